Context: an optimization exercise on an open-source flow, tuned for a short achievable clock period and few clock cycles per item. The choices shown serve that exercise and are no tape-out recipe.
The RTL was checked by simulation tests, not by an equivalence proof against the original design.
The runs stand in the order in which they began. Some may have run side by side, so a run need not build on the results above it, and the first need not be the original design.
Not every run is shown, and edits may drop behaviour that the tests do not exercise.
Power and IR drop assume default switching activity.

==> flow/design.v <==
package gbn_pkg;
	localparam int WINDOW_DEPTH_DEF  = 4;
	localparam int PENDING_DEPTH_DEF = 16;
	localparam int SEQ_W   = 32;
	localparam int TAG_W   = 6;
	localparam int LEN_W   = 7;
	localparam int LIMIT_W = 3;
	localparam logic [LIMIT_W-1:0] LIMIT_RESET = LIMIT_W'(4);
	localparam logic [1:0] ACT_SEND    = 2'd0;
	localparam logic [1:0] ACT_TIMEOUT = 2'd1;
	localparam logic [1:0] ACT_ACK     = 2'd2;
	typedef struct packed {
		logic [SEQ_W-1:0] seq;
		logic [TAG_W-1:0] tag;
		logic [LEN_W-1:0] len;
	} frame_t;
	typedef struct packed {
		logic shift;
		logic recirc;
		logic append;
	} win_ctrl_t;
endpackage
module gbn_cell (
	input  logic             clk,
	input  logic             arst_n,
	input  gbn_pkg::win_ctrl_t ctrl,
	input  logic             prev_valid,
	input  logic             next_valid,
	input  gbn_pkg::frame_t  next_frame,
	input  gbn_pkg::frame_t  head_frame,
	input  gbn_pkg::frame_t  append_frame,
	output logic             valid,
	output gbn_pkg::frame_t  frame
);
	logic            valid_q;
	gbn_pkg::frame_t frame_q;
	always_ff @(posedge clk or negedge arst_n) begin
		if (!arst_n) begin
			valid_q <= 1'b0;
		end else if (ctrl.shift) begin
			valid_q <= next_valid | (ctrl.recirc & valid_q);
		end else if (ctrl.append && !valid_q && prev_valid) begin
			valid_q <= 1'b1;
		end
	end
	always_ff @(posedge clk) begin
		if (ctrl.shift) begin
			if (next_valid) begin
				frame_q <= next_frame;
			end else if (ctrl.recirc && valid_q) begin
				frame_q <= head_frame;
			end
		end else if (ctrl.append && !valid_q && prev_valid) begin
			frame_q <= append_frame;
		end
	end
	assign valid = valid_q;
	assign frame = frame_q;
endmodule
module gbn_pend_fifo #(
	parameter int DEPTH = gbn_pkg::PENDING_DEPTH_DEF
) (
	input  logic                       clk,
	input  logic                       arst_n,
	input  logic                       wr_en,
	input  gbn_pkg::frame_t            wr_data,
	input  logic                       rd_en,
	output gbn_pkg::frame_t            rd_data,
	output logic [$clog2(DEPTH+1)-1:0] count
);
	localparam int PW = $clog2(DEPTH);
	localparam int NW = $clog2(DEPTH + 1);
	logic [gbn_pkg::SEQ_W+gbn_pkg::TAG_W+gbn_pkg::LEN_W-1:0] mem [DEPTH];
	gbn_pkg::frame_t rd_data_q;
	logic [PW-1:0]   head_q;
	logic [PW-1:0]   tail_q;
	logic [NW-1:0]   count_q;
	always_ff @(posedge clk) begin
		if (wr_en) begin
			mem[tail_q] <= wr_data;
		end
		if (rd_en) begin
			rd_data_q <= mem[head_q];
		end
	end
	always_ff @(posedge clk or negedge arst_n) begin
		if (!arst_n) begin
			head_q  <= '0;
			tail_q  <= '0;
			count_q <= '0;
		end else begin
			if (wr_en) begin
				tail_q <= (tail_q == PW'(DEPTH - 1)) ? '0 : tail_q + 1'b1;
			end
			if (rd_en) begin
				head_q <= (head_q == PW'(DEPTH - 1)) ? '0 : head_q + 1'b1;
			end
			if (wr_en && !rd_en) begin
				count_q <= count_q + 1'b1;
			end else if (rd_en && !wr_en) begin
				count_q <= count_q - 1'b1;
			end
		end
	end
	assign rd_data = rd_data_q;
	assign count   = count_q;
endmodule
module go_back_n_sender_core #(
	parameter int WINDOW_DEPTH  = gbn_pkg::WINDOW_DEPTH_DEF,
	parameter int PENDING_DEPTH = gbn_pkg::PENDING_DEPTH_DEF
) (
	input  logic                         clk,
	input  logic                         arst_n,
	input  logic                         cfg_wr_en,
	input  logic [gbn_pkg::LIMIT_W-1:0]  cfg_wr_data,
	input  logic                         in_valid,
	output logic                         in_stall,
	input  logic [1:0]                   action,
	input  logic [gbn_pkg::SEQ_W-1:0]    frame_seq,
	input  logic [gbn_pkg::TAG_W-1:0]    frame_tag,
	input  logic [gbn_pkg::LEN_W-1:0]    frame_length,
	input  logic [gbn_pkg::SEQ_W-1:0]    ack_number,
	output logic                         out_valid,
	input  logic                         out_stall,
	output logic [gbn_pkg::SEQ_W-1:0]    out_seq,
	output logic [gbn_pkg::TAG_W-1:0]    out_tag,
	output logic [gbn_pkg::LEN_W-1:0]    out_length,
	output logic                         dropped,
	output logic                         last
);
	localparam int CW  = $clog2(WINDOW_DEPTH + 1);
	localparam int LW  = (CW > gbn_pkg::LIMIT_W) ? CW : gbn_pkg::LIMIT_W;
	localparam int NW  = $clog2(PENDING_DEPTH + 1);
	localparam int FW  = gbn_pkg::SEQ_W + gbn_pkg::TAG_W + gbn_pkg::LEN_W;
	localparam logic [2:0] ST_IDLE   = 3'd0;
	localparam logic [2:0] ST_RETIRE = 3'd1;
	localparam logic [2:0] ST_REFILL = 3'd2;
	localparam logic [2:0] ST_EMIT   = 3'd3;
	localparam logic [2:0] ST_ROTATE = 3'd4;
	localparam logic [2:0] ST_DROP   = 3'd5;
	logic [2:0]                  state_q;
	logic [gbn_pkg::LIMIT_W-1:0] limit_q;
	logic [CW-1:0]               win_count_q;
	logic [CW-1:0]               rot_q;
	logic [gbn_pkg::SEQ_W-1:0]   ack_q;
	logic                        drop_q;
	logic                        emitted_q;
	logic                        out_valid_q;
	gbn_pkg::frame_t             out_frame_q;
	logic                        dropped_q;
	logic                        last_q;
	logic                        accept;
	logic                        out_free;
	logic                        out_load;
	gbn_pkg::frame_t             out_frame_d;
	logic                        dropped_d;
	logic                        last_d;
	logic [LW-1:0]               lim;
	logic [LW:0]                 win_ext;
	logic                        can_refill;
	logic                        retire_hit;
	gbn_pkg::win_ctrl_t          ctrl;
	logic [WINDOW_DEPTH*FW-1:0]  win_frame;
	gbn_pkg::frame_t             win_head;
	logic [WINDOW_DEPTH-1:0]     win_valid;
	logic                        fifo_wr;
	logic                        fifo_rd;
	gbn_pkg::frame_t             fifo_wr_data;
	gbn_pkg::frame_t             fifo_rd_data;
	logic [NW-1:0]               pend_count;
	assign accept   = in_valid && !in_stall;
	assign in_stall = (state_q != ST_IDLE);
	assign out_free = !out_valid_q || !out_stall;
	always_comb begin
		if (limit_q == '0) begin
			lim = LW'(1);
		end else if (LW'(limit_q) > LW'(WINDOW_DEPTH)) begin
			lim = LW'(WINDOW_DEPTH);
		end else begin
			lim = LW'(limit_q);
		end
	end
	assign win_ext    = {1'b0, LW'(win_count_q)};
	assign can_refill = (win_ext < {1'b0, lim}) && (pend_count != '0);
	assign win_head   = win_frame[0 +: FW];
	assign retire_hit = win_valid[0] && (win_head.seq <= ack_q);
	assign fifo_wr_data = {frame_seq, frame_tag, frame_length};
	assign fifo_wr      = accept && (action == gbn_pkg::ACT_SEND)
	                      && (pend_count != NW'(PENDING_DEPTH));
	assign fifo_rd      = (state_q == ST_REFILL) && can_refill;
	always_comb begin
		ctrl        = '0;
		out_load    = 1'b0;
		out_frame_d = fifo_rd_data;
		dropped_d   = drop_q;
		last_d      = 1'b0;
		unique case (state_q)
			ST_RETIRE: begin
				ctrl.shift = retire_hit;
			end
			ST_EMIT: begin
				out_load    = out_free;
				ctrl.append = out_free;
				last_d      = (win_ext + 1'b1 >= {1'b0, lim}) || (pend_count == '0);
			end
			ST_ROTATE: begin
				out_load    = out_free;
				ctrl.shift  = out_free;
				ctrl.recirc = 1'b1;
				out_frame_d = win_frame[0 +: FW];
				dropped_d   = 1'b0;
				last_d      = (rot_q + CW'(1)) == win_count_q;
			end
			ST_DROP: begin
				out_load    = out_free;
				out_frame_d = '0;
				dropped_d   = 1'b1;
				last_d      = 1'b1;
			end
			default: begin
			end
		endcase
	end
	always_ff @(posedge clk or negedge arst_n) begin
		if (!arst_n) begin
			limit_q <= gbn_pkg::LIMIT_RESET;
		end else if (cfg_wr_en) begin
			limit_q <= cfg_wr_data;
		end
	end
	always_ff @(posedge clk or negedge arst_n) begin
		if (!arst_n) begin
			state_q     <= ST_IDLE;
			win_count_q <= '0;
			rot_q       <= '0;
			drop_q      <= 1'b0;
			emitted_q   <= 1'b0;
		end else begin
			unique case (state_q)
				ST_IDLE: begin
					emitted_q <= 1'b0;
					rot_q     <= '0;
					if (accept) begin
						priority case (action)
							gbn_pkg::ACT_SEND: begin
								drop_q  <= (pend_count == NW'(PENDING_DEPTH));
								state_q <= ST_REFILL;
							end
							gbn_pkg::ACT_TIMEOUT: begin
								if (win_count_q != '0) begin
									state_q <= ST_ROTATE;
								end
							end
							gbn_pkg::ACT_ACK: begin
								drop_q  <= 1'b0;
								state_q <= ST_RETIRE;
							end
							default: begin
							end
						endcase
					end
				end
				ST_RETIRE: begin
					if (retire_hit) begin
						win_count_q <= win_count_q - 1'b1;
					end else begin
						state_q <= ST_REFILL;
					end
				end
				ST_REFILL: begin
					if (can_refill) begin
						state_q <= ST_EMIT;
					end else if (drop_q && !emitted_q) begin
						state_q <= ST_DROP;
					end else begin
						state_q <= ST_IDLE;
					end
				end
				ST_EMIT: begin
					if (out_free) begin
						win_count_q <= win_count_q + 1'b1;
						emitted_q   <= 1'b1;
						state_q     <= ST_REFILL;
					end
				end
				ST_ROTATE: begin
					if (out_free) begin
						rot_q <= rot_q + 1'b1;
						if (last_d) begin
							state_q <= ST_IDLE;
						end
					end
				end
				ST_DROP: begin
					if (out_free) begin
						state_q <= ST_IDLE;
					end
				end
				default: begin
					state_q <= ST_IDLE;
				end
			endcase
		end
	end
	always_ff @(posedge clk) begin
		if (accept) begin
			ack_q <= ack_number;
		end
	end
	always_ff @(posedge clk or negedge arst_n) begin
		if (!arst_n) begin
			out_valid_q <= 1'b0;
		end else if (out_load) begin
			out_valid_q <= 1'b1;
		end else if (!out_stall) begin
			out_valid_q <= 1'b0;
		end
	end
	always_ff @(posedge clk) begin
		if (out_load) begin
			out_frame_q <= out_frame_d;
			dropped_q   <= dropped_d;
			last_q      <= last_d;
		end
	end
	assign out_valid  = out_valid_q;
	assign out_seq    = out_frame_q.seq;
	assign out_tag    = out_frame_q.tag;
	assign out_length = out_frame_q.len;
	assign dropped    = dropped_q;
	assign last       = last_q;
	gbn_pend_fifo #(
		.DEPTH (PENDING_DEPTH)
	) u_pend (
		.clk     (clk),
		.arst_n  (arst_n),
		.wr_en   (fifo_wr),
		.wr_data (fifo_wr_data),
		.rd_en   (fifo_rd),
		.rd_data (fifo_rd_data),
		.count   (pend_count)
	);
	for (genvar j = 0; j < WINDOW_DEPTH; j++) begin : g_cell
		logic            prev_v;
		logic            next_v;
		gbn_pkg::frame_t next_f;
		if (j == 0) begin : g_first
			assign prev_v = 1'b1;
		end else begin : g_mid
			assign prev_v = win_valid[j-1];
		end
		if (j == WINDOW_DEPTH - 1) begin : g_top
			assign next_v = 1'b0;
			assign next_f = '0;
		end else begin : g_below
			assign next_v = win_valid[j+1];
			assign next_f = win_frame[(j+1)*FW +: FW];
		end
		gbn_cell u_cell (
			.clk          (clk),
			.arst_n       (arst_n),
			.ctrl         (ctrl),
			.prev_valid   (prev_v),
			.next_valid   (next_v),
			.next_frame   (next_f),
			.head_frame   (win_frame[0 +: FW]),
			.append_frame (fifo_rd_data),
			.valid        (win_valid[j]),
			.frame        (win_frame[j*FW +: FW])
		);
	end
endmodule
==> flow/run.sh <==
#!/bin/bash
# synth_recipe.tcl (not shown) runs the flow's synth.tcl, then flattens the netlist and writes it again
# the make line also repeats each setting of config.mk as NAME=value (left out here)
make -C /OpenROAD-flow-scripts/flow DESIGN_CONFIG=/design/flow/config.mk WORK_HOME=/design/flow/orfs CLKGATE_MAP_FILE= SYNTH_SCRIPT=/design/flow/synth_recipe.tcl finish
==> flow/config.mk <==
export PLATFORM = sky130hd
export DESIGN_NAME = go_back_n_sender_core
export DESIGN_NICKNAME = go_back_n_sender_core
export VERILOG_FILES = /design/flow/design.v
export SDC_FILE = /design/flow/constraint.sdc
export NUM_CORES = 4
export LEC_CHECK = 0
export CAP_MARGIN = 20
export CORE_MARGIN = 2
export CORE_UTILIZATION = 40
export SLEW_MARGIN = 20
==> flow/constraint.sdc <==
create_clock -name core_clock -period 4.5 [get_ports {clk}]
set_input_delay 0.9000 -clock core_clock [delete_from_list [all_inputs] [get_ports {clk}]]
set_output_delay 0.9000 -clock core_clock [all_outputs]
set_load 0.01 [all_outputs]
==> run notes, run 1 <==
status=no timing/DRC/antenna violations; H-tree levels=3; GR Overflow Total=0; Ys Warns=3; CP max FO=64; total track usage=18.3%; Die Span X=334 µm; slowest stage delay, CP=between 700 and 800 ps; fin nets=2,790; CTS tree=done; DRC violations left=0; vias in the first global route=23,400; global-route wire length before repair=152,000 µm; area delta synth->final=16.6%; router iterations before antenna repair=5; type of origin of the critical path=register; syn_area_per_cell=17.7 µm²; CP Cell Sequence=ha_1 > a21oi_1 > o21ai_0 > a2111oi_1 > a21oi_1 > o21ai_4 > buf_4 > mux2_2; GPL Wtd Cong=0.804; largest net degree at the start of global routing=93; post-synthesis instance total=2,464; final WL=between 100,000 and 150,000 µm; final max-slew violation count=0; Sw Ratio=a little under a third; placed cell area=0.0472 mm²; num rows=approximately 120; Clk Latency, worst-skew pair=680 ps; PD cells=approximately 590 mW/mm²; clock share of power=30.2%; slowest stage cell, crit path=buf_4; Pint=20,800 µW; leading area contributor after synthesis=edfxtp_1; register bit count reported by yosys=1,056; Max Cap Viol=0; Final Cycle Share=87.4%; Required @ worst endpoint=4910 ps; combinational power share=26.3%; Sink Count=around 1,100; Flop pwr share=43.5%; clock skew=25.7 ps; routed length on met1=roughly 44,000 µm; Worst Setup End Kind=register; Initial Util=40.2%; Finish-stage setup viols=0; initial antenna violation count=11; post-CTS sizing=0; via count=22,400; IO Pins=between 100 and 150; cts hold-fix bufs=0; commonest non-fill, non-tap cell in the layout=edfxtp_1; synthesized cell area=0.0436 mm²; ys async rst share=3.03%; worst min-delay path category=input pin to asynchronous set/reset pin; unrepaired setup endpoints after global routing=no; Clk Tree Root Cell=clkbuf_16; VDD IR-drop max=0.367 mV; post-route total power=about 30,000 µW; most used cell, CP=a21oi_1; most frequent cells in the layout=1,024 x edfxtp_1, 184 x mux2_2, 159 x o21ai_0; Routed WL per cell=24.7 µm; Max Clock Freq=254 MHz; Post-DP HPWL=about 60,000 µm; initial DRC count=1,819; Critical Path AT=4340 ps; Sw Pwr=9040 µW; Min Clock Period, post-route=3930 ps; WL met3=5970 µm; top cell type's share of synthesized area=70.6%; CP delay by family, top=compound AO/OA/AOI/OAI gates; library cells used by synthesis=55; Die ar.=approximately 0.11 mm²; proportion of synthesized chip area in sequential cells=72.4%; antenna violation net count after detailed routing=0; CTS Buf Count=109; layout cell share with drive strength beyond 1=roughly a fifth; Die Y=334 µm; dominant cells by area after synthesis=edfxtp_1 71%, mux2_2 4.8%, mux4_2 4.7%; Top FF cell, synth=edfxtp_1; critical path type=register to register; Mapped Nets=2,607; Clock Tree Buf Depth=3; post-route cell area=0.0508 mm²; relative slew slack=a little under a third; Final Hold Vio Count=0; IO Port Bufs=135; Lkg Pwr=0.0167 µW; core area=0.108 mm²; EDFF count, synth=~1,000; Worst Setup Slack post-DPL=624 ps; Buf/Inv on CP=1; Vias per Instance=5.39; Post-CTS Setup Inserts=0; slew of the pin with the lowest slew margin=roughly 1000 ps; clk slew on worst S/H paths=60 ps; met2 WL=49,600 µm; Final WS setup=568 ps; DR top layer=met5
==> synth_stat cells (12+ instances only) <==
cell / n
o21ai_0: 159
mux2i_1: 135
buf_6: 12
buf_1: 17
mux2_2: 184
a221oi_1: 45
a21oi_1: 68
a22oi_1: 45
edfxtp_1: 1024
mux2_1: 134
nor2_1: 26
ha_1: 54
mux4_2: 90
nand2_1: 132
clkbuf_1: 88
nand2b_1: 51
inv_1: 50
dfrtp_1: 31
==> path summary, 6_finish.rpt <==
path                       slack (ps)                         start                      endpoint  cells past startpoint
setup / recovery                  570  g_cell[0].u_cell.frame_q[36]  g_cell[0].u_cell.frame_q[32]                      8
hold / removal                    320                        arst_n             u_pend.count_q[3]                      1
setup reg to reg                  570  g_cell[0].u_cell.frame_q[36]  g_cell[0].u_cell.frame_q[32]                      8
hold reg to reg                   530             u_pend.count_q[4]             u_pend.count_q[4]                      1
max in group asynchronous        3530                        arst_n              u_pend.head_q[0]                      1
min in group core_clock           530             u_pend.count_q[4]             u_pend.count_q[4]                      1
==> logic make-up (layout without fill, tap and decap cells) <==
| family | count (synthesis) | after routing | share of synthesized area (%) |
|---|---|---|---|
| other | 0 | 3 | 0 |
| AO/OA/AOI/OAI | 361 | 361 | 5.15 |
| XOR/XNOR | 15 | 15 | 0.302 |
| multiplexers | 543 | 543 | 16.0 |
| AND/OR/NAND/NOR | 252 | 252 | 2.69 |
| buffers and inverters | 181 | 450 | 1.83 |
| adder cells (fa/ha/maj) | 56 | 56 | 1.64 |
| flip-flops | 1056 | 1056 | 72.4 |
==> state kept, by name, indices dropped and copies added (netlist names), 5 cells and up <==
name                   flops
u_pend.mem               720
g_cell.u_cell.frame_q    180
u_pend.rd_data_q          45
u_pend.count_q             5
ack_q                     32
out_frame_q               45
==> stage by stage <==
step	TNS [ps]	util, %	cells	hold slack (ps)
detailed placement	0	43.6	3950	512
global placement	0	43.6	3950	495
global route	0	46.9	4148	363
floorplan	-164360	-	2464	471
finish	0	46.9	4150	321
CTS	0	46.9	4147	308
==> area by class of cell <==
class	count	area (µm²)
fill	9036	57600
sequential	1056	31600
multi-input combinational	1227	11500
clock buffer	137	2910
timing repair buffer	203	2270
tap	1414	1770
clock inverter	60	648
inverter	50	188
antenna	3	7.51
==> routing by layer <==
layer / GRT usage [%] / vias up
met4: 5.25 / 14
met3: 3.94 / 156
met2: 30.3 / 563
met1: 24.4 / 11500
li1: - / 10200
met5: 0 / -
==> power by group through the flow <==
| stage | clock (µW) | sequential [µW] | combinational [µW] |
|---|---|---|---|
| after CTS | 9210 | 13000 | 7930 |
| after global placement | 0 | 13100 | 7720 |
| after detailed placement | 0 | 13200 | 7910 |
| after floorplan | 0 | 12700 | 5360 |
| final | 9020 | 13000 | 7850 |
| after global routing | 9590 | 13100 | 8570 |
==> worst reg2reg max path: cells and delay by family, from the launching register on <==
family                     cells  cell delay, ps
DFF                            1             450
muxes                          1             490
AOI/OAI and AO/OA              5            1660
adders and majority gates      1             350
buffers and inverters          1             720
Testbench counts, summed over its fixed seeds: cycles 8,585, items 2,400.
==> run 2: changes to the inputs <==
==> flow/design.v (replaced) <==
package gbn_pkg;
	localparam int WINDOW_DEPTH_DEF  = 4;
	localparam int PENDING_DEPTH_DEF = 16;
	localparam int SEQ_W   = 32;
	localparam int TAG_W   = 6;
	localparam int LEN_W   = 7;
	localparam int LIMIT_W = 3;
	localparam logic [LIMIT_W-1:0] LIMIT_RESET = LIMIT_W'(4);
	localparam logic [1:0] ACT_SEND    = 2'd0;
	localparam logic [1:0] ACT_TIMEOUT = 2'd1;
	localparam logic [1:0] ACT_ACK     = 2'd2;
	typedef struct packed {
		logic [SEQ_W-1:0] seq;
		logic [TAG_W-1:0] tag;
		logic [LEN_W-1:0] len;
	} frame_t;
	typedef struct packed {
		logic shift;
		logic recirc;
		logic append;
	} win_ctrl_t;
endpackage
module go_back_n_sender_core #(
	parameter int WINDOW_DEPTH  = gbn_pkg::WINDOW_DEPTH_DEF,
	parameter int PENDING_DEPTH = gbn_pkg::PENDING_DEPTH_DEF
) (
	input  logic                         clk,
	input  logic                         arst_n,
	input  logic                         cfg_wr_en,
	input  logic [gbn_pkg::LIMIT_W-1:0]  cfg_wr_data,
	input  logic                         in_valid,
	output logic                         in_stall,
	input  logic [1:0]                   action,
	input  logic [gbn_pkg::SEQ_W-1:0]    frame_seq,
	input  logic [gbn_pkg::TAG_W-1:0]    frame_tag,
	input  logic [gbn_pkg::LEN_W-1:0]    frame_length,
	input  logic [gbn_pkg::SEQ_W-1:0]    ack_number,
	output logic                         out_valid,
	input  logic                         out_stall,
	output logic [gbn_pkg::SEQ_W-1:0]    out_seq,
	output logic [gbn_pkg::TAG_W-1:0]    out_tag,
	output logic [gbn_pkg::LEN_W-1:0]    out_length,
	output logic                         dropped,
	output logic                         last
);
	localparam int SEQ_W = gbn_pkg::SEQ_W;
	localparam int FW    = gbn_pkg::SEQ_W + gbn_pkg::TAG_W + gbn_pkg::LEN_W;
	localparam int RW    = 5;               
	localparam int RING  = 1 << RW;         
	localparam int NC    = 2 * WINDOW_DEPTH;  
	localparam int DQW   = 4;               
	localparam int DQD   = 1 << DQW;
	localparam int CQW   = 2;               
	localparam int CQD   = 1 << CQW;
	logic [gbn_pkg::LIMIT_W-1:0] limit_q;
	logic [2:0]                  lim_c;
	always_ff @(posedge clk or negedge arst_n) begin
		if (!arst_n) begin
			limit_q <= gbn_pkg::LIMIT_RESET;
		end else if (cfg_wr_en) begin
			limit_q <= cfg_wr_data;
		end
	end
	always_comb begin
		if (limit_q == '0) begin
			lim_c = 3'd1;
		end else if (limit_q > 3'(WINDOW_DEPTH)) begin
			lim_c = 3'(WINDOW_DEPTH);
		end else begin
			lim_c = limit_q;
		end
	end
	logic [FW-1:0]     ring [RING];
	logic [RW-1:0]     head_q;      
	logic [RW-1:0]     tail_q;      
	logic [2:0]        win_q;       
	logic [4:0]        bl_q;        
	logic              i_v;
	logic [1:0]        i_act;
	logic [FW-1:0]     i_fr;
	logic [SEQ_W-1:0]  i_ack;
	logic [2:0]        i_lim;
	logic              p_v;
	logic [1:0]        p_act;
	logic [FW-1:0]     p_fr;
	logic [2:0]        p_lim;
	logic [NC-1:0]     p_le;        
	logic [2:0]        p_kprev;     
	logic              accept;
	logic              stall_q;
	assign accept   = in_valid && !stall_q;
	assign in_stall = stall_q;
	always_ff @(posedge clk or negedge arst_n) begin
		if (!arst_n) begin
			i_v <= 1'b0;
			p_v <= 1'b0;
		end else begin
			i_v <= accept;
			p_v <= i_v;
		end
	end
	always_ff @(posedge clk) begin
		if (accept) begin
			i_act <= action;
			i_fr  <= {frame_seq, frame_tag, frame_length};
			i_ack <= ack_number;
			i_lim <= lim_c;
		end
	end
	logic              p_wr;        
	logic [RING-1:0]   le_all;
	logic [2*RING-1:0] le_dbl;
	logic [RING-1:0]   le_rot;
	logic              le_byp;
	logic [RW-1:0]     byp_j;
	logic [NC-1:0]     le_i;
	assign p_wr = p_v && (p_act == gbn_pkg::ACT_SEND) && (bl_q != 5'(PENDING_DEPTH));
	for (genvar s = 0; s < RING; s++) begin : g_cmp
		assign le_all[s] = ring[s][FW-1 -: SEQ_W] <= i_ack;
	end
	assign le_dbl = {le_all, le_all};
	assign le_rot = le_dbl[head_q +: RING];
	assign le_byp = p_fr[FW-1 -: SEQ_W] <= i_ack;
	assign byp_j  = tail_q - head_q;
	always_comb begin
		for (int j = 0; j < NC; j++) begin
			le_i[j] = (p_wr && byp_j == RW'(j)) ? le_byp : le_rot[j];
		end
	end
	always_ff @(posedge clk) begin
		if (i_v) begin
			p_act <= i_act;
			p_fr  <= i_fr;
			p_lim <= i_lim;
			p_le  <= le_i;
		end
	end
	logic [WINDOW_DEPTH-1:0] hit;
	logic [2:0]        k;           
	logic [2:0]        win_mid;     
	logic [4:0]        bl_mid;      
	logic [2:0]        room;
	logic [2:0]        m;           
	logic              full;
	logic              d_push;
	logic [RW-1:0]     d_start;
	logic [2:0]        d_cnt;
	logic              d_drop;
	logic              d_zero;
	assign full = (bl_q == 5'(PENDING_DEPTH));
	always_comb begin
		for (int i = 0; i < WINDOW_DEPTH; i++) begin
			hit[i] = p_le[i + 32'(p_kprev)] && (3'(i) < win_q);
		end
		k = '0;
		if (p_act == gbn_pkg::ACT_ACK) begin
			if (hit[0]) k = 3'd1;
			if (hit[0] && hit[1]) k = 3'd2;
			if (hit[0] && hit[1] && hit[2]) k = 3'd3;
			if (hit[0] && hit[1] && hit[2] && hit[3]) k = 3'd4;
		end
		win_mid = win_q - k;
		bl_mid  = bl_q + 5'(p_wr);
		room    = (p_lim > win_mid) ? (p_lim - win_mid) : 3'd0;
		m       = (5'(room) > bl_mid) ? bl_mid[2:0] : room;
		if (p_act == gbn_pkg::ACT_TIMEOUT || p_act == 2'd3) begin
			m = '0;
		end
		d_start = head_q + RW'(win_q);
		d_cnt   = m;
		d_drop  = 1'b0;
		d_zero  = 1'b0;
		d_push  = 1'b0;
		unique case (p_act)
			gbn_pkg::ACT_SEND: begin
				d_drop = full;
				d_zero = full && (m == '0);
				d_cnt  = (m == '0) ? 3'd1 : m;
				d_push = full || (m != '0);
			end
			gbn_pkg::ACT_TIMEOUT: begin
				d_start = head_q;
				d_cnt   = win_q;
				d_push  = (win_q != '0);
			end
			gbn_pkg::ACT_ACK: begin
				d_push = (m != '0);
			end
			default: begin
			end
		endcase
		if (!p_v) begin
			d_push = 1'b0;
		end
	end
	always_ff @(posedge clk or negedge arst_n) begin
		if (!arst_n) begin
			head_q  <= '0;
			tail_q  <= '0;
			win_q   <= '0;
			bl_q    <= '0;
			p_kprev <= '0;
		end else begin
			p_kprev <= '0;
			if (p_v) begin
				head_q  <= head_q + RW'(k);
				tail_q  <= tail_q + RW'(p_wr);
				win_q   <= win_mid + m;
				bl_q    <= bl_mid - 5'(m);
				p_kprev <= k;
			end
		end
	end
	always_ff @(posedge clk) begin
		if (p_wr) begin
			ring[tail_q] <= p_fr;
		end
	end
	logic [RW-1:0]     dq_start [DQD];
	logic [2:0]        dq_cnt   [DQD];
	logic              dq_drop  [DQD];
	logic              dq_zero  [DQD];
	logic [RW-1:0]     dq_hd    [DQD];    
	logic [DQW-1:0]    dq_wp;
	logic [DQW-1:0]    dq_rp;
	logic [DQW:0]      dq_n;
	logic              dq_pop;
	always_ff @(posedge clk) begin
		if (d_push) begin
			dq_start[dq_wp] <= d_start;
			dq_cnt[dq_wp]   <= d_cnt;
			dq_drop[dq_wp]  <= d_drop;
			dq_zero[dq_wp]  <= d_zero;
			dq_hd[dq_wp]    <= head_q;
		end
	end
	always_ff @(posedge clk or negedge arst_n) begin
		if (!arst_n) begin
			dq_wp <= '0;
			dq_rp <= '0;
			dq_n  <= '0;
		end else begin
			if (d_push) dq_wp <= dq_wp + 1'b1;
			if (dq_pop) dq_rp <= dq_rp + 1'b1;
			dq_n <= dq_n + (DQW+1)'(d_push) - (DQW+1)'(dq_pop);
		end
	end
	logic              g_v;
	logic [RW-1:0]     g_ptr;
	logic [2:0]        g_rem;
	logic              g_drop;
	logic              g_zero;
	logic [RW-1:0]     g_hd;
	logic [FW+1:0]     cq [CQD];           
	logic [CQW-1:0]    cq_wp;
	logic [CQW-1:0]    cq_rp;
	logic [CQW:0]      cq_n;
	logic              cq_push;
	logic              cq_pop;
	logic              g_done;
	logic              out_v_q;
	assign cq_push = g_v && (cq_n != (CQW+1)'(CQD));
	assign g_done  = !g_v || (cq_push && g_rem == 3'd1);
	assign dq_pop  = g_done && (dq_n != '0);
	always_ff @(posedge clk or negedge arst_n) begin
		if (!arst_n) begin
			g_v <= 1'b0;
		end else if (g_done) begin
			g_v <= (dq_n != '0);
		end
	end
	always_ff @(posedge clk) begin
		if (g_done) begin
			g_ptr  <= dq_start[dq_rp];
			g_rem  <= dq_cnt[dq_rp];
			g_drop <= dq_drop[dq_rp];
			g_zero <= dq_zero[dq_rp];
			g_hd   <= dq_hd[dq_rp];
		end else if (cq_push) begin
			g_ptr <= g_ptr + 1'b1;
			g_rem <= g_rem - 1'b1;
		end
	end
	always_ff @(posedge clk) begin
		if (cq_push) begin
			cq[cq_wp] <= {(g_zero ? FW'(0) : ring[g_ptr]), g_drop, g_rem == 3'd1};
		end
	end
	assign cq_pop = out_v_q && !out_stall;
	always_ff @(posedge clk or negedge arst_n) begin
		if (!arst_n) begin
			cq_wp   <= '0;
			cq_rp   <= '0;
			cq_n    <= '0;
			out_v_q <= 1'b0;
		end else begin
			if (cq_push) cq_wp <= cq_wp + 1'b1;
			if (cq_pop)  cq_rp <= cq_rp + 1'b1;
			cq_n    <= cq_n + (CQW+1)'(cq_push) - (CQW+1)'(cq_pop);
			out_v_q <= (cq_n + (CQW+1)'(cq_push) - (CQW+1)'(cq_pop)) != '0;
		end
	end
	assign out_valid = out_v_q;
	assign {out_seq, out_tag, out_length, dropped, last} = cq[cq_rp];
	logic [RW-1:0]     old_hd;
	logic              old_v;
	logic [RW-1:0]     old_dist;
	assign old_v  = g_v || (dq_n != '0);
	assign old_hd = g_v ? g_hd : dq_hd[dq_rp];
	assign old_dist   = tail_q - old_hd;
	always_ff @(posedge clk or negedge arst_n) begin
		if (!arst_n) begin
			stall_q <= 1'b0;
		end else begin
			stall_q <= (dq_n >= (DQW+1)'(DQD - 3)) || (old_v && old_dist >= RW'(RING - 4));
		end
	end
endmodule
==> run 2 against run 1 <==
Now fails the layout checks on setup timing. Non-clock buffer count rose by 430. Clock power rose by 110%. Setup slack got worse by 2000 ps. Die area rose by 140%. Sequential share of layout area fell by 11 points. Clock skew rose by 15 ps. Register-to-register slack got worse by 2000 ps. Area after synthesis rose by 140%.
==> run notes, run 2 <==
status=failed layout checks (was no timing/DRC/antenna violations); Fail Reasons=setup timing; clk slew on worst S/H paths=60 ps (about the same); Final WS setup=-1410 ps (was 568 ps); Routed WL per cell=30.6 µm (was 24.7 µm); antenna violation net count after detailed routing=0 (unchanged); Max Clock Freq=169 MHz (was 254 MHz); initial antenna violation count=10 (was 11); Vias per Instance=6.06 (was 5.39); Final Hold Vio Count=0 (unchanged); IO Port Bufs=135 (unchanged); critical path type=register to register (unchanged); fin nets=8,218 (was 2,790); CTS tree=done (unchanged); most frequent cell after synthesis=edfxtp_1 (unchanged); GR Overflow Total=0 (unchanged); vias in the first global route=64,800 (was 23,400); CP max FO=4 (was 64); Min Clock Period, post-route=5910 ps (was 3930 ps); core area=0.257 mm² (was 0.108 mm²); IO Pins=136 (unchanged); initial DRC count=7,219 (was 1,819); num rows=186 (was 121); max FFs per register=1,440 (was 720); biggest regs=ring (1440), cq (188) (was u_pend.mem (720), g_cell.u_cell.frame_q (180)); worst min-delay path category=register to register (was input pin to asynchronous set/reset pin); largest net degree at the start of global routing=113 (was 93); placed cell area=0.113 mm² (was 0.0472 mm²); type of origin of the critical path=register (unchanged); leading area contributor after synthesis=edfxtp_1 (unchanged); ys async rst share=2.36% (was 3.03%); layout cell share with drive strength beyond 1=22.2% (was 19.5%); DRC violations left=0 (unchanged); router iterations before antenna repair=5 (unchanged); synth cell count leaders=2,023 x edfxtp_1, 1,111 x ha_1, 585 x mux4_2 (was 1,024 x edfxtp_1, 184 x mux2_2, 159 x o21ai_0); post-route cell area=0.121 mm² (was 0.0508 mm²); Max Cap Viol=0 (unchanged); Lkg Pwr=0.0435 µW (was 0.0167 µW); Fillers=21,600 (was 9,036); slowest stage delay, CP=560 ps (was 720 ps); synthesized cell area=0.103 mm² (was 0.0436 mm²); Final Cycle Share=131% (was 87.4%); non-filler cells, final=10,600 (was 4,150); global-route wire length before repair=466,000 µm (was 152,000 µm); Required @ worst endpoint=5350 ps (was 4910 ps); post-synthesis instance total=6,315 (was 2,464); fin util=47.2% (was 46.9%); most frequent cells in the layout=2,023 x edfxtp_1, 1,104 x ha_1, 585 x mux4_2 (was 1,024 x edfxtp_1, 184 x mux2_2, 159 x o21ai_0); Worst Setup End Kind=register (unchanged); slowest stage cell, crit path=or4b_4 (was buf_4); total track usage=24.5% (was 18.3%); final WL=324,000 µm (was 103,000 µm); Mapped Nets=7,523 (was 2,607); dominant cells by area after synthesis=edfxtp_1 59%, ha_1 13%, mux4_2 13% (was edfxtp_1 71%, mux2_2 4.8%, mux4_2 4.7%); PD cells=565 mW/mm² (was 587 mW/mm²); Critical Path AT=6760 ps (was 4340 ps); EDFF count, synth=2,023 (was 1,024); most used cell, CP=buf_4 (was a21oi_1); Die Y=513 µm (was 334 µm); library cells used by synthesis=85 (was 55); Sequential cell area=0.0621 mm² (was 0.0316 mm²); Post-DP HPWL=226,000 µm (was 59,600 µm); placed instance count=10,100 (was 3,950); Biggest register=ring (was u_pend.mem); via count=64,100 (was 22,400); Sink Count=2,077 (was 1,056); clock skew=40.4 ps (was 25.7 ps); Clk Latency, worst-skew pair=940 ps (was 680 ps); Initial Util=40.2% (about the same); unrepaired setup endpoints after global routing=yes (was no); CTS Buf Count=221 (was 109); Clock Tree Buf Depth=3 (unchanged); proportion of synthesized chip area in sequential cells=60.0% (was 72.4%); Ys Warns=1 (was 3); H-tree levels=4 (was 3); Die Span X=513 µm (was 334 µm); Finish-stage setup viols=321 (was 0); commonest non-fill, non-tap cell in the layout=edfxtp_1 (unchanged); relative slew slack=26.3% (was 30.6%); final max-slew violation count=0 (unchanged); register bit count reported by yosys=2,077 (was 1,056); Clk Tree Root Cell=clkbuf_16 (unchanged); Worst Setup Slack post-DPL=-1740 ps (was 624 ps); area delta synth->final=17.3% (was 16.6%); top cell type's share of synthesized area=58.7% (was 70.6%); VDD IR-drop max=0.611 mV (was 0.367 mV); Top FF cell, synth=edfxtp_1 (unchanged); Die ar.=0.263 mm² (was 0.112 mm²); GPL Wtd Cong=0.934 (was 0.804); syn_area_per_cell=16.4 µm² (was 17.7 µm²); slew of the pin with the lowest slew margin=1110 ps (was 1040 ps); Multi-input gate area=0.0411 mm² (was 0.0115 mm²)
## run 2: cell count changes in the layout (fill, tap and decap cells not counted), moves of 79 or more
cell | previous run | this run
ha_1 | 54 | 1104
edfxtp_1 | 1024 | 2023
mux4_2 | 90 | 585
a21oi_1 | 67 | 441
buf_4 | 35 | 401
nand4_1 | 8 | 205
nand2_1 | 132 | 307
mux2_2 | 184 | 17
nor2_1 | 14 | 180
mux2_1 | 134 | 0
clkbuf_16 | 112 | 223
nand3_1 | 9 | 91
inv_1 | 49 | 128
## run 2: layout make-up
class,instances,share of cell area [%]
clock buffers,262,4.74
repair buffers,633,5.02
multi-input cells,3939,33.8
flip-flops and latches,2077,51.2
clock inverters,152,1.32
well taps,3384,3.49
diodes,5,0.0103
inverters,138,0.427
## run 2: through the flow
step | total power (µW) | setup TNS, ps | hold WS [ps]
after CTS | 68500 | -380740 | 420
after global routing | 71400 | -440690 | 427
final | 68500 | -392320 | 417
after global placement | 49100 | -454970 | 401
after detailed placement | 49600 | -467960 | 405
after floorplan | 39300 | -302190 | 400
## run 2: per-layer routing
metal / share of wire, % / vias to the layer above / global-route usage, %
met1: 43 / 33300 / 34.5
met3: 7.9 / 516 / 4.37
met5: 0.025 / - / 0
met2: 45 / 2776 / 37.8
met4: 3.9 / 12 / 9.04
li1: - / 27500 / -
## run 2: what timing repair did
| item | 4_1_cts | 5_1_grt |
|---|---|---|
| pin swaps | 25 | 10 |
| setup buffers | 23 | 5 |
| setup endpoints to repair | 321 | 325 |
| hold buffers | 1 | 0 |
| gates resized for setup | 68 | 35 |
| hold endpoints to repair | 7 | 0 |
| cloned | 12 | 3 |
## run 2: worst max-delay path, delay by kind of cell (launching register included)
family / cells / cell delay (ps)
compound gates: 7 / 1240
simple gates: 4 / 790
flops: 1 / 440
xor+xnor: 1 / 130
mux: 4 / 670
fa+ha+maj: 5 / 1320
buf+inv: 13 / 1260
## run 2: cell families after synthesis
family	after synthesis	share of synthesized area (%)
DFF	2077	60.0
adders and majority gates	1121	13.6
and+or+nand+nor	1086	5.26
AOI/OAI and AO/OA	974	5.70
muxes	703	13.9
buffers and inverters	309	1.13
xor gates and xnor gates	45	0.381
## run 2: path summary, 6_finish.rpt
check,slack (ps),cells after the start,end,start
max in group asynchronous,3010,3,i_v,arst_n
worst max register to register,-1410,34,dq_n[4],p_kprev[2]
worst min register to register,420,0,p_fr[42],i_fr[42]
worst max-delay path,-1410,34,dq_n[4],p_kprev[2]
worst min-delay path,420,0,p_fr[42],i_fr[42]
min in group asynchronous,550,2,cq_rp[0],arst_n
## run 2: power by group
part	switching (µW)	total [µW]	leakage (µW)	internal, µW
Sequential	1380	25600	0.0191	24200
Clock	8060	18500	0.00353	10400
Combinational	13500	24500	0.0209	11000
Testbench counts for the RTL of run 2, summed over its fixed seeds: cycles 2,520, items 2,400.
==> run 3: changes to the inputs <==
==> flow/design.v (replaced) <==
package gbn_pkg;
	localparam int WINDOW_DEPTH_DEF  = 4;
	localparam int PENDING_DEPTH_DEF = 16;
	localparam int SEQ_W   = 32;
	localparam int TAG_W   = 6;
	localparam int LEN_W   = 7;
	localparam int LIMIT_W = 3;
	localparam logic [LIMIT_W-1:0] LIMIT_RESET = LIMIT_W'(4);
	localparam logic [1:0] ACT_SEND    = 2'd0;
	localparam logic [1:0] ACT_TIMEOUT = 2'd1;
	localparam logic [1:0] ACT_ACK     = 2'd2;
	typedef struct packed {
		logic [SEQ_W-1:0] seq;
		logic [TAG_W-1:0] tag;
		logic [LEN_W-1:0] len;
	} frame_t;
	typedef struct packed {
		logic shift;
		logic recirc;
		logic append;
	} win_ctrl_t;
endpackage
module go_back_n_sender_core #(
	parameter int WINDOW_DEPTH  = gbn_pkg::WINDOW_DEPTH_DEF,
	parameter int PENDING_DEPTH = gbn_pkg::PENDING_DEPTH_DEF
) (
	input  logic                         clk,
	input  logic                         arst_n,
	input  logic                         cfg_wr_en,
	input  logic [gbn_pkg::LIMIT_W-1:0]  cfg_wr_data,
	input  logic                         in_valid,
	output logic                         in_stall,
	input  logic [1:0]                   action,
	input  logic [gbn_pkg::SEQ_W-1:0]    frame_seq,
	input  logic [gbn_pkg::TAG_W-1:0]    frame_tag,
	input  logic [gbn_pkg::LEN_W-1:0]    frame_length,
	input  logic [gbn_pkg::SEQ_W-1:0]    ack_number,
	output logic                         out_valid,
	input  logic                         out_stall,
	output logic [gbn_pkg::SEQ_W-1:0]    out_seq,
	output logic [gbn_pkg::TAG_W-1:0]    out_tag,
	output logic [gbn_pkg::LEN_W-1:0]    out_length,
	output logic                         dropped,
	output logic                         last
);
	localparam int SEQ_W = gbn_pkg::SEQ_W;
	localparam int FW    = gbn_pkg::SEQ_W + gbn_pkg::TAG_W + gbn_pkg::LEN_W;
	localparam int RW    = 5;                 
	localparam int RING  = 1 << RW;           
	localparam int NK    = WINDOW_DEPTH + 1;  
	localparam int NC    = 2 * WINDOW_DEPTH;  
	localparam int DQW   = 4;                 
	localparam int DQD   = 1 << DQW;
	function automatic logic seq_le(input logic [SEQ_W-1:0] a, input logic [SEQ_W-1:0] b);
		logic [SEQ_W-1:0] gt;
		logic [SEQ_W-1:0] eq;
		for (int i = 0; i < SEQ_W; i++) begin
			gt[i] = a[i] & !b[i];
			eq[i] = !(a[i] ^ b[i]);
		end
		for (int w = 1; w < SEQ_W; w = w * 2) begin
			for (int i = 0; i + w < SEQ_W; i = i + 2 * w) begin
				gt[i] = gt[i + w] | (eq[i + w] & gt[i]);
				eq[i] = eq[i + w] & eq[i];
			end
		end
		seq_le = !gt[0];
	endfunction
	function automatic logic [RING-1:0] rotl(input logic [RING-1:0] x, input int n);
		rotl = RING'({x, x} >> (RING - n));
	endfunction
	function automatic logic [RW-1:0] enc(input logic [RING-1:0] x);
		logic [RW-1:0] r;
		r = '0;
		for (int s = 0; s < RING; s++) begin
			r = r | ({RW{x[s]}} & RW'(s));
		end
		enc = r;
	endfunction
	logic [gbn_pkg::LIMIT_W-1:0] limit_q;
	logic [WINDOW_DEPTH:1]       lim_h;      
	always_ff @(posedge clk or negedge arst_n) begin
		if (!arst_n) begin
			limit_q <= gbn_pkg::LIMIT_RESET;
		end else if (cfg_wr_en) begin
			limit_q <= cfg_wr_data;
		end
	end
	always_comb begin
		lim_h = '0;
		if (limit_q == '0) begin
			lim_h[1] = 1'b1;
		end else if (limit_q >= gbn_pkg::LIMIT_W'(WINDOW_DEPTH)) begin
			lim_h[WINDOW_DEPTH] = 1'b1;
		end else begin
			for (int l = 1; l < WINDOW_DEPTH; l++) begin
				lim_h[l] = (limit_q == gbn_pkg::LIMIT_W'(l));
			end
		end
	end
	logic [FW-1:0]          ring [RING];
	logic [RING-1:0]        head_h;     
	logic [RING-1:0]        tail_h;     
	logic [NK-1:0]          win_h;      
	logic [PENDING_DEPTH:1] bl_t;       
	logic                   i_v;
	logic [1:0]             i_act;
	logic [FW-1:0]          i_fr;
	logic [WINDOW_DEPTH:1]  i_lim;
	logic [RING-1:0]        i_le;       
	logic                   p_send;     
	logic                   p_tmo;      
	logic                   p_ackt;     
	logic [WINDOW_DEPTH:0]  p_lim;      
	logic [NC-1:0]          p_le;       
	logic                   accept;
	logic                   stall_q;
	logic                   p_wr;       
	logic                   full;
	logic                   i_wr;       
	logic [RING-1:0]        i_slot;     
	assign accept   = in_valid && !stall_q;
	assign in_stall = stall_q;
	assign full     = bl_t[PENDING_DEPTH];
	assign p_wr     = p_send && !full;
	assign i_wr     = i_v && (i_act == gbn_pkg::ACT_SEND);
	assign i_slot   = p_wr ? rotl(tail_h, 1) : tail_h;
	always_ff @(posedge clk or negedge arst_n) begin
		if (!arst_n) begin
			i_v    <= 1'b0;
			p_send <= 1'b0;
			p_tmo  <= 1'b0;
			p_ackt <= 1'b0;
		end else begin
			i_v    <= accept;
			p_send <= i_v && (i_act == gbn_pkg::ACT_SEND);
			p_tmo  <= i_v && (i_act == gbn_pkg::ACT_TIMEOUT);
			p_ackt <= i_v && (i_act == gbn_pkg::ACT_ACK);
		end
	end
	always_ff @(posedge clk) begin
		i_act <= action;
		i_fr  <= {frame_seq, frame_tag, frame_length};
		i_lim <= lim_h;
		for (int s = 0; s < RING; s++) begin
			if (i_wr && i_slot[s]) begin
				i_le[s] <= seq_le(i_fr[FW-1 -: SEQ_W], ack_number);
			end else begin
				i_le[s] <= seq_le(ring[s][FW-1 -: SEQ_W], ack_number);
			end
		end
	end
	logic [NC-1:0]          le_i;
	always_comb begin
		for (int j = 0; j < NC; j++) begin
			le_i[j] = (rotl(head_h, j) & i_le) != '0;
		end
	end
	always_ff @(posedge clk) begin
		p_lim  <= (i_v && (i_act == gbn_pkg::ACT_SEND || i_act == gbn_pkg::ACT_ACK))
		          ? {i_lim, 1'b0} : (WINDOW_DEPTH+1)'(1);
		p_le   <= le_i;
	end
	logic [WINDOW_DEPTH-1:0] le_sel;
	logic [WINDOW_DEPTH-1:0] can_hit;
	logic [WINDOW_DEPTH:0]   run;        
	logic [NK-1:0]           kh;         
	logic [NK-1:0]           p_kh;       
	logic [NK-1:0]           bms_h;      
	logic [PENDING_DEPTH:0]  bm_t;       
	logic [NK-1:0]           c_mh  [NK];  
	logic [NK-1:0]           c_win [NK];  
	logic [2:0]              win_bin;
	logic [NK-1:0]           o_win  [NK];
	logic [PENDING_DEPTH:1]  o_bl   [NK];
	logic [2:0]              o_cnt  [NK];
	logic                    o_push [NK];
	logic [NK-1:0]           n_win;
	logic [PENDING_DEPTH:1]  n_bl;
	logic [RING-1:0]         n_head;
	logic                    d_push;
	logic [RW-1:0]           d_start;
	logic [RW-1:0]           d_hd;
	logic [2:0]              d_cnt;
	logic                    d_drop;
	logic                    d_zero;
	always_comb begin
		logic [NK-1:0] wm;
		logic [NK-1:0] mh;
		logic [RING-1:0] st;
		bm_t = p_wr ? {bl_t[PENDING_DEPTH-1:1], 2'b11} : {bl_t, 1'b1};
		for (int b = 0; b < NK; b++) begin
			bms_h[b] = (b == NK - 1) ? bm_t[b] : (bm_t[b] && !bm_t[b+1]);
		end
		for (int v = 0; v < NK; v++) begin
			c_mh[v] = '0;
			for (int l = 0; l <= WINDOW_DEPTH; l++) begin
				for (int b = 0; b < NK; b++) begin
					c_mh[v][(l > v) ? (((l - v) < b) ? (l - v) : b) : 0] =
						c_mh[v][(l > v) ? (((l - v) < b) ? (l - v) : b) : 0] | (p_lim[l] & bms_h[b]);
				end
			end
			c_win[v] = c_mh[v] << v;
		end
		win_bin = '0;
		for (int w = 0; w < NK; w++) begin
			win_bin = win_bin | ({3{win_h[w]}} & 3'(w));
		end
		for (int kk = 0; kk < NK; kk++) begin
			wm = win_h >> kk;
			mh = '0;
			o_win[kk] = '0;
			for (int v = 0; v < NK; v++) begin
				mh        = mh        | ({NK{wm[v]}} & c_mh[v]);
				o_win[kk] = o_win[kk] | ({NK{wm[v]}} & c_win[v]);
			end
			o_bl[kk]  = '0;
			o_cnt[kk] = '0;
			for (int j = 0; j < NK; j++) begin
				o_bl[kk]  = o_bl[kk]  | ({PENDING_DEPTH{mh[j]}} & PENDING_DEPTH'(bm_t[PENDING_DEPTH:1] >> j));
				o_cnt[kk] = o_cnt[kk] | ({3{mh[j]}} & 3'(j));
			end
			o_push[kk] = 1'b0;
			if (p_send) begin
				o_push[kk] = full || !mh[0];
				if (mh[0]) o_cnt[kk] = 3'd1;
			end
			if (p_ackt) o_push[kk] = !mh[0];
			if (p_tmo) begin
				o_push[kk] = !win_h[0];
				o_cnt[kk]  = win_bin;
			end
		end
		st = '0;
		for (int w = 0; w < NK; w++) begin
			st = st | ({RING{win_h[w]}} & rotl(head_h, w));
		end
		d_start = enc(p_tmo ? head_h : st);
		d_hd    = enc(head_h);
		d_drop  = p_send && full;
		d_zero  = 1'b0;
		for (int w = 0; w < NK; w++) begin
			d_zero = d_zero | (win_h[w] & c_mh[w][0]);
		end
		d_zero  = d_zero && p_send && full;
	end
	always_comb begin
		for (int i = 0; i < WINDOW_DEPTH; i++) begin
			le_sel[i] = 1'b0;
			for (int kk = 0; kk < NK; kk++) begin
				le_sel[i] = le_sel[i] | (p_kh[kk] & p_le[i + kk]);
			end
			can_hit[i] = p_ackt && ((win_h >> (i + 1)) != '0);
		end
		run[0] = 1'b1;
		for (int i = 0; i < WINDOW_DEPTH; i++) begin
			run[i+1] = run[i] & le_sel[i] & can_hit[i];
		end
		for (int kk = 0; kk < NK - 1; kk++) begin
			kh[kk] = run[kk] & !run[kk+1];
		end
		kh[NK-1] = run[NK-1];
		n_win  = '0;
		n_bl   = '0;
		n_head = '0;
		d_cnt  = '0;
		d_push = 1'b0;
		for (int kk = 0; kk < NK; kk++) begin
			n_win  = n_win  | ({NK{kh[kk]}} & o_win[kk]);
			n_bl   = n_bl   | ({PENDING_DEPTH{kh[kk]}} & o_bl[kk]);
			n_head = n_head | ({RING{kh[kk]}} & rotl(head_h, kk));
			d_cnt  = d_cnt  | ({3{kh[kk]}} & o_cnt[kk]);
			d_push = d_push | (kh[kk] & o_push[kk]);
		end
	end
	always_ff @(posedge clk or negedge arst_n) begin
		if (!arst_n) begin
			head_h <= RING'(1);
			tail_h <= RING'(1);
			win_h  <= NK'(1);
			bl_t   <= '0;
			p_kh   <= NK'(1);
		end else begin
			head_h <= n_head;
			if (p_wr) tail_h <= rotl(tail_h, 1);
			win_h  <= n_win;
			bl_t   <= n_bl;
			p_kh   <= kh;
		end
	end
	always_ff @(posedge clk) begin
		for (int s = 0; s < RING; s++) begin
			if (i_wr && i_slot[s]) begin
				ring[s] <= i_fr;
			end
		end
	end
	logic [RW-1:0]     dq_start [DQD];
	logic [2:0]        dq_cnt   [DQD];
	logic              dq_drop  [DQD];
	logic              dq_zero  [DQD];
	logic [RW-1:0]     dq_hd    [DQD];    
	logic [DQW-1:0]    dq_wp;
	logic [DQW-1:0]    dq_rp;
	logic [DQD-1:1]    dq_t;              
	logic              dq_pop;
	always_ff @(posedge clk) begin
		dq_start[dq_wp] <= d_start;
		dq_cnt[dq_wp]   <= d_cnt;
		dq_drop[dq_wp]  <= d_drop;
		dq_zero[dq_wp]  <= d_zero;
		dq_hd[dq_wp]    <= d_hd;
	end
	always_ff @(posedge clk or negedge arst_n) begin
		if (!arst_n) begin
			dq_wp <= '0;
			dq_rp <= '0;
			dq_t  <= '0;
		end else begin
			if (d_push) dq_wp <= dq_wp + 1'b1;
			if (dq_pop) dq_rp <= dq_rp + 1'b1;
			if (d_push && !dq_pop) begin
				dq_t <= {dq_t[DQD-2:1], 1'b1};
			end else if (dq_pop && !d_push) begin
				dq_t <= {1'b0, dq_t[DQD-1:2]};
			end
		end
	end
	logic              g_v;
	logic [RING-1:0]   g_ptr;             
	logic [2:0]        g_rem;
	logic              g_drop;
	logic              g_zero;
	logic              g_last;
	logic [RW-1:0]     g_hd;
	logic              out_free;
	logic              g_done;
	logic              out_v_q;
	logic [FW-1:0]     out_fr_q;
	logic              out_drop_q;
	logic              out_last_q;
	logic [FW-1:0]     g_rd;
	always_comb begin
		g_rd = '0;
		for (int s = 0; s < RING; s++) begin
			g_rd = g_rd | ({FW{g_ptr[s] && !g_zero}} & ring[s]);
		end
	end
	assign out_free = !out_v_q || !out_stall;
	assign g_last   = (g_rem == 3'd1);
	assign g_done   = out_free && (!g_v || g_last);
	assign dq_pop   = g_done && dq_t[1];
	always_ff @(posedge clk or negedge arst_n) begin
		if (!arst_n) begin
			g_v     <= 1'b0;
			out_v_q <= 1'b0;
		end else if (out_free) begin
			out_v_q <= g_v;
			if (!g_v || g_last) begin
				g_v <= dq_t[1];
			end
		end
	end
	always_ff @(posedge clk) begin
		if (g_done) begin
			for (int s = 0; s < RING; s++) begin
				g_ptr[s] <= (dq_start[dq_rp] == RW'(s));
			end
			g_rem  <= dq_cnt[dq_rp];
			g_drop <= dq_drop[dq_rp];
			g_zero <= dq_zero[dq_rp];
			g_hd   <= dq_hd[dq_rp];
		end else if (out_free) begin
			g_ptr <= rotl(g_ptr, 1);
			g_rem <= g_rem - 1'b1;
		end
	end
	always_ff @(posedge clk) begin
		if (out_free) begin
			out_fr_q   <= g_rd;
			out_drop_q <= g_drop;
			out_last_q <= g_last;
		end
	end
	assign out_valid  = out_v_q;
	assign out_seq    = out_fr_q[FW-1 -: SEQ_W];
	assign out_tag    = out_fr_q[gbn_pkg::TAG_W+gbn_pkg::LEN_W-1 -: gbn_pkg::TAG_W];
	assign out_length = out_fr_q[gbn_pkg::LEN_W-1:0];
	assign dropped    = out_drop_q;
	assign last       = out_last_q;
	logic              old_v;
	logic [RW-1:0]     old_hd;
	logic [RING-1:0]   old_hd_h;
	logic [RING-1:0]   near_tail;
	assign old_v  = g_v || dq_t[1];
	assign old_hd = g_v ? g_hd : dq_hd[dq_rp];
	always_comb begin
		for (int s = 0; s < RING; s++) begin
			old_hd_h[s] = (old_hd == RW'(s));
		end
		near_tail = rotl(tail_h, 1) | rotl(tail_h, 2) | rotl(tail_h, 3) | rotl(tail_h, 4);
	end
	always_ff @(posedge clk or negedge arst_n) begin
		if (!arst_n) begin
			stall_q <= 1'b0;
		end else begin
			stall_q <= dq_t[DQD - 4] || (old_v && (old_hd_h & near_tail) != '0);
		end
	end
endmodule
--- a/flow/config.mk
+++ b/flow/config.mk
@@ -7,5 +7,11 @@
 export LEC_CHECK = 0
+export ABC_CLOCK_PERIOD_IN_PS = 1000
 export CAP_MARGIN = 20
 export CORE_MARGIN = 2
-export CORE_UTILIZATION = 40
+export CORE_UTILIZATION = 65
+export CTS_CLUSTER_DIAMETER = 400
+export CTS_CLUSTER_SIZE = 40
+export PLACE_DENSITY = 0.72
+export SETUP_SLACK_MARGIN = 2.5
 export SLEW_MARGIN = 20
+export TNS_END_PERCENT = 5
==> run 3 against run 2 <==
Synthesized cell count increased by 18%. The flow now stops in global routing. Area after synthesis decreased by 4.0%.
==> run notes, run 3 <==
status=did not finish (was failed layout checks); Fail Step=global routing; Log Error=[ERROR GRT-0232] Routing congestion too high. Check the congestion heatmap in the GUI.; proportion of synthesized chip area in sequential cells=58.5% (was 60.0%); syn_area_per_cell=13.4 µm² (was 16.4 µm²); Worst endpoint, post-GRT repair=bl_t[12]$_DFF_PN0_/D; Clk Tree Root Cell=clkbuf_16 (unchanged); GR Overflow Total=105; leading area contributor after synthesis=edfxtp_1 (unchanged); complex-gate fraction of the synthesized area=16.8% (was 5.70%); post-synthesis mux area share=2.01% (was 13.9%); num rows=143 (was 186); GPL Wtd Cong=1.16 (was 0.934); library cells used by synthesis=87 (was 85); IO Pins=136 (unchanged); IO Port Bufs=135 (unchanged); top cell type's share of synthesized area=53.5% (was 58.7%); CTS Buf Count=55 (was 221); cts hold-fix bufs=0 (was 1); total track usage=75.0%; placed instance count=9,595 (was 10,100); synth cell count leaders=1,769 x edfxtp_1, 1,031 x ha_1, 624 x a22oi_1 (was 2,023 x edfxtp_1, 1,111 x ha_1, 585 x mux4_2); Mapped Nets=8,542 (was 7,523); post-synthesis instance total=7,424 (was 6,315); Die Y=395 µm (was 513 µm); Initial Util=65.4% (was 40.2%); ys async rst share=6.19% (was 2.36%); Ys Warns=8 (was 1); Die Span X=395 µm (was 513 µm); Simple-Gate Fraction of Synth Area=7.80% (was 5.26%); initial antenna violation count=70; register bit count reported by yosys=1,988 (was 2,077); Adder-Cell Fraction of Synth Area=13.0% (was 13.6%); Top FF cell, synth=edfxtp_1 (unchanged); synthesized cell area=0.0993 mm² (was 0.103 mm²); placed cell area=0.106 mm² (was 0.113 mm²); Clock Tree Buf Depth=3 (unchanged); largest family of logic cells by synthesized area=compound AO/OA/AOI/OAI gates (was multiplexers); worst_ep kind=sequential cell input; EDFF count, synth=1,769 (was 2,023); Sink Count=1,988 (was 2,077); most frequent cell after synthesis=edfxtp_1 (unchanged); XOR/XNOR Fraction of Synth Area=0.0617% (was 0.381%); Post-DP HPWL=296,000 µm (was 226,000 µm); H-tree levels=2 (was 4); largest net degree at the start of global routing=73; dominant cells by area after synthesis=edfxtp_1 53%, ha_1 13%, a22oi_1 4.7% (was edfxtp_1 59%, ha_1 13%, mux4_2 13%)
[run 3: repair_timing]
action                                   CTS
endpoints found under the setup margin  2220
setup buffers                            186
pin swaps                                104
gates resized for setup                  454
cloned                                    21
[run 3: through the flow]
step	setup slack (ps)	TNS, ps
after detailed placement	-528	-575
after floorplan	1010	0
after global placement	-502	-553
after CTS	1340	0
[run 3: kinds of logic after synthesis]
family	after synthesis
fa+ha+maj	1031
simple gates	1479
compound gates	2334
flops	1988
buf+inv	477
mux	108
xor+xnor	7
[run 3: worst min-delay path by stage]
stage / end
after floorplan: p_tmo
after global placement: p_tmo
after detailed placement: p_lim[4]
after CTS: win_h[3]
[run 3: layer usage]
layer	GRT overflow	global-route usage [%]
met4	29	65.3
met5	4	39.3
met1	19	79.7
met2	37	86.9
met3	16	63.0
[run 3: power groups by stage]
stage | sequential [µW] | clock (µW) | combinational, µW
floorplan | 21800 | 0 | 7430
global placement | 22000 | 0 | 13900
detailed placement | 22200 | 0 | 14400
CTS | 21800 | 7840 | 16200
Testbench counts for the RTL of run 3, summed over its fixed seeds: cycles 2,520, items 2,400.
==> run 4: changes to the inputs <==
--- a/flow/design.v
+++ b/flow/design.v
@@ -170,5 +170,6 @@
 	logic [PENDING_DEPTH:0]  bm_t;       
-	logic [NK-1:0]           c_mh  [NK];  
-	logic [NK-1:0]           c_win [NK];  
+	logic [NK-1:0]           room_v [NK];  
 	logic [2:0]              win_bin;
+	logic [NK-1:0]           o_room [NK];
+	logic [NK-1:0]           o_m    [NK];
 	logic [NK-1:0]           o_win  [NK];
@@ -187,4 +188,2 @@
 	always_comb begin
-		logic [NK-1:0] wm;
-		logic [NK-1:0] mh;
 		logic [RING-1:0] st;
@@ -195,10 +194,6 @@
 		for (int v = 0; v < NK; v++) begin
-			c_mh[v] = '0;
-			for (int l = 0; l <= WINDOW_DEPTH; l++) begin
-				for (int b = 0; b < NK; b++) begin
-					c_mh[v][(l > v) ? (((l - v) < b) ? (l - v) : b) : 0] =
-						c_mh[v][(l > v) ? (((l - v) < b) ? (l - v) : b) : 0] | (p_lim[l] & bms_h[b]);
-				end
+			room_v[v] = '0;
+			for (int l = 0; l < NK; l++) begin
+				room_v[v][(l > v) ? l - v : 0] = room_v[v][(l > v) ? l - v : 0] | p_lim[l];
 			end
-			c_win[v] = c_mh[v] << v;
 		end
@@ -209,25 +204,31 @@
 		for (int kk = 0; kk < NK; kk++) begin
-			wm = win_h >> kk;
-			mh = '0;
+			o_room[kk] = '0;
+			for (int v = 0; v + kk < NK; v++) begin
+				o_room[kk] = o_room[kk] | ({NK{win_h[v + kk]}} & room_v[v]);
+			end
+			o_m[kk] = '0;
+			for (int r = 0; r < NK; r++) begin
+				for (int b = 0; b < NK; b++) begin
+					o_m[kk][(r < b) ? r : b] = o_m[kk][(r < b) ? r : b] | (o_room[kk][r] & bms_h[b]);
+				end
+			end
 			o_win[kk] = '0;
-			for (int v = 0; v < NK; v++) begin
-				mh        = mh        | ({NK{wm[v]}} & c_mh[v]);
-				o_win[kk] = o_win[kk] | ({NK{wm[v]}} & c_win[v]);
+			for (int v = 0; v + kk < NK; v++) begin
+				for (int j = 0; v + j < NK; j++) begin
+					o_win[kk][v + j] = o_win[kk][v + j] | (win_h[v + kk] & o_m[kk][j]);
+				end
 			end
 			o_bl[kk]  = '0;
+			for (int r = 0; r < NK; r++) begin
+				o_bl[kk] = o_bl[kk] | ({PENDING_DEPTH{o_room[kk][r]}} & PENDING_DEPTH'(bm_t[PENDING_DEPTH:1] >> r));
+			end
 			o_cnt[kk] = '0;
 			for (int j = 0; j < NK; j++) begin
-				o_bl[kk]  = o_bl[kk]  | ({PENDING_DEPTH{mh[j]}} & PENDING_DEPTH'(bm_t[PENDING_DEPTH:1] >> j));
-				o_cnt[kk] = o_cnt[kk] | ({3{mh[j]}} & 3'(j));
-			end
-			o_push[kk] = 1'b0;
-			if (p_send) begin
-				o_push[kk] = full || !mh[0];
-				if (mh[0]) o_cnt[kk] = 3'd1;
-			end
-			if (p_ackt) o_push[kk] = !mh[0];
-			if (p_tmo) begin
-				o_push[kk] = !win_h[0];
-				o_cnt[kk]  = win_bin;
+				o_cnt[kk] = o_cnt[kk] | ({3{o_m[kk][j]}} & 3'(j));
 			end
+			if (p_send && o_room[kk][0]) o_cnt[kk] = 3'd1;
+			if (p_tmo) o_cnt[kk] = win_bin;
+			o_push[kk] = (p_send && (full || !o_room[kk][0]))
+			             || (p_ackt && !o_room[kk][0] && bl_t[1])
+			             || (p_tmo && !win_h[0]);
 		end
@@ -240,7 +241,3 @@
 		d_drop  = p_send && full;
-		d_zero  = 1'b0;
-		for (int w = 0; w < NK; w++) begin
-			d_zero = d_zero | (win_h[w] & c_mh[w][0]);
-		end
-		d_zero  = d_zero && p_send && full;
+		d_zero  = p_send && full && o_room[0][0];
 	end
@@ -297,26 +294,34 @@
 	end
-	logic [RW-1:0]     dq_start [DQD];
-	logic [2:0]        dq_cnt   [DQD];
-	logic              dq_drop  [DQD];
-	logic              dq_zero  [DQD];
-	logic [RW-1:0]     dq_hd    [DQD];    
-	logic [DQW-1:0]    dq_wp;
-	logic [DQW-1:0]    dq_rp;
+	localparam int DW = RW + 3 + 1 + 1 + RW;
+	logic [DW-1:0]     dq_e [DQD];        
+	logic [DQD-1:0]    dq_wp;
+	logic [DQD-1:0]    dq_rp;
 	logic [DQD-1:1]    dq_t;              
 	logic              dq_pop;
+	logic [DW-1:0]     dq_head;
+	logic [RW-1:0]     dqh_start;
+	logic [2:0]        dqh_cnt;
+	logic              dqh_drop;
+	logic              dqh_zero;
+	logic [RW-1:0]     dqh_hd;
 	always_ff @(posedge clk) begin
-		dq_start[dq_wp] <= d_start;
-		dq_cnt[dq_wp]   <= d_cnt;
-		dq_drop[dq_wp]  <= d_drop;
-		dq_zero[dq_wp]  <= d_zero;
-		dq_hd[dq_wp]    <= d_hd;
+		for (int i = 0; i < DQD; i++) begin
+			if (dq_wp[i]) dq_e[i] <= {d_start, d_cnt, d_drop, d_zero, d_hd};
+		end
 	end
+	always_comb begin
+		dq_head = '0;
+		for (int i = 0; i < DQD; i++) begin
+			dq_head = dq_head | ({DW{dq_rp[i]}} & dq_e[i]);
+		end
+	end
+	assign {dqh_start, dqh_cnt, dqh_drop, dqh_zero, dqh_hd} = dq_head;
 	always_ff @(posedge clk or negedge arst_n) begin
 		if (!arst_n) begin
-			dq_wp <= '0;
-			dq_rp <= '0;
+			dq_wp <= DQD'(1);
+			dq_rp <= DQD'(1);
 			dq_t  <= '0;
 		end else begin
-			if (d_push) dq_wp <= dq_wp + 1'b1;
-			if (dq_pop) dq_rp <= dq_rp + 1'b1;
+			if (d_push) dq_wp <= {dq_wp[DQD-2:0], dq_wp[DQD-1]};
+			if (dq_pop) dq_rp <= {dq_rp[DQD-2:0], dq_rp[DQD-1]};
 			if (d_push && !dq_pop) begin
@@ -366,8 +371,8 @@
 			for (int s = 0; s < RING; s++) begin
-				g_ptr[s] <= (dq_start[dq_rp] == RW'(s));
+				g_ptr[s] <= (dqh_start == RW'(s));
 			end
-			g_rem  <= dq_cnt[dq_rp];
-			g_drop <= dq_drop[dq_rp];
-			g_zero <= dq_zero[dq_rp];
-			g_hd   <= dq_hd[dq_rp];
+			g_rem  <= dqh_cnt;
+			g_drop <= dqh_drop;
+			g_zero <= dqh_zero;
+			g_hd   <= dqh_hd;
 		end else if (out_free) begin
@@ -394,4 +399,5 @@
 	logic [RING-1:0]   near_tail;
+	logic              hz_q;
 	assign old_v  = g_v || dq_t[1];
-	assign old_hd = g_v ? g_hd : dq_hd[dq_rp];
+	assign old_hd = g_v ? g_hd : dqh_hd;
 	always_comb begin
@@ -400,3 +406,6 @@
 		end
-		near_tail = rotl(tail_h, 1) | rotl(tail_h, 2) | rotl(tail_h, 3) | rotl(tail_h, 4);
+		near_tail = '0;
+		for (int x = 1; x <= 5; x++) begin
+			near_tail = near_tail | rotl(tail_h, x);
+		end
 	end
@@ -404,5 +413,7 @@
 		if (!arst_n) begin
+			hz_q    <= 1'b0;
 			stall_q <= 1'b0;
 		end else begin
-			stall_q <= dq_t[DQD - 4] || (old_v && (old_hd_h & near_tail) != '0);
+			hz_q    <= old_v && (old_hd_h & near_tail) != '0;
+			stall_q <= dq_t[DQD - 4] || hz_q;
 		end
--- a/flow/config.mk
+++ b/flow/config.mk
@@ -10,8 +10,5 @@
 export CORE_MARGIN = 2
-export CORE_UTILIZATION = 65
-export CTS_CLUSTER_DIAMETER = 400
-export CTS_CLUSTER_SIZE = 40
-export PLACE_DENSITY = 0.72
-export SETUP_SLACK_MARGIN = 2.5
+export CORE_UTILIZATION = 55
+export SETUP_SLACK_MARGIN = 2.3
 export SLEW_MARGIN = 20
-export TNS_END_PERCENT = 5
+export TNS_END_PERCENT = 10
==> run 4 against run 3 <==
Now clean on timing, DRC and antenna. Area after synthesis about the same. Synthesized cell count decreased by 0.48%.
==> run notes, run 4 <==
status=no timing/DRC/antenna violations (was did not finish); Final Hold Vio Count=0; Die ar.=0.184 mm²; critical path type=register to register; initial DRC count=~15,000; CP max FO=26; slowest stage cell, crit path=a221oi_1; sum of negative setup slack=0 ps; CP delay by family, top=compound AO/OA/AOI/OAI gates; ys async rst share=7.35% (was 6.19%); reg2reg path depth=9; initial antenna violation count=33; library cells used by synthesis=78 (was 87); FF-to-FF Start=g_zero; GPL Wtd Cong=1.02 (was 1.16); Biggest register=ring; Clk Tree Root Cell=clkbuf_16 (unchanged); Buf/Inv on CP=4; FF-to-FF setup slack=1470 ps; relative slew slack=21.9%; Die Y=429 µm (was 395 µm); total track usage=48.0%; Top FF cell, synth=edfxtp_1 (unchanged); router iterations before antenna repair=9; r2r endpoint=out_fr_q[22]; CP Capture Point=out_fr_q[22]; PD cells=437 mW/mm²; register bit count reported by yosys=2,013 (was 1,988); largest net degree at the start of global routing=85; most frequent cells in the layout=1,769 x edfxtp_1, 997 x ha_1, 643 x a22oi_1; Min Clock Period, post-route=about 3000 ps; IO Pins=136 (unchanged); Max Cap Viol=0; biggest regs=ring (1440), dq_e (240); final max-slew violation count=0; Ys Warns=10 (was 8); area delta synth->final=22.1%; antenna violation net count after detailed routing=0; H-tree levels=4 (was 2); via count=between 80,000 and 90,000; critical path depth=9; IO Port Bufs=135 (unchanged); CP Cell Sequence=buf_6 > buf_16 > buf_12 > nor2b_4 > buf_12 > a22o_1 > a221oi_1 > nand4_1 > or3_1; Finish-stage setup viols=0; Mapped Nets=8,501 (was 8,542); leading area contributor after synthesis=edfxtp_1 (unchanged); Lkg Pwr=0.0452 µW; fin nets=approximately 9,200; top cell type's share of synthesized area=53.5% (about the same); Final Cycle Share=67.2%; Fillers=about 13,000; GR Overflow Total=0; syn_area_per_cell=13.4 µm² (about the same); global-route wire length before repair=just over 600,000 µm; CP startpoint=g_zero; dominant cells by area after synthesis=edfxtp_1 53%, ha_1 13%, a22oi_1 5.0% (was edfxtp_1 53%, ha_1 13%, a22oi_1 4.7%); Initial Util=55.5% (was 65.4%); Worst Setup End Kind=register; Clk Latency, worst-skew pair=just under 900 ps; core area=0.179 mm²; Post-DP HPWL=279,000 µm (was 296,000 µm); post-synthesis instance total=7,388 (was 7,424); CTS tree=done; proportion of synthesized chip area in sequential cells=59.2% (was 58.5%); synth cell count leaders=1,769 x edfxtp_1, 1,026 x ha_1, 665 x a22oi_1 (was 1,769 x edfxtp_1, 1,031 x ha_1, 624 x a22oi_1); Routed WL per cell=about 43 µm; Required @ worst endpoint=5060 ps; vias in the first global route=roughly 76,000; layout cell share with drive strength beyond 1=a little over a fifth; Vias per Instance=slightly below 8; max FFs per register=roughly 1,400; WHS=approximately 85 ps; slowest stage delay, CP=just over 600 ps; synthesized cell area=0.0993 mm² (about the same); type of origin of the critical path=register; most frequent cell after synthesis=edfxtp_1 (unchanged); slew of the pin with the lowest slew margin=1170 ps; num rows=155 (was 143); CTS Buf Count=208 (was 55); Die Span X=429 µm (was 395 µm); VDD IR-drop max=0.440 mV; commonest non-fill, non-tap cell in the layout=edfxtp_1; final WL=457,000 µm; Critical Path AT=3580 ps; unrepaired setup endpoints after global routing=yes; EDFF count, synth=1,769 (unchanged); most used cell, CP=buf_12; worst min-delay path category=input pin to asynchronous set/reset pin; Max Clock Freq=~330 MHz; Clock Tree Buf Depth=3 (unchanged); DRC violations left=0; clock skew=around 79 ps; Sink Count=2,013 (was 1,988); clk slew on worst S/H paths=70 ps
==> run 4: changes by cell type after synthesis, sizes merged, moves of 41 or more <==
| cell | previous run | this run |
|---|---|---|
| a22o | 188 | 230 |
| a22oi | 626 | 667 |
| mux2i | 31 | 73 |
| mux4 | 72 | 0 |
| o22ai | 57 | 145 |
| nand2b | 87 | 32 |
| o21a | 55 | 6 |
| nand2 | 414 | 214 |
| mux2 | 5 | 72 |
| nor2 | 138 | 212 |
| a21oi | 421 | 373 |
==> run 4: cell families after synthesis <==
kind of cell | share of synthesized area [%]
AO/OA/AOI/OAI | 17.8
buffers and inverters | 1.92
adder cells (fa/ha/maj) | 12.9
flip-flops | 59.2
XOR/XNOR | 0.00882
multiplexers | 1.59
AND/OR/NAND/NOR | 6.63
==> run 4: where the power goes <==
group / switching [µW] / leakage (µW) / total (µW) / internal (µW)
combinational: 9300 / 0.0235 / 14100 / 4760
clock: 7840 / 0.00339 / 17900 / 10100
sequential: 363 / 0.0183 / 21000 / 20700
total: 17500 / 0.0452 / 53000 / 35500
==> run 4: cell type report <==
| type | count | area, µm² | area share, % |
|---|---|---|---|
| repair inverters | 1 | 7.51 | 0.00619 |
| clock inverters | 97 | 1160 | 0.959 |
| inverters | 64 | 345 | 0.285 |
| well taps | 2355 | 2950 | 2.43 |
| diodes | 16 | 40.0 | 0.0330 |
| clock buffers | 295 | 5860 | 4.84 |
| multi-input cells | 4889 | 41700 | 34.4 |
| repair buffers | 926 | 10300 | 8.54 |
| flip-flops and latches | 2013 | 58800 | 48.5 |
==> run 4: worst min path at each step <==
stage | startpoint | end | slack (ps) | depth (start not counted)
2_1_floorplan | g_drop | out_drop_q | 400 | 0
3_3_place_gp | g_drop | out_drop_q | 400 | 0
3_5_place_dp | g_drop | out_drop_q | 410 | 0
4_1_cts | arst_n | dq_rp[15] | 110 | 1
5_1_grt | arst_n | dq_rp[13] | 140 | 1
6_report | arst_n | dq_rp[15] | 90 | 1
==> run 4: routing by layer <==
metal,up-vias,wire length [µm],global-route usage (%)
li1,32000,-,-
met2,7777,187000,68.3
met5,-,207,0
met4,30,41300,33.3
met1,40300,156000,61.5
met3,1982,72600,16.8
==> run 4: what timing repair did <==
item                       4_1_cts  5_1_grt
setup buffers                  261       80
setup endpoints to repair     1809     1812
cloned                          55        9
pin swaps                      131       70
resized for setup              655      253
hold buffers                     0        0
hold endpoints to repair         0        0
==> run 4: worst register-to-register path, stage by stage, from the launching register on <==
cell and delay, ps:
edfxtp_1 390, buf_6 140, buf_16 150, buf_12 120, nor2b_4 40, buf_12 160, a22o_1 370, a221oi_1 610
nand4_1 170, or3_1 570
==> run 4: metrics by stage <==
| step | setup WS [ps] | cell area [µm²] | power, µW | cells | utilization (%) |
|---|---|---|---|---|---|
| 2_1_floorplan | 1260 | 99700 | 26300 | 7388 | - |
| 3_3_place_gp | -366 | 106000 | 31700 | 9843 | 59.3 |
| 3_5_place_dp | -332 | 106000 | 31700 | 9843 | 59.3 |
| 4_1_cts | 1550 | 119000 | 51000 | 10600 | 66.6 |
| 5_1_grt | 1410 | 121000 | 53500 | 10600 | 67.7 |
| 6_report | 1470 | 121000 | 53000 | 10700 | 67.7 |
Testbench counts for the RTL of run 4, summed over its fixed seeds: cycles 2,526, items 2,400.
==> run 5: changes to the inputs <==
--- a/flow/design.v
+++ b/flow/design.v
@@ -53,6 +53,7 @@
 	localparam int DQD   = 1 << DQW;
-	function automatic logic seq_le(input logic [SEQ_W-1:0] a, input logic [SEQ_W-1:0] b);
-		logic [SEQ_W-1:0] gt;
-		logic [SEQ_W-1:0] eq;
-		for (int i = 0; i < SEQ_W; i++) begin
+	localparam int HW = SEQ_W / 2;
+	function automatic logic [1:0] half_cmp(input logic [HW-1:0] a, input logic [HW-1:0] b);
+		logic [HW-1:0] gt;
+		logic [HW-1:0] eq;
+		for (int i = 0; i < HW; i++) begin
 			gt[i] = a[i] & !b[i];
@@ -60,4 +61,4 @@
 		end
-		for (int w = 1; w < SEQ_W; w = w * 2) begin
-			for (int i = 0; i + w < SEQ_W; i = i + 2 * w) begin
+		for (int w = 1; w < HW; w = w * 2) begin
+			for (int i = 0; i + w < HW; i = i + 2 * w) begin
 				gt[i] = gt[i + w] | (eq[i + w] & gt[i]);
@@ -66,3 +67,10 @@
 		end
-		seq_le = !gt[0];
+		half_cmp = {gt[0], eq[0]};
+	endfunction
+	function automatic logic [2:0] seq_cmp(input logic [SEQ_W-1:0] a, input logic [SEQ_W-1:0] b);
+		logic [1:0] hi;
+		logic [1:0] lo;
+		hi = half_cmp(a[SEQ_W-1:HW], b[SEQ_W-1:HW]);
+		lo = half_cmp(a[HW-1:0], b[HW-1:0]);
+		seq_cmp = {hi, lo[1]};
 	endfunction
@@ -71,10 +79,2 @@
 	endfunction
-	function automatic logic [RW-1:0] enc(input logic [RING-1:0] x);
-		logic [RW-1:0] r;
-		r = '0;
-		for (int s = 0; s < RING; s++) begin
-			r = r | ({RW{x[s]}} & RW'(s));
-		end
-		enc = r;
-	endfunction
 	logic [gbn_pkg::LIMIT_W-1:0] limit_q;
@@ -102,2 +102,3 @@
 	logic [RING-1:0]        head_h;     
+	logic [RW-1:0]          head_b;     
 	logic [RING-1:0]        tail_h;     
@@ -109,3 +110,3 @@
 	logic [WINDOW_DEPTH:1]  i_lim;
-	logic [RING-1:0]        i_le;       
+	logic [2:0]             i_cmp [RING];  
 	logic                   p_send;     
@@ -113,4 +114,4 @@
 	logic                   p_ackt;     
-	logic [WINDOW_DEPTH:0]  p_lim;      
-	logic [NC-1:0]          p_le;       
+	logic [NK-1:0]          p_room [NK];  
+	logic [WINDOW_DEPTH-1:0] p_le;      
 	logic                   accept;
@@ -146,5 +147,12 @@
 			if (i_wr && i_slot[s]) begin
-				i_le[s] <= seq_le(i_fr[FW-1 -: SEQ_W], ack_number);
+				i_cmp[s] <= seq_cmp(i_fr[FW-1 -: SEQ_W], ack_number);
 			end else begin
-				i_le[s] <= seq_le(ring[s][FW-1 -: SEQ_W], ack_number);
+				i_cmp[s] <= seq_cmp(ring[s][FW-1 -: SEQ_W], ack_number);
+			end
+		end
+	end
+	always_ff @(posedge clk) begin
+		for (int s = 0; s < RING; s++) begin
+			if (i_wr && i_slot[s]) begin
+				ring[s] <= i_fr;
 			end
@@ -153,3 +161,7 @@
 	logic [NC-1:0]          le_i;
+	logic [RING-1:0]        i_le;       
 	always_comb begin
+		for (int s = 0; s < RING; s++) begin
+			i_le[s] = !(i_cmp[s][2] || (i_cmp[s][1] && i_cmp[s][0]));
+		end
 		for (int j = 0; j < NC; j++) begin
@@ -158,16 +170,28 @@
 	end
+	logic [NK-1:0]          room_i [NK];
+	always_comb begin
+		for (int v = 0; v < NK; v++) begin
+			room_i[v] = '0;
+			if (i_v && (i_act == gbn_pkg::ACT_SEND || i_act == gbn_pkg::ACT_ACK)) begin
+				for (int l = 1; l < NK; l++) begin
+					room_i[v][(l > v) ? l - v : 0] = room_i[v][(l > v) ? l - v : 0] | i_lim[l];
+				end
+			end else begin
+				room_i[v] = NK'(1);
+			end
+		end
+	end
 	always_ff @(posedge clk) begin
-		p_lim  <= (i_v && (i_act == gbn_pkg::ACT_SEND || i_act == gbn_pkg::ACT_ACK))
-		          ? {i_lim, 1'b0} : (WINDOW_DEPTH+1)'(1);
-		p_le   <= le_i;
+		for (int v = 0; v < NK; v++) begin
+			p_room[v] <= room_i[v];
+		end
 	end
-	logic [WINDOW_DEPTH-1:0] le_sel;
-	logic [WINDOW_DEPTH-1:0] can_hit;
 	logic [WINDOW_DEPTH:0]   run;        
 	logic [NK-1:0]           kh;         
-	logic [NK-1:0]           p_kh;       
 	logic [NK-1:0]           bms_h;      
 	logic [PENDING_DEPTH:0]  bm_t;       
-	logic [NK-1:0]           room_v [NK];  
+	logic [NK-1:0]           bs_h;       
+	logic [PENDING_DEPTH:0]  bs_t;       
 	logic [2:0]              win_bin;
+	logic [RW-1:0]           hb_plus [NK];  
 	logic [NK-1:0]           o_room [NK];
@@ -181,2 +205,4 @@
 	logic [RING-1:0]         n_head;
+	logic [RW-1:0]           n_headb;
+	logic [WINDOW_DEPTH-1:0] n_le;
 	logic                    d_push;
@@ -188,12 +214,7 @@
 	always_comb begin
-		logic [RING-1:0] st;
 		bm_t = p_wr ? {bl_t[PENDING_DEPTH-1:1], 2'b11} : {bl_t, 1'b1};
+		bs_t = {bl_t, 1'b1};
 		for (int b = 0; b < NK; b++) begin
 			bms_h[b] = (b == NK - 1) ? bm_t[b] : (bm_t[b] && !bm_t[b+1]);
-		end
-		for (int v = 0; v < NK; v++) begin
-			room_v[v] = '0;
-			for (int l = 0; l < NK; l++) begin
-				room_v[v][(l > v) ? l - v : 0] = room_v[v][(l > v) ? l - v : 0] | p_lim[l];
-			end
+			bs_h[b]  = (b == NK - 1) ? bs_t[b] : (bs_t[b] && !bs_t[b+1]);
 		end
@@ -203,2 +224,5 @@
 		end
+		for (int n = 0; n < NK; n++) begin
+			hb_plus[n] = head_b + RW'(n);
+		end
 		for (int kk = 0; kk < NK; kk++) begin
@@ -206,3 +230,3 @@
 			for (int v = 0; v + kk < NK; v++) begin
-				o_room[kk] = o_room[kk] | ({NK{win_h[v + kk]}} & room_v[v]);
+				o_room[kk] = o_room[kk] | ({NK{win_h[v + kk]}} & p_room[v]);
 			end
@@ -211,3 +235,4 @@
 				for (int b = 0; b < NK; b++) begin
-					o_m[kk][(r < b) ? r : b] = o_m[kk][(r < b) ? r : b] | (o_room[kk][r] & bms_h[b]);
+					o_m[kk][(r < b) ? r : b] = o_m[kk][(r < b) ? r : b]
+						| (o_room[kk][r] & ((kk == 0) ? bms_h[b] : bs_h[b]));
 				end
@@ -220,5 +245,6 @@
 			end
-			o_bl[kk]  = '0;
+			o_bl[kk] = '0;
 			for (int r = 0; r < NK; r++) begin
-				o_bl[kk] = o_bl[kk] | ({PENDING_DEPTH{o_room[kk][r]}} & PENDING_DEPTH'(bm_t[PENDING_DEPTH:1] >> r));
+				o_bl[kk] = o_bl[kk] | ({PENDING_DEPTH{o_room[kk][r]}}
+					& PENDING_DEPTH'(((kk == 0) ? bm_t[PENDING_DEPTH:1] : bs_t[PENDING_DEPTH:1]) >> r));
 			end
@@ -234,8 +260,8 @@
 		end
-		st = '0;
+		d_start = '0;
 		for (int w = 0; w < NK; w++) begin
-			st = st | ({RING{win_h[w]}} & rotl(head_h, w));
+			d_start = d_start | ({RW{win_h[w] && !p_tmo}} & hb_plus[w]);
 		end
-		d_start = enc(p_tmo ? head_h : st);
-		d_hd    = enc(head_h);
+		d_start = d_start | ({RW{p_tmo}} & head_b);
+		d_hd    = head_b;
 		d_drop  = p_send && full;
@@ -244,12 +270,5 @@
 	always_comb begin
-		for (int i = 0; i < WINDOW_DEPTH; i++) begin
-			le_sel[i] = 1'b0;
-			for (int kk = 0; kk < NK; kk++) begin
-				le_sel[i] = le_sel[i] | (p_kh[kk] & p_le[i + kk]);
-			end
-			can_hit[i] = p_ackt && ((win_h >> (i + 1)) != '0);
-		end
 		run[0] = 1'b1;
 		for (int i = 0; i < WINDOW_DEPTH; i++) begin
-			run[i+1] = run[i] & le_sel[i] & can_hit[i];
+			run[i+1] = run[i] & p_le[i] & p_ackt & ((win_h >> (i + 1)) != '0);
 		end
@@ -259,13 +278,17 @@
 		kh[NK-1] = run[NK-1];
-		n_win  = '0;
-		n_bl   = '0;
-		n_head = '0;
-		d_cnt  = '0;
-		d_push = 1'b0;
+		n_win   = '0;
+		n_bl    = '0;
+		n_head  = '0;
+		n_headb = '0;
+		n_le    = '0;
+		d_cnt   = '0;
+		d_push  = 1'b0;
 		for (int kk = 0; kk < NK; kk++) begin
-			n_win  = n_win  | ({NK{kh[kk]}} & o_win[kk]);
-			n_bl   = n_bl   | ({PENDING_DEPTH{kh[kk]}} & o_bl[kk]);
-			n_head = n_head | ({RING{kh[kk]}} & rotl(head_h, kk));
-			d_cnt  = d_cnt  | ({3{kh[kk]}} & o_cnt[kk]);
-			d_push = d_push | (kh[kk] & o_push[kk]);
+			n_win   = n_win   | ({NK{kh[kk]}} & o_win[kk]);
+			n_bl    = n_bl    | ({PENDING_DEPTH{kh[kk]}} & o_bl[kk]);
+			n_head  = n_head  | ({RING{kh[kk]}} & rotl(head_h, kk));
+			n_headb = n_headb | ({RW{kh[kk]}} & hb_plus[kk]);
+			n_le    = n_le    | ({WINDOW_DEPTH{kh[kk]}} & le_i[kk +: WINDOW_DEPTH]);
+			d_cnt   = d_cnt   | ({3{kh[kk]}} & o_cnt[kk]);
+			d_push  = d_push  | (kh[kk] & o_push[kk]);
 		end
@@ -275,2 +298,3 @@
 			head_h <= RING'(1);
+			head_b <= '0;
 			tail_h <= RING'(1);
@@ -278,5 +302,5 @@
 			bl_t   <= '0;
-			p_kh   <= NK'(1);
 		end else begin
 			head_h <= n_head;
+			head_b <= n_headb;
 			if (p_wr) tail_h <= rotl(tail_h, 1);
@@ -284,3 +308,2 @@
 			bl_t   <= n_bl;
-			p_kh   <= kh;
 		end
@@ -288,7 +311,3 @@
 	always_ff @(posedge clk) begin
-		for (int s = 0; s < RING; s++) begin
-			if (i_wr && i_slot[s]) begin
-				ring[s] <= i_fr;
-			end
-		end
+		p_le <= n_le;
 	end
@@ -306,2 +325,4 @@
 	logic [RW-1:0]     dqh_hd;
+	logic [DQD-1:1]    dq_t_push;         
+	logic [DQD-1:1]    dq_t_keep;         
 	always_ff @(posedge clk) begin
@@ -316,2 +337,4 @@
 		end
+		dq_t_push = dq_pop ? dq_t : {dq_t[DQD-2:1], 1'b1};
+		dq_t_keep = dq_pop ? {1'b0, dq_t[DQD-1:2]} : dq_t;
 	end
@@ -326,7 +349,3 @@
 			if (dq_pop) dq_rp <= {dq_rp[DQD-2:0], dq_rp[DQD-1]};
-			if (d_push && !dq_pop) begin
-				dq_t <= {dq_t[DQD-2:1], 1'b1};
-			end else if (dq_pop && !d_push) begin
-				dq_t <= {1'b0, dq_t[DQD-1:2]};
-			end
+			dq_t <= d_push ? dq_t_push : dq_t_keep;
 		end
@@ -337,5 +356,5 @@
 	logic              g_drop;
-	logic              g_zero;
 	logic              g_last;
 	logic [RW-1:0]     g_hd;
+	logic [FW-1:0]     g_rd;
 	logic              out_free;
@@ -346,3 +365,2 @@
 	logic              out_last_q;
-	logic [FW-1:0]     g_rd;
 	always_comb begin
@@ -350,3 +368,3 @@
 		for (int s = 0; s < RING; s++) begin
-			g_rd = g_rd | ({FW{g_ptr[s] && !g_zero}} & ring[s]);
+			g_rd = g_rd | ({FW{g_ptr[s]}} & ring[s]);
 		end
@@ -371,3 +389,3 @@
 			for (int s = 0; s < RING; s++) begin
-				g_ptr[s] <= (dqh_start == RW'(s));
+				g_ptr[s] <= (dqh_start == RW'(s)) && !dqh_zero;
 			end
@@ -375,3 +393,2 @@
 			g_drop <= dqh_drop;
-			g_zero <= dqh_zero;
 			g_hd   <= dqh_hd;
@@ -395,4 +412,4 @@
 	assign last       = out_last_q;
-	logic              old_v;
-	logic [RW-1:0]     old_hd;
+	logic              old_v_q;
+	logic [RW-1:0]     old_hd_q;
 	logic [RING-1:0]   old_hd_h;
@@ -400,7 +417,15 @@
 	logic              hz_q;
-	assign old_v  = g_v || dq_t[1];
-	assign old_hd = g_v ? g_hd : dqh_hd;
+	always_ff @(posedge clk or negedge arst_n) begin
+		if (!arst_n) begin
+			old_v_q <= 1'b0;
+		end else begin
+			old_v_q <= g_v || dq_t[1];
+		end
+	end
+	always_ff @(posedge clk) begin
+		old_hd_q <= g_v ? g_hd : dqh_hd;
+	end
 	always_comb begin
 		for (int s = 0; s < RING; s++) begin
-			old_hd_h[s] = (old_hd == RW'(s));
+			old_hd_h[s] = (old_hd_q == RW'(s));
 		end
@@ -416,3 +441,3 @@
 		end else begin
-			hz_q    <= old_v && (old_hd_h & near_tail) != '0;
+			hz_q    <= old_v_q && (old_hd_h & near_tail) != '0;
 			stall_q <= dq_t[DQD - 4] || hz_q;
==> flow/flow/run.sh (new file) <==
#!/bin/bash
# The standard layout (standard.sh: ORFS from the standard synthesis to
# finish), with one change: the port buffers that placement inserts are a
# plain buf_4 instead of the cell buffer_ports picks by default (a slow
# clkdlybuf4s50). Every port is still buffered. The make output goes to
# flow_make.log; ORFS keeps each step's log under orfs/logs/.
set -euo pipefail
export BUFFER_PORTS_ARGS="-buffer_cell sky130_fd_sc_hd__buf_4"
bash standard.sh > flow_make.log 2>&1
==> flow/standard.sh (new file) <==
#!/bin/bash
# synth_recipe.tcl (not shown) runs the flow's synth.tcl, then flattens the netlist and writes it again
# the make line also repeats each setting of config.mk as NAME=value (left out here)
make -C /OpenROAD-flow-scripts/flow DESIGN_CONFIG=/design/flow/config.mk WORK_HOME=/design/flow/orfs CLKGATE_MAP_FILE= SYNTH_SCRIPT=/design/flow/synth_recipe.tcl "${@:-finish}"
--- a/flow/config.mk
+++ b/flow/config.mk
@@ -10,3 +10,3 @@
 export CORE_MARGIN = 2
-export CORE_UTILIZATION = 55
+export CORE_UTILIZATION = 45
 export SETUP_SLACK_MARGIN = 2.3
removed: flow/run.sh
==> run 5 against run 4 <==
Still clean. Sequential share of layout area rose by 0.77 points. Final cell count grew 6.4%. Hold slack worse by 17 ps. Die area increased by 24%. Largest cell class unchanged.
==> run notes, run 5 <==
status=no timing/DRC/antenna violations (unchanged); final max-slew violation count=0 (unchanged); proportion of synthesized chip area in sequential cells=59.7% (was 59.2%); Die Span X=477 µm (was 429 µm); placed cell area=0.108 mm² (was 0.106 mm²); Biggest register=ring (unchanged); slew of the pin with the lowest slew margin=1140 ps (was 1170 ps); largest net degree at the start of global routing=79 (was 85); CTS Buf Count=220 (was 208); clk slew on worst S/H paths=70 ps (about the same); GR Overflow Total=0 (unchanged); antenna violation net count after detailed routing=0 (unchanged); Required @ worst endpoint=5100 ps (was 5060 ps); Max Cap Viol=0 (unchanged); FF-to-FF Start=g_ptr[28] (was g_zero); complex-gate fraction of the synthesized area=18.0% (was 17.8%); commonest non-fill, non-tap cell in the layout=edfxtp_1 (unchanged); Mapped Nets=8,605 (was 8,501); Post-DP HPWL=273,000 µm (was 279,000 µm); unrepaired setup endpoints after global routing=yes (unchanged); CTS tree=done (unchanged); Final Cycle Share=59.9% (was 67.2%); total track usage=36.4% (was 48.0%); PD cells=409 mW/mm² (was 437 mW/mm²); Ys Warns=13 (was 10); WHS=68.1 ps (was 85.4 ps); Final Hold Vio Count=0 (unchanged); post-synthesis instance total=7,488 (was 7,388); EDFF count, synth=1,768 (was 1,769); XOR/XNOR Fraction of Synth Area=0.0609% (was 0.00882%); Die Y=477 µm (was 429 µm); worst min-delay path category=input pin to asynchronous set/reset pin (unchanged); critical path type=register to register (unchanged); Routed WL per cell=39.5 µm (was 42.9 µm); max FFs per register=1,440 (unchanged); global-route wire length before repair=587,000 µm (was 615,000 µm); dominant cells by area after synthesis=edfxtp_1 53%, ha_1 13%, a22oi_1 5.8% (was edfxtp_1 53%, ha_1 13%, a22oi_1 5.0%); Clk Tree Root Cell=clkbuf_16 (unchanged); register bit count reported by yosys=2,082 (was 2,013); fin nets=9,267 (was 9,216); layout cell share with drive strength beyond 1=20.0% (was 21.3%); syn_area_per_cell=13.5 µm² (was 13.4 µm²); VDD IR-drop max=0.422 mV (was 0.440 mV); top cell type's share of synthesized area=52.7% (was 53.5%); clock skew=107 ps (was 79.4 ps); most frequent cell after synthesis=edfxtp_1 (unchanged); Top FF cell, synth=edfxtp_1 (unchanged); biggest regs=ring (1440), dq_e (240), i_cmp (96) (was ring (1440), dq_e (240)); IO Pins=136 (unchanged); Vias per Instance=7.06 (was 7.70); post-synthesis mux area share=0.934% (was 1.59%); CP max FO=35 (was 26); Worst Setup End Kind=register (unchanged); DRC violations left=0 (unchanged); final WL=448,000 µm (was 457,000 µm); Clk Latency, worst-skew pair=920 ps (was 890 ps); Initial Util=45.3% (was 55.5%); Max Clock Freq=371 MHz (was 330 MHz); leading area contributor after synthesis=edfxtp_1 (unchanged); Min Clock Period, post-route=2690 ps (was 3030 ps); Adder-Cell Fraction of Synth Area=12.8% (was 12.9%); cts hold-fix bufs=0 (unchanged); Clock Tree Buf Depth=3 (unchanged); area delta synth->final=21.5% (was 22.1%); synth cell count leaders=1,768 x edfxtp_1, 1,030 x ha_1, 772 x a22oi_1 (was 1,769 x edfxtp_1, 1,026 x ha_1, 665 x a22oi_1); post-route cell area=0.122 mm² (was 0.121 mm²); via count=80,000 (was 82,000); most frequent cells in the layout=1,768 x edfxtp_1, 1,013 x ha_1, 743 x a22oi_1 (was 1,769 x edfxtp_1, 997 x ha_1, 643 x a22oi_1); relative slew slack=23.7% (was 21.9%); initial DRC count=14,500 (was 14,800); vias in the first global route=73,700 (was 76,500); synthesized cell area=0.101 mm² (was 0.0993 mm²); sum of negative setup slack=0 ps (unchanged); Finish-stage setup viols=0 (unchanged); router iterations before antenna repair=14 (was 9); library cells used by synthesis=80 (was 78); Sink Count=2,082 (was 2,013); Simple-Gate Fraction of Synth Area=6.66% (was 6.63%); initial antenna violation count=27 (was 33); CP startpoint=g_ptr[28] (was g_zero); largest family of logic cells by synthesized area=compound AO/OA/AOI/OAI gates (unchanged); Die ar.=0.228 mm² (was 0.184 mm²); Fillers=18,100 (was 12,500); ys async rst share=7.16% (was 7.35%); IO Port Bufs=135 (unchanged); Lkg Pwr=0.0454 µW (was 0.0452 µW); H-tree levels=4 (unchanged); core area=0.222 mm² (was 0.179 mm²); Critical Path AT=3290 ps (was 3580 ps); GPL Wtd Cong=1.00 (was 1.02); type of origin of the critical path=register (unchanged); num rows=173 (was 155)
run 5: final timing paths:
| check | endpoint | slack (ps) | cells past startpoint |
|---|---|---|---|
| max | out_fr_q[41] | 1810 | 5 |
| min | dq_wp[7] | 70 | 1 |
| max reg2reg | out_fr_q[41] | 1810 | 5 |
| min reg2reg | out_drop_q | 420 | 0 |
| max in group asynchronous | head_b[2] | 3480 | 2 |
| min in group core_clock | i_fr[35] | 80 | 1 |
run 5: timing repair:
action                     4_1_cts  5_1_grt
pin swaps                       52      132
setup buffers                  150      161
setup endpoints to repair     1895     1451
resized for setup              339      475
gates cloned                    20       35
run 5: logic make-up (layout without fill, tap and decap cells):
logic type                 after synthesis  in the layout
AOI/OAI and AO/OA                     2481           2482
xor gates and xnor gates                 7              7
adders and majority gates             1030           1030
buffers and inverters                  487           1337
DFF                                   2082           2082
muxes                                   91             91
other                                    0             21
and+or+nand+nor                       1310           1318
run 5: report_power, final:
part           switching (µW)  total, µW  internal, µW
combinational            6300       9390          3090
sequential                380      21600         21200
clock                    8130      19100         11000
total                   14800      50100         35300
run 5: final cells by class:
cell class	instances	area (µm²)	area share (%)
multi-input combinational	4928	41200	33.7
sequential	2082	60300	49.3
inverter	93	419	0.343
tap	2975	3720	3.04
timing repair buffer	825	9090	7.43
clock buffer	294	6090	4.98
clock inverter	125	1460	1.19
antenna	21	52.6	0.0430
run 5: worst max-delay path, stage by stage, from the launching register on:
cell and delay [ps]:
edfxtp_1 480, buf_12 230, a22o_1 300, a221oi_1 380, nand3_1 220, or4_1 620
run 5: per-layer routing:
metal	wire length [µm]	global-route usage, %	vias to the layer above
met5	306	0	-
met4	32100	20.8	18
met2	187000	52.8	6394
li1	-	-	32200
met3	59200	9.13	1348
met1	169000	49.5	40000
run 5: through the flow:
step / util (%) / total power (µW) / setup WS (ps) / std cells
detailed placement: 48.4 / 28800 / 636 / 10500
floorplan: - / 25100 / 1430 / 7488
CTS: 53.3 / 48100 / 1880 / 11100
global placement: 48.4 / 28700 / 269 / 10500
finish: 55.0 / 50100 / 1810 / 11300
global route: 55.0 / 50900 / 1810 / 11300
Testbench counts for the RTL of run 5, summed over its fixed seeds: cycles 2,531, items 2,400.
==> run 6: changes to the inputs <==
--- a/flow/design.v
+++ b/flow/design.v
@@ -106,2 +106,3 @@
 	logic [PENDING_DEPTH:1] bl_t;       
+	logic [PENDING_DEPTH:1] n_bl;       
 	logic                   i_v;
@@ -125,3 +126,2 @@
 	assign full     = bl_t[PENDING_DEPTH];
-	assign p_wr     = p_send && !full;
 	assign i_wr     = i_v && (i_act == gbn_pkg::ACT_SEND);
@@ -132,2 +132,3 @@
 			p_send <= 1'b0;
+			p_wr   <= 1'b0;
 			p_tmo  <= 1'b0;
@@ -137,2 +138,3 @@
 			p_send <= i_v && (i_act == gbn_pkg::ACT_SEND);
+			p_wr   <= i_v && (i_act == gbn_pkg::ACT_SEND) && !n_bl[PENDING_DEPTH];
 			p_tmo  <= i_v && (i_act == gbn_pkg::ACT_TIMEOUT);
@@ -203,3 +205,2 @@
 	logic [NK-1:0]           n_win;
-	logic [PENDING_DEPTH:1]  n_bl;
 	logic [RING-1:0]         n_head;
@@ -361,3 +362,4 @@
 	logic              g_done;
-	logic              out_v_q;
+	logic              out_v_q;           
+	logic              out_idle_q;        
 	logic [FW-1:0]     out_fr_q;
@@ -371,3 +373,3 @@
 	end
-	assign out_free = !out_v_q || !out_stall;
+	assign out_free = out_idle_q || !out_stall;
 	assign g_last   = (g_rem == 3'd1);
@@ -378,5 +380,7 @@
 			g_v     <= 1'b0;
-			out_v_q <= 1'b0;
+			out_v_q    <= 1'b0;
+			out_idle_q <= 1'b1;
 		end else if (out_free) begin
-			out_v_q <= g_v;
+			out_v_q    <= g_v;
+			out_idle_q <= !g_v;
 			if (!g_v || g_last) begin
--- a/flow/config.mk
+++ b/flow/config.mk
@@ -13,2 +13,2 @@
 export SLEW_MARGIN = 20
-export TNS_END_PERCENT = 10
+export TNS_END_PERCENT = 30
==> run 6 against run 5 <==
Global-route usage up 3.1 points. Count of clock-buffer cells in the layout shrank 32. Hold slack lost 62 ps. Non-clock buffer count increased by 201. Largest power group unchanged. Register-to-register slack better by 70 ps. Via count is 3.3% higher. Cell area is 3.9% higher. Maximum frequency is 2.5% higher. Setup slack better by 66 ps.
==> run notes, run 6 <==
status=no timing/DRC/antenna violations (unchanged); Clk Tree Root Cell=clkbuf_16 (unchanged); slew of the pin with the lowest slew margin=1210 ps (was 1140 ps); unrepaired setup endpoints after global routing=yes (unchanged); fin nets=9,405 (was 9,267); via count=82,700 (was 80,000); CTS Buf Count=222 (was 220); router iterations before antenna repair=10 (was 14); max FFs per register=1,440 (unchanged); commonest non-fill, non-tap cell in the layout=edfxtp_1 (unchanged); biggest regs=ring (1440), dq_e (240), i_cmp (96) (unchanged); Critical Path AT=3290 ps (about the same); critical path type=register to register (unchanged); Required @ worst endpoint=5160 ps (was 5100 ps); Die Span X=476 µm (was 477 µm); Clk Latency, worst-skew pair=930 ps (was 920 ps); IO Port Bufs=135 (unchanged); Finish-stage setup viols=0 (unchanged); synth cell count leaders=1,768 x edfxtp_1, 1,030 x ha_1, 785 x a22oi_1 (was 1,768 x edfxtp_1, 1,030 x ha_1, 772 x a22oi_1); Ys Warns=13 (unchanged); relative slew slack=19.3% (was 23.7%); cts hold-fix bufs=0 (unchanged); antenna violation net count after detailed routing=0 (unchanged); DR top layer=met5 (unchanged); WL met3=67,200 µm (was 59,200 µm); largest net degree at the start of global routing=85 (was 79); PD cells=451 mW/mm² (was 409 mW/mm²); Die Y=476 µm (was 477 µm); EDFF count, synth=1,768 (unchanged); Final Hold Vio Count=0 (unchanged); global-route wire length before repair=626,000 µm (was 587,000 µm); area delta synth->final=26.7% (was 21.5%); initial DRC count=15,200 (was 14,500); CTS tree=done (unchanged); Initial Util=45.2% (was 45.3%); leading area contributor after synthesis=edfxtp_1 (unchanged); Max Cap Viol=0 (unchanged); clock skew=82.9 ps (was 107 ps); most frequent cell after synthesis=edfxtp_1 (unchanged); Worst Setup End Kind=register (unchanged); layout cell share with drive strength beyond 1=27.0% (was 20.0%); WHS=6.53 ps (was 68.1 ps); syn_area_per_cell=13.5 µm² (about the same); GR Overflow Total=0 (unchanged); vias in the first global route=75,300 (was 73,700); top cell type's share of synthesized area=52.9% (was 52.7%); Die ar.=0.227 mm² (was 0.228 mm²); IO Pins=136 (unchanged); ys async rst share=7.25% (was 7.16%); H-tree levels=4 (unchanged); core area=0.222 mm² (about the same); CP max FO=17 (was 35); worst min-delay path category=input pin to asynchronous set/reset pin (unchanged); non-filler cells, final=11,500 (was 11,300); Biggest register=ring (unchanged); register bit count reported by yosys=2,084 (was 2,082); Vias per Instance=7.21 (was 7.06); proportion of synthesized chip area in sequential cells=60.0% (was 59.7%); VDD IR-drop max=0.573 mV (was 0.422 mV); final WL=481,000 µm (was 448,000 µm); type of origin of the critical path=register (unchanged); library cells used by synthesis=83 (was 80); Routed WL per cell=41.9 µm (was 39.5 µm); dominant cells by area after synthesis=edfxtp_1 53%, ha_1 13%, a22oi_1 5.9% (was edfxtp_1 53%, ha_1 13%, a22oi_1 5.8%); Max Clock Freq=380 MHz (was 371 MHz); DRC violations left=0 (unchanged); met2 WL=200,000 µm (was 187,000 µm); Top FF cell, synth=edfxtp_1 (unchanged); num rows=173 (unchanged); placed instance count=10,400 (was 10,500); clk slew on worst S/H paths=70 ps (about the same); Lkg Pwr=0.0476 µW (was 0.0454 µW); GPL Wtd Cong=1.03 (was 1.00); Post-DP HPWL=283,000 µm (was 273,000 µm); synthesized cell area=0.100 mm² (was 0.101 mm²); Clock Tree Buf Depth=3 (unchanged); post-synthesis instance total=7,413 (was 7,488); final max-slew violation count=0 (unchanged); total track usage=39.4% (was 36.4%); most frequent cells in the layout=1,768 x edfxtp_1, 1,003 x ha_1, 660 x a22oi_1 (was 1,768 x edfxtp_1, 1,013 x ha_1, 743 x a22oi_1); sum of negative setup slack=0 ps (unchanged); routed length on met1=168,000 µm (was 169,000 µm); initial antenna violation count=34 (was 27); Min Clock Period, post-route=2630 ps (was 2690 ps); Final Cycle Share=58.4% (was 59.9%); Mapped Nets=8,530 (was 8,605); Sink Count=2,084 (was 2,082)
run 6: cell types whose count changed in the layout (fill, tap and decap cells not counted), sizes merged, moves of 37 or more:
cell | before | now
nand2 | 336 | 278
a21oi | 315 | 420
o21a | 92 | 23
nor4 | 60 | 10
buf | 794 | 973
nor2 | 226 | 189
a21o | 258 | 348
run 6: cell type report:
class                      instances  area [µm²]
antenna                           13        32.5
clock buffer                     262        5860
clock inverter                   155        1680
fill                           17500       94900
inverter                          95         692
multi-input combinational       4851       42600
sequential                      2084       60400
tap                             2975        3720
timing repair buffer            1026       12200
timing repair inverter             8        67.6
run 6: kinds of logic after synthesis:
group	synth area share, %
AOI/OAI and AO/OA	18.4
DFF	60.0
and+or+nand+nor	5.94
adders and majority gates	12.8
buffers and inverters	1.90
muxes	0.949
xor gates and xnor gates	0.0511
run 6: per-stage QoR:
stage,utilization (%),power [µW],area (µm²),worst slack (ps)
global placement,48.1,32600,107000,167
finish,57.3,57400,127000,1870
global route,57.2,57900,127000,1830
detailed placement,48.1,32700,107000,341
CTS,54.2,52900,120000,1940
floorplan,-,26900,101000,1170
run 6: critical path: stages, from the launching register on:
cell	delay, ps
dfrtp_2	590
buf_4	310
inv_1	130
and2_1	160
o21ai_2	230
a31oi_2	150
a2111oi_4	460
a21oi_4	170
buf_6	190
run 6: layer usage:
metal	global-route usage (%)	vias up
met2	57.3	7385
li1	-	32400
met5	0	-
met3	10.8	1845
met1	51.0	41000
met4	27.5	30
run 6: power breakdown:
part	internal, µW	switching [µW]
Clock	10700	8340
Combinational	5870	10500
Sequential	21400	520
Total	38000	19400
run 6: final timing paths:
path,slack (ps),startpoint,depth (start not counted),end
worst min-delay path,7,arst_n,1,dq_t[8]
max in group asynchronous,3480,arst_n,2,head_h[0]
worst max-delay path,1870,bl_t[4],8,dq_e[3][7]
worst max register to register,1870,bl_t[4],8,dq_e[3][7]
min in group core_clock,70,frame_seq[14],1,i_fr[27]
worst min register to register,420,g_drop,0,out_drop_q
run 6: repair_timing:
action	CTS	global route
gates cloned	67	34
pin swaps	99	286
setup buffers	240	253
gates resized for setup	584	889
endpoints found under the setup margin	1901	1257
Testbench counts for the RTL of run 6, summed over its fixed seeds: cycles 2,531, items 2,400.

==> what the ideal ports hide <==
The flow's constraints put no driver on any port. The routed layouts listed below were extracted and timed again, unchanged, in two steps.
Step 1: set_driving_cell puts a clkbuf_16 on clk and a buf_2 on each other input, an assumption about the parent block.
Step 2 moves the port delays by t, midway between the first and last clock arrival at a register: inputs arrive t later, outputs are due t later. That takes back most of the time a late clock gives input paths.
Three values: ideal, step 1, step 2; two values: the first two.
| run | t (ns) | setup slack, ns | worst hold slack (ns) | slew at the worst register clock pin (ns) |
|---|---|---|---|---|
| run 1 | 0.732 | 0.568 / 0.568 / 0.568 | 0.321 / 0.300 / 0.525 | 0.06 / 0.06 |
| run 2 | 0.998 | -1.409 / -1.409 / -1.409 | 0.417 / 0.417 / 0.417 | 0.07 / 0.07 |
| run 4 | 0.948 | 1.474 / 1.474 / 0.770 | 0.085 / 0.057 / 0.423 | 0.07 / 0.07 |
| run 5 | 0.962 | 1.805 / 1.805 / 1.006 | 0.068 / 0.015 / 0.424 | 0.07 / 0.07 |
| run 6 | 0.982 | 1.871 / 1.871 / 1.065 | 0.007 / -0.027 / 0.423 | 0.07 / 0.07 |
The setup slack of run 6, which loses most, moves by 0.000 ns with the drivers and by -0.806 ns with both steps.
